This is an optimization exercise on Yosys and OpenROAD, whose aim is a short achievable clock period and few clock cycles, not a production implementation.
The RTL was checked by simulation tests, not by an equivalence proof against the original design.
The runs stand in the order in which they began. Some may have run side by side, so a run need not build on the results above it, and the first need not be the original design.
The series may have gaps, and a smaller design here may also do less where the tests do not look.
Power is estimated from default activity; no workload was simulated.

[config.mk]
export PLATFORM = sky130hd
export DESIGN_NAME = s64_core
export DESIGN_NICKNAME = s64_core
export VERILOG_FILES = /design/flow/design.v
export SDC_FILE = /design/flow/constraint.sdc
export NUM_CORES = 4
export LEC_CHECK = 0
export CAP_MARGIN = 20
export CORE_MARGIN = 2
export CORE_UTILIZATION = 40
export SLEW_MARGIN = 20
[constraint.sdc]
create_clock -name core_clock -period 10.0 [get_ports {clk_i}]
set_input_delay 2.0000 -clock core_clock [delete_from_list [all_inputs] [get_ports {clk_i}]]
set_output_delay 2.0000 -clock core_clock [all_outputs]
set_load 0.01 [all_outputs]
[design.v]
module operand_stack #(
    parameter int W = 64
) (
    input  logic         clk_i,
    input  logic         rst_i,
    input  logic         push_i,
    input  logic         pop_i,
    input  logic         pop2_i,
    input  logic [W-1:0] dat_i,
    output logic [W-1:0] top_o,
    output logic [W-1:0] next_o
);
    localparam int DEPTH = 4;
    logic [W-1:0] cells [DEPTH];
    assign top_o  = cells[0];
    assign next_o = cells[1];
    always_ff @(posedge clk_i) begin
        if (rst_i) begin
            for (int i = 0; i < DEPTH; i++)
                cells[i] <= '0;
        end else if (push_i) begin
            cells[0] <= dat_i;   
            for (int i = 1; i < DEPTH; i++)
                cells[i] <= cells[i-1];
        end else if (pop2_i) begin
            for (int i = 0; i < DEPTH; i++)
                cells[i] <= cells[(i + 2 < DEPTH) ? i + 2 : DEPTH - 1];
        end else if (pop_i) begin
            for (int i = 0; i < DEPTH; i++)
                cells[i] <= cells[(i + 1 < DEPTH) ? i + 1 : DEPTH - 1];
        end
    end
endmodule
module alu (
    input  logic [64-1:0] a_i,
    input  logic [64-1:0] b_i,
    input  logic [2:0]         op_i,
    output logic [64-1:0] res_o
);
    logic              carry;
    logic              ovf;
    logic              lt_s;
    logic [64-1:0] diff;
    assign {carry, diff} = {1'b0, a_i} + {1'b0, ~b_i} + 1'b1;
    assign ovf  = (a_i[64-1] ^ b_i[64-1]) & (a_i[64-1] ^ diff[64-1]);
    assign lt_s = diff[64-1] ^ ovf;
    always_comb begin
        res_o = '0;
        case (op_i)
            3'd0:  res_o = a_i + b_i;
            3'd1:  res_o = diff;
            3'd2:  res_o = a_i ^ b_i;
            3'd3:   res_o = a_i | b_i;
            3'd4:  res_o = a_i & b_i;
            3'd5:  res_o = {{(64-1){1'b0}}, lt_s};
            3'd6: res_o = {{(64-1){1'b0}}, !carry};     
            3'd7:  res_o = {{(64-1){1'b0}}, diff == '0};
            default:   res_o = '0;
        endcase
    end
endmodule
module exec_unit (
    input  logic                clk_i,
    input  logic                rst_i,
    input  logic                slot_valid_i,
    input  logic [3:0]          opcode_i,
    input  logic [64-1:0]  operand_i,
    input  logic                commit_i,     
    input  logic [64-1:0]  rdata_i,
    output logic                mem_req_o,
    output logic                mem_we_o,
    output logic [61-1:0] mem_adr_o,
    output logic [64-1:0]  mem_wdat_o,
    output logic                tos_nonzero_o
);
    localparam logic [2:0] ACT_NONE  = 3'd0;
    localparam logic [2:0] ACT_LIT   = 3'd1;
    localparam logic [2:0] ACT_BIN   = 3'd2;
    localparam logic [2:0] ACT_STORE = 3'd3;
    localparam logic [2:0] ACT_LOAD  = 3'd4;
    localparam logic [2:0] ACT_DROP  = 3'd5;
    logic [64-1:0] x;
    logic [64-1:0] y;
    logic [64-1:0] z;      
    logic [64-1:0] lit;
    logic [64-1:0] alu_res;
    logic [64-1:0] ds_top;
    logic [64-1:0] ds_next;
    logic [2:0]         alu_op;
    logic [2:0]         act;
    logic [3:0]         sub;
    logic               ds_push;
    logic               ds_pop;
    logic               ds_pop2;
    assign sub = operand_i[3:0];
    always_comb begin
        act    = ACT_NONE;
        alu_op = 3'd0;
        lit    = '0;
        case (opcode_i)
            4'd1: begin
                act = ACT_LIT;
                lit = {{(64-8){operand_i[7]}}, operand_i[7:0]};
            end
            4'd2: begin
                act = ACT_LIT;
                lit = {{(64-16){operand_i[15]}}, operand_i[15:0]};
            end
            4'd3: begin
                act = ACT_LIT;
                lit = {{(64-32){operand_i[31]}}, operand_i[31:0]};
            end
            4'd4: if (sub == 4'd3) act = ACT_STORE;
            4'd5:  if (sub == 4'd3) act = ACT_LOAD;
            4'd6: begin
                act = ACT_BIN;
                case (sub)
                    4'd0:  alu_op = 3'd0;
                    4'd1:  alu_op = 3'd1;
                    4'd3:  alu_op = 3'd5;
                    4'd4: alu_op = 3'd6;
                    4'd7:  alu_op = 3'd7;
                    4'd9:  alu_op = 3'd2;
                    4'd12:   alu_op = 3'd3;
                    4'd13:  alu_op = 3'd4;
                    default:   act = ACT_NONE;
                endcase
            end
            4'd7: if (sub == 4'd0 || sub == 4'd1) act = ACT_DROP;
            default: act = ACT_NONE;
        endcase
    end
    assign mem_req_o     = slot_valid_i && (act == ACT_STORE || act == ACT_LOAD);
    assign mem_we_o      = act == ACT_STORE;
    assign mem_adr_o     = z[64-1:3];
    assign mem_wdat_o    = y;
    assign tos_nonzero_o = |z;
    assign ds_push = commit_i && act == ACT_LIT;
    assign ds_pop  = commit_i && (act == ACT_BIN || act == ACT_DROP);
    assign ds_pop2 = commit_i && act == ACT_STORE;
    alu u_alu (
        .a_i  (y),
        .b_i  (z),
        .op_i (alu_op),
        .res_o(alu_res)
    );
    operand_stack #(.W(64)) u_data_stack (
        .clk_i (clk_i),
        .rst_i (rst_i),
        .push_i(ds_push),
        .pop_i (ds_pop),
        .pop2_i(ds_pop2),
        .dat_i (x),
        .top_o (ds_top),
        .next_o(ds_next)
    );
    always_ff @(posedge clk_i) begin
        if (rst_i) begin
            x <= '0;
            y <= '0;
            z <= '0;
        end else if (commit_i) begin
            case (act)
                ACT_LIT: begin
                    x <= y;
                    y <= z;
                    z <= lit;
                end
                ACT_BIN: begin
                    x <= ds_top;
                    y <= x;
                    z <= alu_res;
                end
                ACT_STORE: begin    
                    x <= ds_next;
                    y <= ds_top;
                    z <= x;
                end
                ACT_LOAD: z <= rdata_i;
                ACT_DROP: begin
                    x <= ds_top;
                    y <= x;
                    z <= y;
                end
                default: ;
            endcase
        end
    end
endmodule
module instr_sequencer (
    input  logic                clk_i,
    input  logic                rst_i,
    input  logic                ack_i,
    input  logic [64-1:0]  dat_i,
    output logic [61-1:0] adr_o,
    output logic                cyc_o,
    output logic                we_o,
    output logic                vpa_o,
    output logic [64-1:0]  dat_o,
    output logic                slot_valid_o,
    output logic [3:0]          opcode_o,
    output logic [64-1:0]  operand_o,
    output logic                commit_o,
    output logic [64-1:0]  rdata_o,
    input  logic                mem_req_i,
    input  logic                mem_we_i,
    input  logic [61-1:0] mem_adr_i,
    input  logic [64-1:0]  mem_wdat_i,
    input  logic                tos_nonzero_i
);
    logic                run;         
    logic [3:0]          slot_cnt;
    logic [64-1:0]  ir;
    logic [64-1:0]  dr;          
    logic [61-1:0] next_pa;
    logic [61-1:0] cur_pa;
    logic [61-1:0] ret_pa;
    logic [61-1:0] jump_pa;
    logic [3:0]          sub;
    logic [3:0]          pkt_slots;
    logic [3:0]          slot_op;
    logic [5:0]          op_len;
    logic                need_fetch;
    logic                fetch_cyc;
    logic                data_cyc;
    logic                fetch_done;
    logic                jump_taken;
    logic                is_call;
    logic                is_ret;
    assign pkt_slots = ir[64-1 -: 4];
    always_comb begin
        case (slot_cnt)
            4'd1:    slot_op = ir[64-5  -: 4];
            4'd2:    slot_op = ir[64-9  -: 4];
            4'd3:    slot_op = ir[64-13 -: 4];
            4'd4:    slot_op = ir[64-17 -: 4];
            4'd5:    slot_op = ir[64-21 -: 4];
            4'd6:    slot_op = ir[64-25 -: 4];
            4'd7:    slot_op = ir[64-29 -: 4];
            default: slot_op = 4'd0;
        endcase
    end
    always_comb begin
        case (opcode_o)
            4'd1:   op_len = 6'd8;
            4'd2:  op_len = 6'd16;
            4'd3:  op_len = 6'd32;
            4'd4: op_len = 6'd4;
            4'd5:  op_len = 6'd4;
            4'd6: op_len = 6'd4;
            4'd7:  op_len = 6'd12;
            default:    op_len = 6'd0;
        endcase
    end
    assign need_fetch = slot_cnt == 4'd0 || slot_cnt > pkt_slots || slot_cnt > 7;
    assign fetch_cyc  = run && need_fetch;
    assign fetch_done = fetch_cyc && ack_i;
    assign slot_valid_o = run && !need_fetch;
    assign opcode_o     = slot_valid_o ? slot_op : 4'd0;
    assign operand_o    = dr;
    assign rdata_o      = dat_i;
    assign commit_o     = slot_valid_o && (!mem_req_i || ack_i);
    assign data_cyc = slot_valid_o && mem_req_i;
    assign cyc_o    = fetch_cyc || data_cyc;
    assign vpa_o    = fetch_cyc;
    assign we_o     = data_cyc && mem_we_i;
    assign adr_o    = fetch_cyc ? next_pa : mem_adr_i;
    assign dat_o    = we_o ? mem_wdat_i : '0;
    assign sub     = dr[3:0];
    assign jump_pa = cur_pa + {{(61-8){1'b0}}, dr[11:4]};
    always_comb begin
        jump_taken = 1'b0;
        is_call    = 1'b0;
        is_ret     = 1'b0;
        case (opcode_o)
            4'd7: begin
                case (sub)
                    4'd0:  jump_taken = tos_nonzero_i;
                    4'd1:  jump_taken = !tos_nonzero_i;
                    4'd2:   jump_taken = 1'b1;
                    4'd3: begin
                        jump_taken = 1'b1;
                        is_call    = 1'b1;
                    end
                    default: ;
                endcase
            end
            4'd8: is_ret = 1'b1;
            default: ;
        endcase
    end
    operand_stack #(.W(61)) u_ret_stack (
        .clk_i (clk_i),
        .rst_i (rst_i),
        .push_i(commit_o && is_call),
        .pop_i (commit_o && is_ret),
        .pop2_i(1'b0),
        .dat_i (next_pa),        
        .top_o (ret_pa),
        .next_o()
    );
    always_ff @(posedge clk_i) begin
        if (rst_i) begin
            run      <= 1'b0;
            slot_cnt <= 4'd0;
            next_pa  <= 61'h1C00_0000_0000_0000;
        end else begin
            run <= 1'b1;
            if (fetch_done) begin
                next_pa  <= next_pa + 1'b1;
                slot_cnt <= 4'd1;
            end else if (commit_o) begin
                if (is_ret) begin
                    next_pa  <= ret_pa;
                    slot_cnt <= 4'd0;
                end else if (jump_taken) begin
                    next_pa  <= jump_pa;
                    slot_cnt <= 4'd0;
                end else begin
                    slot_cnt <= slot_cnt + 4'd1;
                end
            end
        end
    end
    always_ff @(posedge clk_i) begin
        if (fetch_done) begin
            ir     <= dat_i;
            dr     <= dat_i;
            cur_pa <= next_pa;
        end else if (commit_o) begin
            dr <= dr >> op_len;
        end
    end
endmodule
module s64_core (
    input  logic                clk_i,
    input  logic                rst_i,
    input  logic                ack_i,
    input  logic [64-1:0]  dat_i,
    output logic [61-1:0] adr_o,
    output logic                cyc_o,
    output logic                we_o,
    output logic                vpa_o,
    output logic [64-1:0]  dat_o
);
    logic                slot_valid;
    logic [3:0]          opcode;
    logic [64-1:0]  operand;
    logic                commit;
    logic [64-1:0]  rdata;
    logic                mem_req;
    logic                mem_we;
    logic [61-1:0] mem_adr;
    logic [64-1:0]  mem_wdat;
    logic                tos_nonzero;
    instr_sequencer u_seq (
        .clk_i        (clk_i),
        .rst_i        (rst_i),
        .ack_i        (ack_i),
        .dat_i        (dat_i),
        .adr_o        (adr_o),
        .cyc_o        (cyc_o),
        .we_o         (we_o),
        .vpa_o        (vpa_o),
        .dat_o        (dat_o),
        .slot_valid_o (slot_valid),
        .opcode_o     (opcode),
        .operand_o    (operand),
        .commit_o     (commit),
        .rdata_o      (rdata),
        .mem_req_i    (mem_req),
        .mem_we_i     (mem_we),
        .mem_adr_i    (mem_adr),
        .mem_wdat_i   (mem_wdat),
        .tos_nonzero_i(tos_nonzero)
    );
    exec_unit u_exec (
        .clk_i        (clk_i),
        .rst_i        (rst_i),
        .slot_valid_i (slot_valid),
        .opcode_i     (opcode),
        .operand_i    (operand),
        .commit_i     (commit),
        .rdata_i      (rdata),
        .mem_req_o    (mem_req),
        .mem_we_o     (mem_we),
        .mem_adr_o    (mem_adr),
        .mem_wdat_o   (mem_wdat),
        .tos_nonzero_o(tos_nonzero)
    );
endmodule
[run.sh]
#!/bin/bash
# synth_recipe.tcl (not shown) runs the flow's synth.tcl, then flattens the netlist and writes it again
# the make line also repeats each setting of config.mk as NAME=value (left out here)
make -C /OpenROAD-flow-scripts/flow DESIGN_CONFIG=/design/flow/config.mk WORK_HOME=/design/flow/orfs CLKGATE_MAP_FILE= SYNTH_SCRIPT=/design/flow/synth_recipe.tcl finish
==> run notes, run 1 <==
status timing/DRC/antenna clean; Period Utilization, post-route 0.7900; CP Launch Point u_exec.y[1]; RSZ-0062 raised after global routing no; clk_skew 0.04238 ns; Mapped Area 57,290 um2; H-tree depth 3; critical path fanouts, max 7; average size of a mapped cell 7.518 um2; worst vdd ir 0.1310 mV; Core Area 141,900 um2; gr usage total 0.3655; Net Sw Power 3144 uW; Mapped Cells 7,621; root buffer cell clkbuf_16; starting density of the core 0.4037; first-pass iteration count of the detailed router 10; pre-CTS setup slack 2.282 ns; Die ar. 146,300 um2; Cell Rows 138; crit path capture type flop; fraction of layout cells with a size suffix above 1 0.05749; xor/xnor share of the synthesized area 0.02431; Compound-Gate Fraction of Synth Area 0.2577; Seq/Total Area, Yosys 0.3485; Final nets 7,704; synth-to-layout area growth 12.45%; Filler cells 14,220; Detailed Route Iter0 Violations 8,044; Final setup viols 0; Clock power frac 0.429; Fin. Hold Viols 0; Reg2Reg Depth 27; number of synthesized flops with an enable pin 157; largest net degree at the start of global routing 221; first-pass GRT wire length 396.4 mm; Hold-fix buffers, CTS 0; Final GP Congestion 1.015; hpwl dp 198.2 mm; Worst EP required 10.67 ns; crit path DAT 8.57 ns; initial antenna violation count 30; post-CTS setup repair buffer count 0; Die Ht 382.5 um; IO Pins 195; Vias 60,010; Total Wirelength 278.4 mm; CTS max path bufs 3; sw frac 0.3111; hold slack 0.4496 ns; Most used DFF post-synth dfxtp_1; clock latency on the worst-skew pair 0.76 ns; Clock Pin Slew Worst Setup and Hold Paths 0.06 ns; leakage 0.02259 uW; fin. max-slew vios 0; Simple-Gate Fraction of Synth Area 0.2201; post-CTS sizing 0; #FFs+latches synth 919; clock tree sinks 919; adder-cell share of the synthesized area 0.04791; power density cells 156.9 nW/um2; routed vias/inst 6.373; Max-cap violations 0; Period minus WS final 7.900 ns; setup tns final 0 ns; Antenna Nets Post-Route 0; yosys warns 7; Startpoint Class flop; total CTS buffers 107; Setup CP Type reg2reg; Async S/R FF share, synth 0; DR DRC count 0; RR Startpoint u_exec.y[1]; gr ovfl total 0; Flop pwr share 0.396; Gate power share 0.175; main combinational cell family by area after synthesis compound AO/OA/AOI/OAI gates; fmax 126.6 MHz; Least-Margin Pin Slew 1.275 ns; WL/cell 29.57 um; worst min path class reg2reg; port buffer count 194; hold path startpoint u_seq.u_ret_stack.cells[3][57]; Max transition margin 0.1412; post-synthesis mux area share 0.04267; CTS tree built; PnR worst setup slack 2.100 ns; Die Span X 382.5 um; syn nets 7,905; vias in the first global route 54,220; count of cell types in the netlist 100; worst hold path stage count 2; Pint 6963 uW
[critical path, stage by stage, from the launching register on]
cell and delay [ns]:
dfxtp_1 0.45, inv_1 0.15, ha_1 0.37, nor2_1 0.24, o311ai_2 0.20, a31o_2 0.30
o211ai_1 0.39, a21boi_1 0.52, a211oi_1 0.19, buf_4 0.20, o21ai_1 0.50, nand4_1 0.21
a21oi_1 0.47, a21oi_1 0.15, o21bai_1 0.15, a221oi_1 0.12, fa_1 0.53, nand4b_1 0.12
a21oi_1 0.19, nand4_1 0.12, nor4_1 0.38, nand4_1 0.18, a2111o_1 0.44, or4_1 0.41
nor4_1 0.26, nand4_1 0.12, nor4_1 0.23, a41o_1 0.21
[power by group through the flow]
stage / clock network (uW) / logic, uW / registers, uW
2_1_floorplan: 0 / 986 / 4010
3_3_place_gp: 0 / 1700 / 4070
3_5_place_dp: 0 / 1690 / 4070
4_1_cts: 4380 / 1700 / 3990
5_1_grt: 4530 / 1820 / 4010
6_report: 4340 / 1770 / 4000
[cells in the final DEF, fill, tap and decap left out, types with 105 or more instances in the layout]
cell type and n:
nor2_1 755, a22oi_1 160, nand2_1 1424, clkbuf_16 110, a21oi_1 598, o21ai_0 585, nand3_1 292, xnor2_1 120
ha_1 213, edfxtp_1 157, o211ai_1 105, clkdlybuf4s50_1 193, inv_1 223, dfxtp_1 762, mux2i_1 224, nor3_1 147
a311oi_1 208, buf_4 109
[metrics by stage]
stage | utilization | instances | total power, uW | instance area, um2
2_1_floorplan | - | 7621 | 4998 | 57290
3_3_place_gp | 0.4259 | 9199 | 5774 | 60440
3_5_place_dp | 0.4262 | 9201 | 5761 | 60500
4_1_cts | 0.4536 | 9404 | 10070 | 64380
5_1_grt | 0.4537 | 9404 | 10360 | 64400
6_report | 0.4539 | 9416 | 10110 | 64430
[routing by layer]
layer	global-route usage	part of all wire	up-vias
met5	0	0.00045	-
met4	0.2324	0.074	20
met3	0.06719	0.090	672
met2	0.5360	0.42	3187
met1	0.4924	0.42	29120
li1	-	-	27010
[worst paths after layout]
path                                         end  slack [ns]
hold / removal    u_seq.u_ret_stack.cells[3][57]        0.45
hold reg to reg   u_seq.u_ret_stack.cells[3][57]        0.45
setup reg to reg                     u_exec.z[0]        2.10
setup / recovery                     u_exec.z[0]        2.10
[kinds of logic (layout without fill, tap and decap cells)]
logic type	count (synthesis)	count (layout)
adders and majority gates	217	217
and+or+nand+nor	2965	2965
muxes	242	242
xor gates and xnor gates	159	159
AOI/OAI and AO/OA	2266	2266
buffers and inverters	853	746
other	0	12
DFF	919	919
[cell usage after synthesis, types with 25 or more instances]
cell type     n  share of area
o21ai_0     590          0.052
o31ai_1      51         0.0067
nor2_1      767          0.050
a22oi_1     160          0.021
nor4_1       73         0.0080
a22o_1       30         0.0046
and3_1       48         0.0052
mux2i_1     224          0.039
xor2_1       39         0.0060
o21bai_1     40         0.0052
buf_1        25         0.0016
a311oi_1    208          0.032
a222oi_1     50         0.0087
dfxtp_1     762           0.27
nand3_1     294          0.026
edfxtp_1    157          0.082
buf_2        44         0.0038
nor3_1      155          0.014
nand4_1      60         0.0066
xnor2_1     120          0.018
o221ai_1     51         0.0078
clkbuf_1    535          0.035
a211oi_1     72         0.0094
inv_1       224          0.015
ha_1        213          0.047
o211ai_1    105          0.014
nor2b_1      28         0.0031
a221oi_1     46         0.0070
a31oi_1      64         0.0070
a21o_1       27         0.0035
a21oi_1     598          0.052
nand2_1    1430          0.094
[layout make-up]
cell class,count,area (um2),share of cell area
Inverter,226,853.3,0.01324
Antenna cell,12,30.03,0.0004661
Multi-Input combinational cell,5849,34280,0.5321
Clock inverter,51,708.2,0.01099
Tap cell,1890,2365,0.03670
Sequential cell,919,19970,0.3099
Timing Repair Buffer,317,3048,0.04731
Clock buffer,152,3174,0.04927
[state kept, by name, indices dropped and copies added, names as in the netlist, named ones only]
| signal | flops |
|---|---|
| u_exec.u_data_stack.cells | 256 |
| u_exec.x | 64 |
| u_exec.y | 64 |
| u_exec.z | 64 |
| u_seq.cur_pa | 61 |
| u_seq.dr | 64 |
| u_seq.ir | 32 |
| u_seq.next_pa | 61 |
| u_seq.run | 1 |
| u_seq.slot_cnt | 4 |
| u_seq.u_ret_stack.cells | 244 |
Testbench counts, summed over its fixed seeds: cycles 151,328.
==> run 2: changes to the inputs <==
==> design.v (replaced) <==
module operand_stack #(
    parameter int W = 61
) (
    input  logic           clk_i,
    input  logic           rst_i,
    input  logic           push_i,
    input  logic           pop_i,
    input  logic [W-1:0]   dat_i,
    input  logic           load_i,
    input  logic [4*W-1:0] load_dat_i,
    output logic [W-1:0]   top_o,
    output logic [4*W-1:0] all_o
);
    logic [W-1:0] c0, c1, c2, c3;
    assign top_o = c0;
    assign all_o = {c3, c2, c1, c0};
    always_ff @(posedge clk_i) begin
        if (rst_i) begin
            c0 <= '0;
            c1 <= '0;
            c2 <= '0;
            c3 <= '0;
        end else if (load_i) begin
            {c3, c2, c1, c0} <= load_dat_i;
        end else if (push_i) begin
            c0 <= dat_i;
            c1 <= c0;
            c2 <= c1;
            c3 <= c2;
        end else if (pop_i) begin
            c0 <= c1;
            c1 <= c2;
            c2 <= c3;
        end
    end
endmodule
module ks_add #(
    parameter int W = 64
) (
    input  logic [W-1:0] a_i,
    input  logic [W-1:0] b_i,
    input  logic         cin_i,
    output logic [W-1:0] sum_o,
    output logic         cout_o
);
    localparam int L = (W <= 2) ? 1 : (W <= 4) ? 2 : (W <= 8) ? 3 : (W <= 16) ? 4 : (W <= 32) ? 5 : 6;
    logic [(L+1)*W-1:0] g;
    logic [(L+1)*W-1:0] p;
    logic [W-1:0]       p0;
    assign p0 = a_i ^ b_i;
    always_comb begin
        g = '0;
        p = '0;
        for (int i = 0; i < W; i++) begin
            g[i] = (a_i[i] & b_i[i]) | ((i == 0) ? (p0[0] & cin_i) : 1'b0);
            p[i] = p0[i];
        end
        for (int l = 1; l <= L; l++) begin
            for (int i = 0; i < W; i++) begin
                if (i >= (1 << (l-1))) begin
                    g[l*W+i] = g[(l-1)*W+i] | (p[(l-1)*W+i] & g[(l-1)*W+i-(1<<(l-1))]);
                    p[l*W+i] = p[(l-1)*W+i] & p[(l-1)*W+i-(1<<(l-1))];
                end else begin
                    g[l*W+i] = g[(l-1)*W+i];
                    p[l*W+i] = p[(l-1)*W+i];
                end
            end
        end
    end
    assign sum_o  = p0 ^ {g[L*W +: W-1], cin_i};
    assign cout_o = g[L*W+W-1];
endmodule
module inc_add #(
    parameter int W = 61
) (
    input  logic [W-1:0] a_i,
    output logic [W-1:0] sum_o
);
    logic c_unused;
    ks_add #(.W(W)) u_add (.a_i(a_i), .b_i('0), .cin_i(1'b1), .sum_o(sum_o), .cout_o(c_unused));
endmodule
module alu (
    input  logic [64-1:0] a_i,
    input  logic [64-1:0] b_i,
    input  logic [7:0]         op_i,
    output logic [64-1:0] res_o
);
    logic [64-1:0] sum;
    logic [64-1:0] diff;
    logic               carry;
    logic               c_unused;
    logic               lt_s;
    logic               eq;
    logic               bit0;
    ks_add #(.W(64)) u_add (.a_i(a_i), .b_i(b_i),  .cin_i(1'b0), .sum_o(sum),  .cout_o(c_unused));
    ks_add #(.W(64)) u_sub (.a_i(a_i), .b_i(~b_i), .cin_i(1'b1), .sum_o(diff), .cout_o(carry));
    assign lt_s = (a_i[64-1] ^ b_i[64-1]) ? a_i[64-1] : diff[64-1];
    assign eq   = a_i == b_i;
    assign bit0 = (op_i[5] & lt_s) | (op_i[6] & !carry) | (op_i[7] & eq);
    assign res_o = ({64{op_i[0]}} & sum)
                 | ({64{op_i[1]}} & diff)
                 | ({64{op_i[2]}} & (a_i ^ b_i))
                 | ({64{op_i[3]}}  & (a_i | b_i))
                 | ({64{op_i[4]}} & (a_i & b_i))
                 | {{(64-1){1'b0}}, bit0};
endmodule
module exec_unit (
    input  logic         run_i,      
    input  logic         adv_i,      
    input  logic [7:0]   k_i,        
    input  logic [7:0]   aop_i,      
    input  logic [63:0]  lit_i,
    input  logic [63:0]  rdata_i,
    input  logic [63:0]  z_i, y_i, x_i,
    input  logic [63:0]  c0_i, c1_i, c2_i, c3_i,
    output logic [63:0]  z_o, y_o, x_o,
    output logic [63:0]  c0_o, c1_o, c2_o, c3_o
);
    logic push, ld, st, bin, drop, litld, litst, litbin, nop;
    logic pushes, pops, alu, hold;
    logic [63:0] a, b;
    logic        s_xor, s_or, s_and;
    assign {litbin, litst, litld, drop, bin, st, ld, push} =
        k_i & {run_i, adv_i, adv_i, run_i, run_i, adv_i, adv_i, run_i};
    assign hold   = !adv_i || k_i == 8'd0;
    assign pushes = push | litld;
    assign pops   = bin | drop | litst;      
    assign alu    = bin | litbin;
    logic [63:0] sum1, diff1, sum2, diff2;
    logic        carry1, carry2, cu1, cu2;
    logic        lt1, lt2, eq1, eq2, b01, b02;
    logic        bin_add, bin_sub, lb_add, lb_sub;
    ks_add #(.W(64)) u_add1 (.a_i(y_i), .b_i(z_i),    .cin_i(1'b0), .sum_o(sum1),  .cout_o(cu1));
    ks_add #(.W(64)) u_sub1 (.a_i(y_i), .b_i(~z_i),   .cin_i(1'b1), .sum_o(diff1), .cout_o(carry1));
    ks_add #(.W(64)) u_add2 (.a_i(z_i), .b_i(lit_i),  .cin_i(1'b0), .sum_o(sum2),  .cout_o(cu2));
    ks_add #(.W(64)) u_sub2 (.a_i(z_i), .b_i(~lit_i), .cin_i(1'b1), .sum_o(diff2), .cout_o(carry2));
    assign lt1 = (y_i[63] ^ z_i[63]) ? y_i[63] : diff1[63];
    assign lt2 = (z_i[63] ^ lit_i[63]) ? z_i[63] : diff2[63];
    assign eq1 = y_i == z_i;
    assign eq2 = z_i == lit_i;
    assign b01 = (aop_i[5] & lt1) | (aop_i[6] & !carry1) | (aop_i[7] & eq1);
    assign b02 = (aop_i[5] & lt2) | (aop_i[6] & !carry2) | (aop_i[7] & eq2);
    assign a = bin ? y_i : z_i;              
    assign b = bin ? z_i : lit_i;
    assign bin_add = bin & aop_i[0];
    assign bin_sub = bin & aop_i[1];
    assign lb_add  = litbin & aop_i[0];
    assign lb_sub  = litbin & aop_i[1];
    assign s_xor   = alu & aop_i[2];
    assign s_or    = alu & aop_i[3];
    assign s_and   = alu & aop_i[4];
    function automatic logic [63:0] m(input logic s, input logic [63:0] v);
        m = {64{s}} & v;
    endfunction
    assign z_o  = m(bin_add, sum1) | m(bin_sub, diff1) | m(lb_add, sum2) | m(lb_sub, diff2)
                | {63'd0, (bin & b01) | (litbin & b02)}
                | m(s_xor, a ^ b) | m(s_or, a | b) | m(s_and, a & b)
                | m(push, lit_i) | m(ld | litld, rdata_i) | m(st, x_i)
                | m(drop | litst, y_i) | m(hold, z_i);
    assign y_o  = m(pushes, z_i) | m(ld | litbin | hold, y_i) | m(st, c0_i) | m(pops, x_i);
    assign x_o  = m(pushes, y_i) | m(ld | litbin | hold, x_i) | m(st, c1_i) | m(pops, c0_i);
    assign c0_o = m(pushes, x_i)  | m(ld | litbin | hold, c0_i) | m(st, c2_i) | m(pops, c1_i);
    assign c1_o = m(pushes, c0_i) | m(ld | litbin | hold, c1_i) | m(st, c3_i) | m(pops, c2_i);
    assign c2_o = m(pushes, c1_i) | m(ld | litbin | litst | hold, c2_i) | m(st | bin | drop, c3_i);
    assign c3_o = m(pushes | litbin | litst, c2_i) | m(ld | st | bin | drop | hold, c3_i);
endmodule
function automatic logic [5:0] op_lenu(input logic [3:0] op);
    case (op)
        4'd1:   op_lenu = 6'd2;
        4'd2:  op_lenu = 6'd4;
        4'd3:  op_lenu = 6'd8;
        4'd4: op_lenu = 6'd1;
        4'd5:  op_lenu = 6'd1;
        4'd6: op_lenu = 6'd1;
        4'd7:  op_lenu = 6'd3;
        default:    op_lenu = 6'd0;
    endcase
endfunction
module pkt_off (
    input  logic [63:0]  p_i,
    output logic [41:0]  off_o        
);
    logic [5:0] l [1:7];
    logic [5:0] p12, p34, p56, p14;
    always_comb begin
        for (int s = 1; s <= 7; s++)
            l[s] = op_lenu(p_i[63-4*s -: 4]);
        p12 = l[1] + l[2];
        p34 = l[3] + l[4];
        p56 = l[5] + l[6];
        p14 = p12 + p34;
        off_o = {p14 + p56, p14 + l[5], p14, p12 + l[3], p12, l[1], 6'd0};
    end
endmodule
module pkt_slots (
    input  logic [63:0]       p_i,
    input  logic [41:0]       off_i,      
    output logic [7*49-1:0]  slot_o      
);
    logic [2:0]  neff;
    logic [5:0]  o [1:7];
    logic [95:0] ext;
    logic [3:0]  op;
    logic [31:0] a;
    logic [3:0]  sb;
    logic [4:0]  kind;
    logic [7:0]  aop;
    logic [31:0] lit;
    logic        unc, call, ret;
    always_comb begin
        neff = (p_i[63:60] > 4'd7) ? 3'd7 : p_i[62:60];
        for (int s = 1; s <= 7; s++)
            o[s] = off_i[6*(s-1) +: 6];
        ext  = {32'd0, p_i};
        slot_o = '0;
        for (int s = 1; s <= 7; s++) begin
            op = p_i[63-4*s -: 4];
            a  = (o[s] >= 6'd16) ? 32'd0 : ext[{o[s][3:0], 2'b00} +: 32];
            sb   = a[3:0];
            kind = '0;
            aop  = '0;
            lit  = a;
            unc  = 1'b0;
            call = 1'b0;
            ret  = 1'b0;
            case (op)
                4'd1: begin
                    kind[0] = 1'b1;
                    lit = {{24{a[7]}}, a[7:0]};
                end
                4'd2: begin
                    kind[0] = 1'b1;
                    lit = {{16{a[15]}}, a[15:0]};
                end
                4'd3:  kind[0] = 1'b1;
                4'd5:  kind[1] = sb == 4'd3;
                4'd4: kind[2] = sb == 4'd3;
                4'd6: begin
                    case (sb)
                        4'd0:  aop[0]  = 1'b1;
                        4'd1:  aop[1]  = 1'b1;
                        4'd3:  aop[5]  = 1'b1;
                        4'd4: aop[6] = 1'b1;
                        4'd7:  aop[7]  = 1'b1;
                        4'd9:  aop[2]  = 1'b1;
                        4'd12:   aop[3]   = 1'b1;
                        4'd13:  aop[4]  = 1'b1;
                        default: ;
                    endcase
                    kind[3] = aop != 8'd0;
                end
                4'd7: begin
                    lit  = {23'd0, sb == 4'd0, a[11:4]};
                    kind[4] = sb == 4'd0 || sb == 4'd1;
                    unc  = sb == 4'd2 || sb == 4'd3;
                    call = sb == 4'd3;
                end
                4'd8: begin
                    unc = 1'b1;
                    ret = 1'b1;
                end
                default: ;
            endcase
            slot_o[49*(s-1) +: 49] = {kind, aop, lit, s <= neff, unc, call, ret};
        end
    end
endmodule
function automatic logic [6:0] slots_run(input logic [7*49-1:0] slot);
    logic seen;
    seen = 1'b0;
    for (int i = 0; i < 7; i++) begin
        slots_run[i] = slot[49*i + 3] && !seen;
        seen = seen | (slot[49*i + 3] && slot[49*i + 2]);
    end
endfunction
module pkt_uops (
    input  logic [7*49-1:0]  slot_i,
    output logic [7*48-1:0]  uop_o,      
    output logic [6:0]        emit_o
);
    logic [6:0]     run;
    logic [6:0]     is_push;
    logic [6:0]     is_part;
    logic [6:0]     is_uop;
    logic [6:0]     fuse;
    logic [4:0]     kd, nk;
    always_comb begin
        run = slots_run(slot_i);
        for (int i = 0; i < 7; i++) begin
            kd = slot_i[49*i + 44 +: 5];
            is_push[i] = kd[0] && run[i];
            is_part[i] = (kd[1] || kd[2] || kd[3]) && run[i];
            is_uop[i]  = (kd != 5'd0) && run[i];
        end
        for (int i = 0; i < 7; i++) begin
            fuse[i]   = (i < 6) ? (is_push[i] && is_part[(i+1)%7]) : 1'b0;
            emit_o[i] = is_uop[i] && !((i > 0) ? fuse[(i+6)%7] : 1'b0);
            kd = slot_i[49*i + 44 +: 5];
            nk = slot_i[49*((i+1)%7) + 44 +: 5];
            if (fuse[i])
                uop_o[48*i +: 48] = {nk[3], nk[2], nk[1], 5'd0, slot_i[49*((i+1)%7) + 36 +: 8], slot_i[49*i + 4 +: 32]};
            else
                uop_o[48*i +: 48] = {3'd0, kd, slot_i[49*i + 4 +: 40]};
        end
    end
endmodule
module pkt_pack (
    input  logic [7*48-1:0]  uop_i,
    input  logic [6:0]        emit_i,
    output logic [7*48-1:0]  u_o,
    output logic [6:0]        v_o         
);
    logic [7:0] ceq [0:7];    
    logic       le;
    always_comb begin
        ceq[0] = 8'd1;
        for (int i = 0; i < 7; i++)
            for (int j = 0; j < 8; j++)
                ceq[i+1][j] = (ceq[i][j] & !emit_i[i]) | ((j > 0) ? (ceq[i][(j+7)%8] & emit_i[i]) : 1'b0);
        u_o = '0;
        for (int j = 0; j < 7; j++)
            for (int i = j; i < 7; i++)
                u_o[48*j +: 48] = u_o[48*j +: 48] | ({48{emit_i[i] && ceq[i][j]}} & uop_i[48*i +: 48]);
        le = 1'b0;
        for (int j = 0; j < 7; j++) begin
            le = le | ceq[7][j];           
            v_o[j] = (j == 0) || !le;
        end
    end
endmodule
module pkt_xfer (
    input  logic [7*49-1:0]  slot_i,
    output logic              call_o,
    output logic              ret_o,
    output logic              jmp_o,      
    output logic [7:0]        off_o
);
    logic [6:0] run;
    always_comb begin
        run    = slots_run(slot_i);
        call_o = 1'b0;
        ret_o  = 1'b0;
        jmp_o  = 1'b0;
        off_o  = 8'd0;
        for (int i = 0; i < 7; i++) begin
            if (run[i] && slot_i[49*i + 2]) begin
                ret_o  = ret_o | slot_i[49*i + 0];
                call_o = call_o | slot_i[49*i + 1];
                jmp_o  = jmp_o | !slot_i[49*i + 0];
                off_o  = off_o | slot_i[49*i + 4 +: 8];
            end
        end
    end
endmodule
module pkt_next (
    input  logic                 ret_i,
    input  logic                 jmp_i,
    input  logic [7:0]           off_i,
    input  logic [61-1:0]  pa_i,
    input  logic [61-9:0]  pa_hi_inc_i,    
    input  logic [61-1:0]  npa_i,          
    input  logic [61-1:0]  ras_top_i,
    output logic [61-1:0]  next_o
);
    logic [8:0] lo;
    ks_add #(.W(8)) u_lo (.a_i(pa_i[7:0]), .b_i(off_i), .cin_i(1'b0), .sum_o(lo[7:0]), .cout_o(lo[8]));
    always_comb begin
        if (ret_i)
            next_o = ras_top_i;
        else if (jmp_i)
            next_o = {lo[8] ? pa_hi_inc_i : pa_i[61-1:8], lo[7:0]};
        else
            next_o = npa_i;
    end
endmodule
module pkt_fast (
    input  logic [63:0]          p_i,
    input  logic [61-1:0]  pa_i,
    input  logic [61-9:0]  pa_hi_inc_i,
    input  logic [61-1:0]  npa_i,
    input  logic [61-1:0]  ras_top_i,
    output logic                 ctl_o,       
    output logic                 fast_o,
    output logic [61-1:0]  next_o,
    output logic                 call_o,
    output logic                 ret_o
);
    logic [2:0]  neff;
    logic [3:0]  op;
    logic        seen;       
    logic        opnd;       
    logic        first_ret, first_jmp, later;
    logic [3:0]  sb;
    logic [8:0]  lo;
    ks_add #(.W(8)) u_lo (.a_i(pa_i[7:0]), .b_i(p_i[11:4]), .cin_i(1'b0), .sum_o(lo[7:0]), .cout_o(lo[8]));
    always_comb begin
        neff      = (p_i[63:60] > 4'd7) ? 3'd7 : p_i[62:60];
        seen      = 1'b0;
        opnd      = 1'b0;
        first_ret = 1'b0;
        first_jmp = 1'b0;
        later     = 1'b0;
        for (int s = 1; s <= 7; s++) begin
            op = p_i[63-4*s -: 4];
            if (s <= neff) begin
                if (op == 4'd8 || op == 4'd7) begin
                    if (seen) later = 1'b1;
                    else if (op == 4'd8) first_ret = 1'b1;
                    else if (!opnd) first_jmp = 1'b1;
                    seen = 1'b1;
                end
                if (op >= 4'd1 && op <= 4'd7) opnd = 1'b1;
            end
        end
        ctl_o  = seen;
        sb     = p_i[3:0];
        ret_o  = first_ret;
        call_o = first_jmp && sb == 4'd3;
        fast_o = first_ret || (first_jmp && (sb == 4'd2 || sb == 4'd3 || !later));
        if (first_ret)
            next_o = ras_top_i;
        else if (first_jmp && (sb == 4'd2 || sb == 4'd3))
            next_o = {lo[8] ? pa_hi_inc_i : pa_i[61-1:8], lo[7:0]};
        else
            next_o = npa_i;
    end
endmodule
module s64_core (
    input  logic                clk_i,
    input  logic                rst_i,
    input  logic                ack_i,
    input  logic [64-1:0]  dat_i,
    output logic [61-1:0] adr_o,
    output logic                cyc_o,
    output logic                we_o,
    output logic                vpa_o,
    output logic [64-1:0]  dat_o
);
    localparam int QN = 5;
    localparam int QW = 7*48 + 7 + 61 + (61-8) + 2;
    logic                cyc_q, we_q, vpa_q;
    logic [61-1:0] adr_q;
    logic [63:0]         dat_q;
    logic                bk_f, bk_s, bk_l;    
    logic                fpend;      
    logic [61-1:0] fpc;
    logic                pn_pend;    
    logic                f_disc;     
    logic                r0_v;
    logic                r0_slow;
    logic [63:0]         r0_p;
    logic [41:0]         r0_off;
    logic [61-1:0] r0_pa, r0_npa;
    logic [61-9:0] r0_hi;
    logic                r_v;
    logic [7*48-1:0]    r_uop;
    logic [6:0]          r_emit;
    logic [61-1:0] r_pa, r_npa;
    logic [61-9:0] r_hi;
    logic [QN-1:0]       qv;
    logic [QN*QW-1:0]    q;
    logic                sb_v;
    logic [61-1:0] sb_a;
    logic [63:0]         sb_d;
    logic [7*48-1:0]    eu;
    logic [6:0]          ev;
    logic [61-1:0] e_pa;
    logic [61-9:0] e_hi;       
    logic                e_call, e_ret;
    logic [63:0]         x, y, z, c0, c1, c2, c3;
    logic bus_free, f_ack, l_ack;
    assign cyc_o = cyc_q;
    assign adr_o = adr_q;
    assign we_o  = we_q;
    assign vpa_o = vpa_q;
    assign dat_o = dat_q;
    assign bus_free = !cyc_q || ack_i;
    assign f_ack    = cyc_q && bk_f && ack_i;
    assign l_ack    = cyc_q && bk_l && ack_i;
    logic [7:0]          k, k1;
    logic [7:0]          aop;
    logic [31:0]         lit32;
    logic [63:0]         lit, lit1;
    logic                is_ld, is_st;
    logic                st_direct, st_ok;
    logic                adv, taken, flush, e_fin;
    logic [61-1:0] st_adr;
    logic [63:0]         st_dat;
    logic [63:0]         nz, ny, nx, nc0, nc1, nc2, nc3;
    logic [8:0]          tlo;
    logic [61-1:0] tgt;
    logic [61-1:0] e_npa;
    assign k     = eu[47:40];
    assign aop   = eu[39:32];
    assign lit32 = eu[31:0];
    assign lit   = {{32{lit32[31]}}, lit32};
    assign k1    = eu[48 + 40 +: 8];
    assign lit1  = {{32{eu[48 + 31]}}, eu[48 +: 32]};
    assign is_ld = k[1] | k[5];
    assign is_st = k[2] | k[6];
    assign st_adr    = k[6] ? lit[63:3] : z[63:3];
    assign st_dat    = k[6] ? z : y;
    assign st_direct = ev[0] && is_st && !sb_v && bus_free;
    assign st_ok     = !sb_v || bus_free;
    always_comb begin
        if (!ev[0])     adv = 1'b0;
        else if (is_ld) adv = l_ack;
        else if (is_st) adv = st_ok;
        else            adv = 1'b1;
    end
    assign taken = k[4] && (lit32[8] ? (z != 64'd0) : (z == 64'd0));
    assign flush = adv && taken;
    assign e_fin = adv && !ev[1] && !flush;
    ks_add #(.W(8)) u_tlo (.a_i(e_pa[7:0]), .b_i(lit32[7:0]), .cin_i(1'b0), .sum_o(tlo[7:0]), .cout_o(tlo[8]));
    assign tgt = {tlo[8] ? e_hi : e_pa[61-1:8], tlo[7:0]};
    exec_unit u_exec (
        .run_i(ev[0]), .adv_i(adv), .k_i(k), .aop_i(aop), .lit_i(lit), .rdata_i(dat_i),
        .z_i(z), .y_i(y), .x_i(x), .c0_i(c0), .c1_i(c1), .c2_i(c2), .c3_i(c3),
        .z_o(nz), .y_o(ny), .x_o(nx), .c0_o(nc0), .c1_o(nc1), .c2_o(nc2), .c3_o(nc3)
    );
    always_ff @(posedge clk_i) begin
        if (rst_i) begin
            {x, y, z, c0, c1, c2, c3} <= '0;
        end else begin
            {x, y, z, c0, c1, c2, c3} <= {nx, ny, nz, nc0, nc1, nc2, nc3};
        end
    end
    logic                ld_now, ld_next;
    logic [61-1:0] ld_adr;
    assign ld_now  = ev[0] && is_ld && !(cyc_q && bk_l);
    assign ld_next = adv && !taken && ev[1] && k1[5] && !is_st;
    assign ld_adr  = ld_now ? (k[5] ? lit[63:3] : z[63:3]) : lit1[63:3];
    logic [7*49-1:0]    arr_slot;
    logic                pre_ctl;
    logic                arrive;
    logic                f_known;
    logic [61-1:0] f_addr;
    logic [61-1:0] adr_inc;
    logic [61-9:0] adr_hi_inc;
    logic                room;
    logic [61-1:0] pn_next;
    logic                pn_call, pn_ret;
    logic                pn;
    logic [61-1:0] fras_top;
    logic [4*61-1:0] aras_all;
    logic [61-1:0] aras_top;
    logic [41:0]         arr_off;
    logic [7*48-1:0]    arr_uop;
    logic [6:0]          arr_emit;
    pkt_off   u_off   (.p_i(dat_i), .off_o(arr_off));
    pkt_slots u_slots (.p_i(r0_p), .off_i(r0_off), .slot_o(arr_slot));
    pkt_uops  u_uops  (.slot_i(arr_slot), .uop_o(arr_uop), .emit_o(arr_emit));
    logic                fast, fast_call, fast_ret, a_fast;
    logic [61-1:0] fast_next;
    pkt_fast u_fast (
        .p_i(dat_i), .pa_i(adr_q), .pa_hi_inc_i(adr_hi_inc), .npa_i(adr_inc), .ras_top_i(fras_top),
        .ctl_o(pre_ctl), .fast_o(fast), .next_o(fast_next), .call_o(fast_call), .ret_o(fast_ret)
    );
    assign a_fast = arrive && pre_ctl && fast;
    inc_add #(.W(61))   u_ainc (.a_i(adr_q), .sum_o(adr_inc));
    inc_add #(.W(61-8)) u_hinc (.a_i(adr_q[61-1:8]), .sum_o(adr_hi_inc));
    logic                x_call, x_ret, x_jmp;
    logic [7:0]          x_off;
    logic                r_xcall, r_xret, r_xjmp;
    logic [7:0]          r_xoff;
    pkt_xfer u_xfer (.slot_i(arr_slot), .call_o(x_call), .ret_o(x_ret), .jmp_o(x_jmp), .off_o(x_off));
    assign pn_call = r_xcall;
    assign pn_ret  = r_xret;
    pkt_next u_next (
        .ret_i(r_xret), .jmp_i(r_xjmp), .off_i(r_xoff), .pa_i(r_pa), .pa_hi_inc_i(r_hi),
        .npa_i(r_npa), .ras_top_i(fras_top), .next_o(pn_next)
    );
    assign arrive  = f_ack && !f_disc && !flush;
    assign pn      = pn_pend && !flush;
    assign f_known = flush || (arrive && !pre_ctl) || a_fast || pn_pend || fpend;
    always_comb begin
        if (flush)                   f_addr = tgt;
        else if (arrive && !pre_ctl) f_addr = adr_inc;
        else if (a_fast)             f_addr = fast_next;
        else if (pn_pend)            f_addr = pn_next;
        else                         f_addr = fpc;
    end
    always_comb begin
        case ({1'b0, r_v} + {1'b0, r0_v} + {1'b0, arrive})
            2'd0:    room = !qv[QN-1];
            2'd1:    room = !qv[QN-2];
            2'd2:    room = !qv[QN-3];
            default: room = !qv[QN-4];
        endcase
    end
    logic c_sb, c_st, c_ld, c_f;
    assign c_sb = sb_v;
    assign c_st = !c_sb && st_direct;
    assign c_ld = !c_sb && !c_st && !sb_v && (ld_now || ld_next);
    assign c_f  = !c_sb && !c_st && !c_ld && f_known && room;
    always_ff @(posedge clk_i) begin
        if (rst_i) begin
            cyc_q <= 1'b0;
            bk_f  <= 1'b0;
            bk_s  <= 1'b0;
            bk_l  <= 1'b0;
        end else if (bus_free) begin
            cyc_q <= c_sb || c_st || c_ld || c_f;
            bk_s  <= c_sb || c_st;
            bk_l  <= c_ld;
            bk_f  <= c_f;
        end
    end
    always_ff @(posedge clk_i) begin
        if (bus_free) begin
            we_q  <= c_sb || c_st;
            vpa_q <= c_f;
            if (c_sb) begin
                adr_q <= sb_a;
                dat_q <= sb_d;
            end else if (c_st) begin
                adr_q <= st_adr;
                dat_q <= st_dat;
            end else if (c_ld) begin
                adr_q <= ld_adr;
            end else begin
                adr_q <= f_addr;
            end
        end
    end
    always_ff @(posedge clk_i) begin
        if (rst_i) begin
            sb_v <= 1'b0;
        end else if (adv && is_st && !st_direct) begin
            sb_v <= 1'b1;
            sb_a <= st_adr;
            sb_d <= st_dat;
        end else if (bus_free && c_sb) begin
            sb_v <= 1'b0;
        end
    end
    always_ff @(posedge clk_i) begin
        if (arrive) begin
            r0_p    <= dat_i;
            r0_off  <= arr_off;
            r0_slow <= pre_ctl && !fast;
            r0_pa   <= adr_q;
            r0_npa  <= adr_inc;
            r0_hi   <= adr_hi_inc;
        end
        r_uop  <= arr_uop;
        r_emit <= arr_emit;
        r_xcall <= x_call;
        r_xret  <= x_ret;
        r_xjmp  <= x_jmp;
        r_xoff  <= x_off;
        r_pa   <= r0_pa;
        r_npa  <= r0_npa;
        r_hi   <= r0_hi;
        if (rst_i) begin
            fpend   <= 1'b1;
            fpc     <= 61'h1C00_0000_0000_0000;
            pn_pend <= 1'b0;
            f_disc  <= 1'b0;
            r_v     <= 1'b0;
            r0_v    <= 1'b0;
        end else begin
            r0_v    <= arrive;
            r_v     <= r0_v && !flush;
            fpend   <= f_known && !(bus_free && c_f);
            fpc     <= f_addr;
            pn_pend <= r0_v && r0_slow && !flush;
            if (flush)
                f_disc <= cyc_q && bk_f && !ack_i;
            else if (f_ack)
                f_disc <= 1'b0;
        end
    end
    logic                e_free;
    logic                deq, take_r, r_to_q;
    logic [QW-1:0]       q_in;
    logic [7*48-1:0]    dec_u;
    logic [6:0]          dec_v;
    logic [7*48-1:0]    q_u0;
    logic [6:0]          q_v0;
    logic [61-1:0] q_pa0;
    logic [61-9:0] q_hi0;
    logic                q_call0, q_ret0;
    pkt_pack u_pack (
        .uop_i(r_uop), .emit_i(r_emit), .u_o(dec_u), .v_o(dec_v)
    );
    assign q_in = {dec_u, dec_v, r_pa, r_hi, r_xcall, r_xret};
    logic [QN-1:0]       q_hd, q_tl;
    logic [QW-1:0]       q_head;
    always_comb begin
        q_head = '0;
        for (int e = 0; e < QN; e++)
            q_head = q_head | ({QW{q_hd[e]}} & q[QW*e +: QW]);
    end
    assign {q_u0, q_v0, q_pa0, q_hi0, q_call0, q_ret0} = q_head;
    assign e_free = !ev[0] || (adv && !ev[1]);
    assign deq    = e_free && qv[0] && !flush;
    assign take_r = e_free && !qv[0] && r_v && !flush;
    assign r_to_q = r_v && !take_r && !flush;
    always_ff @(posedge clk_i) begin
        if (rst_i) begin
            q_hd <= {{(QN-1){1'b0}}, 1'b1};
            q_tl <= {{(QN-1){1'b0}}, 1'b1};
        end else if (flush) begin
            q_tl <= q_hd;
        end else begin
            if (deq)    q_hd <= {q_hd[QN-2:0], q_hd[QN-1]};
            if (r_to_q) q_tl <= {q_tl[QN-2:0], q_tl[QN-1]};
        end
        if (rst_i || flush)
            qv <= '0;
        else if (deq && !r_to_q)
            qv <= qv >> 1;
        else if (r_to_q && !deq)
            qv <= {qv[QN-2:0], 1'b1};
        for (int e = 0; e < QN; e++)
            if (r_to_q && q_tl[e])
                q[QW*e +: QW] <= q_in;
    end
    always_ff @(posedge clk_i) begin
        if (rst_i || flush) begin
            ev <= '0;
        end else if (deq) begin
            eu     <= q_u0;
            ev     <= q_v0;
            e_pa   <= q_pa0;
            e_hi   <= q_hi0;
            e_call <= q_call0;
            e_ret  <= q_ret0;
        end else if (take_r) begin
            eu     <= dec_u;
            ev     <= dec_v;
            e_pa   <= r_pa;
            e_hi   <= r_hi;
            e_call <= r_xcall;
            e_ret  <= r_xret;
        end else if (adv) begin
            eu <= eu >> 48;
            ev <= ev >> 1;
        end
    end
    inc_add #(.W(61)) u_einc (.a_i(e_pa), .sum_o(e_npa));
    operand_stack #(.W(61)) u_aras (
        .clk_i     (clk_i),
        .rst_i     (rst_i),
        .push_i    (e_fin && e_call),
        .pop_i     (e_fin && e_ret),
        .dat_i     (e_npa),
        .load_i    (1'b0),
        .load_dat_i('0),
        .top_o     (aras_top),
        .all_o     (aras_all)
    );
    operand_stack #(.W(61)) u_fras (
        .clk_i     (clk_i),
        .rst_i     (rst_i),
        .push_i    ((pn && pn_call) || (a_fast && fast_call)),
        .pop_i     ((pn && pn_ret) || (a_fast && fast_ret)),
        .dat_i     (pn ? r_npa : adr_inc),
        .load_i    (flush),
        .load_dat_i(aras_all),
        .top_o     (fras_top),
        .all_o     ()
    );
endmodule
--- a/config.mk
+++ b/config.mk
@@ -6,6 +6,12 @@
 export NUM_CORES = 4
 export LEC_CHECK = 0
+export ABC_CLOCK_PERIOD_IN_PS = 3000
 export CAP_MARGIN = 20
+export CELL_PAD_IN_SITES_DETAIL_PLACEMENT = 1
+export CELL_PAD_IN_SITES_GLOBAL_PLACEMENT = 2
 export CORE_MARGIN = 2
 export CORE_UTILIZATION = 40
+export PLACE_DENSITY = 0.5
+export SETUP_SLACK_MARGIN = 5
 export SLEW_MARGIN = 20
+export TNS_END_PERCENT = 10
==> run 2 against run 1 <==
Effect of this change: final cell count grew to 3.1 times the previous value; core utilization increased by 0.76 points; critical path type is now in2reg; register-to-register slack better by 2.6 ns; synthesized area grew to 4.0 times the previous value; global-route usage rose by 0.79 points; setup slack improved by 2.6 ns; non-clock buffer count up 808; hold slack got worse by 0.14 ns; first-iteration DRC count rose to 3.2 times the previous value; cell area increased to 4.1 times the previous value; combinational power increased to 7.6 times the previous value.
==> run notes, run 2 <==
average size of a mapped cell 10.79 um2 (+44%); gr usage total 0.3734 (+0.007888); Least-Margin Pin Slew 1.342 ns (+0.06743 ns); WL/cell 38.96 um (+32%); fmax 188.2 MHz (+49%); total power 57,180 uW (+470%); commonest cells after routing, fill and taps aside 3,249 x edfxtp_1, 2,547 x nand2_1, 1,619 x nor2_1; max reg flops 2,275 (+790%); sw frac 0.3392 (+0.02810); Cell Rows 278 (+100%); Mapped Cells 21,320 (+180%); fraction of layout cells with a size suffix above 1 0.1210 (+0.06352); Reg2Reg Depth 14 (-48%); worst min path class reg2reg; leakage 0.09096 uW (+300%); pre-CTS setup slack 1.914 ns (-0.3680 ns); Detailed Route Iter0 Violations 25,830 (+220%); CTS max path bufs 4 (+1); fin. max-slew vios 0 (unchanged); first-pass GRT wire length 1559 mm (+290%); worst vdd ir 0.1706 mV (+30%); starting density of the core 0.4015 (-0.002170); IO Pins 195 (unchanged); Period minus WS final 5.313 ns (-2.587 ns); #FFs+latches synth 4,811 (+420%); Final setup viols 0 (unchanged); Filler cells 60,510 (+330%); setup tns final 0 ns (unchanged); hpwl dp 749.9 mm (+280%); top flop regs q (2275), eu (333), r_uop (333); Pint 37,780 uW (+440%); number of synthesized flops with an enable pin 3,249 (+2000%); count of cell types in the netlist 104 (+4.0%); DR DRC count 0 (unchanged); Startpoint Class primary input; crit path DAT 6.06 ns (-2.51 ns); Hold-fix buffers, CTS 0 (unchanged); first-pass iteration count of the detailed router 14 (+4); Period Utilization, post-route 0.5313 (-0.2587); Gate power share 0.235 (+0.060); Flop pwr share 0.404 (+0.008); status timing/DRC/antenna clean; Worst EP required 10.74 ns (+0.07 ns); Post-synth top cells 3,249 x edfxtp_1, 2,573 x nand2_1, 1,654 x nor2_1; Most used DFF post-synth edfxtp_1; most common cell in the synthesized netlist edfxtp_1; largest net degree at the start of global routing 159 (-28%); worst hold path stage count 0 (-2); power density cells 216.1 nW/um2 (+38%); flop2flop setup slack 4.71 ns (+2.61 ns); critical path fanouts, max 59 (+52); root buffer cell clkbuf_16; cell taking the most area after synthesis edfxtp_1; total CTS buffers 557 (+420%); Mapped Area 230,200 um2 (+300%); Async S/R FF share, synth 0 (unchanged); routed vias/inst 6.681 (+4.8%); yosys warns 17 (+10); Fin. Hold Viols 0 (unchanged); clock tree sinks 4,811 (+420%); Total Wirelength 1138 mm (+310%); clk_skew 0.1208 ns (+0.07842 ns); PnR worst setup slack 4.687 ns (+2.587 ns); gr ovfl total 0 (unchanged); Die ar. 581,500 um2 (+300%); clock latency on the worst-skew pair 1.16 ns (+0.40 ns); Seq/Total Area, Yosys 0.5598 (+0.2112); H-tree depth 6 (+3); share of the synthesized area in the top cell type 0.4239 (+0.1577); port buffer count 194 (unchanged); crit path capture type flop; vias in the first global route 190,600 (+250%); CTS tree built; Largest Register q; top cells by area, synth edfxtp_1 42%, dfxtp_1 14%, a222oi_1 4.6%, nand2_1 4.2%, a21oi_1 3.6%; Die Span X 762.5 um (+99%); Net Sw Power 19,390 uW (+520%); Setup CP Type in2reg; Max transition margin 0.1013 (-0.03991); Final nets 21,620 (+180%); Max-cap violations 0 (unchanged); Die Ht 762.5 um (+99%); Antenna Nets Post-Route 0 (unchanged); synth-to-layout area growth 14.97%; syn nets 21,850 (+180%); RSZ-0062 raised after global routing yes; Clock Pin Slew Worst Setup and Hold Paths 0.06 ns (about the same); Core Area 573,200 um2 (+300%); Vias 195,200 (+230%); Clock power frac 0.362 (-0.067); Final GP Congestion 0.9892 (-2.5%); initial antenna violation count 106 (+250%); commonest non-fill, non-tap cell in the layout edfxtp_1
==> run 2: cell count changes in the layout (fill, tap and decap cells not counted), moves of 440 or more <==
cell / change
edfxtp_1: +3092
nand2_1: +1123
a21oi_1: +1008
a222oi_1: +999
nor2_1: +864
dfxtp_1: +761
buf_4: +623
clkbuf_16: +466
a22oi_1: +440
==> run 2: cell type report <==
type / count / area [um2] / share of cell area
sequential: 4811 / 128900 / 0.4873
multi-input combinational: 14060 / 94450 / 0.3569
clock buffer: 736 / 15120 / 0.05715
timing repair buffer: 1125 / 11140 / 0.04211
tap: 7560 / 9459 / 0.03575
clock inverter: 287 / 3173 / 0.01199
inverter: 533 / 2063 / 0.007798
antenna: 103 / 257.7 / 0.0009741
timing repair inverter: 1 / 8.758 / 0.00003310
==> run 2: power by group through the flow <==
stage | clock network [uW] | logic [uW] | registers [uW]
6_report | 20700 | 13400 | 23100
5_1_grt | 21600 | 14000 | 23100
4_1_cts | 20900 | 12800 | 23000
3_5_place_dp | 0 | 12400 | 23400
3_3_place_gp | 0 | 12300 | 23400
2_1_floorplan | 0 | 6750 | 23000
==> run 2: cells by family after synthesis <==
family,synth area share
compound gates,0.2132
xor+xnor,0.01214
fa+ha+maj,0.02566
buf+inv,0.04097
flops,0.5598
mux,0.04378
simple gates,0.1044
==> run 2: repair_timing <==
action                     4_1_cts  5_1_grt
pin swaps                       40       55
setup endpoints to repair     4013     2332
resized for setup              340      252
setup buffers                  107       80
gates cloned                    26       11
==> run 2: metrics by stage <==
stage | std cells | util | instance area (um2) | hold slack (ns)
4_1_cts | 29020 | 0.4577 | 262400 | 0.3035
3_5_place_dp | 27860 | 0.4212 | 241400 | 0.3279
5_1_grt | 29180 | 0.4614 | 264500 | 0.3143
3_3_place_gp | 27860 | 0.4211 | 241400 | 0.3238
2_1_floorplan | 21320 | - | 230300 | 0.3233
6_report | 29220 | 0.4616 | 264600 | 0.3131
==> run 2: layer usage <==
metal  vias to the layer above  global-route usage  routed length, um
met1                    101500              0.4891             457500
met5                         -                   0                183
li1                      82010                   -                  -
met3                      2253             0.06633              89800
met2                      9412              0.5829             512200
met4                        26              0.2156              78570
==> run 2: path summary, 6_finish.rpt <==
kind,endpoint,start
worst max-delay path,eu[70],ack_i
worst min-delay path,r_npa[50],r0_npa[50]
worst max register to register,eu[70],r_emit[0]
worst min register to register,r_npa[50],r0_npa[50]
==> run 2: critical path, stage by stage <==
cell             delay (ns)
clkdlybuf4s50_1        0.56
and3_1                 0.24
o21a_2                 0.24
o21ai_2                0.07
buf_4                  0.24
o21ai_0                0.25
nand2_1                0.17
nor3b_2                0.23
buf_6                  0.31
buf_12                 0.37
mux2i_1                0.13
o21ai_0                1.03
Testbench counts for the RTL of run 2, summed over its fixed seeds: cycles 99,500.
==> run 3: changes to the inputs <==
--- a/design.v
+++ b/design.v
@@ -35,4 +35,41 @@
     end
 endmodule
+module fetch_ras #(
+    parameter int W = 61
+) (
+    input  logic           clk_i,
+    input  logic           rst_i,
+    input  logic           push_i,
+    input  logic           pop_i,
+    input  logic [W-1:0]   dat_i,
+    input  logic           restore_i,
+    input  logic [4*W-1:0] alt_i,
+    output logic [W-1:0]   top_o
+);
+    logic [W-1:0] c0, c1, c2, c3;
+    logic [W-1:0] b0, b1, b2, b3;
+    assign {b3, b2, b1, b0} = restore_i ? alt_i : {c3, c2, c1, c0};
+    assign top_o = b0;
+    always_ff @(posedge clk_i) begin
+        if (rst_i) begin
+            c0 <= '0;
+            c1 <= '0;
+            c2 <= '0;
+            c3 <= '0;
+        end else if (push_i) begin
+            c0 <= dat_i;
+            c1 <= b0;
+            c2 <= b1;
+            c3 <= b2;
+        end else if (pop_i) begin
+            c0 <= b1;
+            c1 <= b2;
+            c2 <= b3;
+            c3 <= b3;
+        end else begin
+            {c3, c2, c1, c0} <= {b3, b2, b1, b0};
+        end
+    end
+endmodule
 module ks_add #(
     parameter int W = 64
@@ -114,4 +151,6 @@
     input  logic [63:0]  z_i, y_i, x_i,
     input  logic [63:0]  c0_i, c1_i, c2_i, c3_i,
+    input  logic         zz_i,       
+    output logic         zz_o,       
     output logic [63:0]  z_o, y_o, x_o,
     output logic [63:0]  c0_o, c1_o, c2_o, c3_o
@@ -150,4 +189,18 @@
     assign s_or    = alu & aop_i[3];
     assign s_and   = alu & aop_i[4];
+    function automatic logic sum_zero(input logic [63:0] a, input logic [63:0] b);
+        sum_zero = ((a ^ b) ^ {(a[62:0] | b[62:0]), 1'b0}) == 64'd0;
+    endfunction
+    logic s_cmp, cmpb, eqs, orz, andz;
+    assign s_cmp = alu & (aop_i[5] | aop_i[6] | aop_i[7]);
+    assign cmpb  = bin ? b01 : b02;
+    assign eqs   = bin ? eq1 : eq2;
+    assign orz   = (bin ? (y_i == 64'd0) : (lit_i == 64'd0)) & (z_i == 64'd0);
+    assign andz  = (bin ? (y_i & z_i) : (z_i & lit_i)) == 64'd0;
+    assign zz_o = (bin_add & sum_zero(y_i, z_i)) | (bin_sub & eq1)
+                | (lb_add & sum_zero(z_i, lit_i)) | (lb_sub & eq2)
+                | (s_cmp & !cmpb) | (s_xor & eqs) | (s_or & orz) | (s_and & andz)
+                | (push & (lit_i == 64'd0)) | ((ld | litld) & (rdata_i == 64'd0))
+                | (st & (x_i == 64'd0)) | ((drop | litst) & (y_i == 64'd0)) | (hold & zz_i);
     function automatic logic [63:0] m(input logic s, input logic [63:0] v);
         m = {64{s}} & v;
@@ -469,4 +522,6 @@
     logic                e_call, e_ret;
     logic [63:0]         x, y, z, c0, c1, c2, c3;
+    logic                zz;         
+    logic                nzz;
     logic bus_free, f_ack, l_ack;
     assign cyc_o = cyc_q;
@@ -509,5 +564,5 @@
         else            adv = 1'b1;
     end
-    assign taken = k[4] && (lit32[8] ? (z != 64'd0) : (z == 64'd0));
+    assign taken = k[4] && (lit32[8] ? !zz : zz);
     assign flush = adv && taken;
     assign e_fin = adv && !ev[1] && !flush;
@@ -517,4 +572,5 @@
         .run_i(ev[0]), .adv_i(adv), .k_i(k), .aop_i(aop), .lit_i(lit), .rdata_i(dat_i),
         .z_i(z), .y_i(y), .x_i(x), .c0_i(c0), .c1_i(c1), .c2_i(c2), .c3_i(c3),
+        .zz_i(zz), .zz_o(nzz),
         .z_o(nz), .y_o(ny), .x_o(nx), .c0_o(nc0), .c1_o(nc1), .c2_o(nc2), .c3_o(nc3)
     );
@@ -522,6 +578,8 @@
         if (rst_i) begin
             {x, y, z, c0, c1, c2, c3} <= '0;
+            zz <= 1'b1;
         end else begin
             {x, y, z, c0, c1, c2, c3} <= {nx, ny, nz, nc0, nc1, nc2, nc3};
+            zz <= nzz;
         end
     end
@@ -752,5 +810,7 @@
         .all_o     (aras_all)
     );
-    operand_stack #(.W(61)) u_fras (
+    logic ras_restore;
+    always_ff @(posedge clk_i) ras_restore <= !rst_i && flush;
+    fetch_ras #(.W(61)) u_fras (
         .clk_i     (clk_i),
         .rst_i     (rst_i),
@@ -758,8 +818,7 @@
         .pop_i     ((pn && pn_ret) || (a_fast && fast_ret)),
         .dat_i     (pn ? r_npa : adr_inc),
-        .load_i    (flush),
-        .load_dat_i(aras_all),
-        .top_o     (fras_top),
-        .all_o     ()
+        .restore_i (ras_restore),
+        .alt_i     (aras_all),
+        .top_o     (fras_top)
     );
 endmodule
==> flow/run.sh (new file) <==
#!/bin/bash
# The standard layout (synthesis and every step are the standard flow's own, run by
# standard.sh), with two changes to how it is made:
# - timing repair aims at a shorter period than the design's clock:
#   SETUP_SLACK_MARGIN 5.7 asks for 5.7 ns of slack on the 10 ns clock;
# - global routing counts less of met1 and met2 as free (flow/fastroute.tcl),
#   which eases detailed routing of this dense design.
set -euo pipefail
bash standard.sh SETUP_SLACK_MARGIN=5.7 FASTROUTE_TCL="$PWD/flow/fastroute.tcl" finish > standard_flow.log 2>&1
==> flow/fastroute.tcl (new file) <==
# Global routing layers: less of met1 and met2 counted as free, so that
# global routing moves more wiring up to met3 and met4
set_global_routing_layer_adjustment met1 0.5
set_global_routing_layer_adjustment met2 0.35
set_global_routing_layer_adjustment met3-met5 0.2

set_routing_layers -clock $::env(MIN_CLK_ROUTING_LAYER)-$::env(MAX_ROUTING_LAYER)
set_routing_layers -signal $::env(MIN_ROUTING_LAYER)-$::env(MAX_ROUTING_LAYER)
==> standard.sh (new file) <==
#!/bin/bash
# synth_recipe.tcl (not shown) runs the flow's synth.tcl, then flattens the netlist and writes it again
# the make line also repeats each setting of config.mk as NAME=value (left out here)
make -C /OpenROAD-flow-scripts/flow DESIGN_CONFIG=/design/flow/config.mk WORK_HOME=/design/flow/orfs CLKGATE_MAP_FILE= SYNTH_SCRIPT=/design/flow/synth_recipe.tcl "${@:-finish}"
--- a/config.mk
+++ b/config.mk
@@ -13,5 +13,4 @@
 export CORE_UTILIZATION = 40
 export PLACE_DENSITY = 0.5
-export SETUP_SLACK_MARGIN = 5
 export SLEW_MARGIN = 20
 export TNS_END_PERCENT = 10
removed: run.sh
==> run 3 against run 2 <==
Effect of this change: critical path depth is 2 lower; routed wire length grew 7.8%; core utilization grew 1.3 points; synthesized area grew 1.9%; first-iteration DRC count is 33% lower; largest power group unchanged; hold slack worse by 0.0077 ns; critical path type unchanged; setup slack improved by 0.28 ns; total power up 4.8%; critical endpoint is now zz; largest cell class unchanged; fmax is 5.5% higher; via count up 1.3%; register-to-register slack better by 0.32 ns.
==> run notes, run 3 <==
Largest Register q; Core Area 585,000 um2 (+2.1%); worst min path class reg2reg; starting density of the core 0.4010 (-0.0005393); register area 129,000 um2 (about the same); root buffer cell clkbuf_16; Worst EP required 10.87 ns (+0.13 ns); Die Ht 769.8 um (+0.95%); Pint 38,870 uW (+2.9%); worst vdd ir 0.2052 mV (+20%); hold path startpoint r0_pa[4]; power density cells 215.9 nW/um2 (about the same); total power 59,910 uW (+4.8%); Least-Margin Pin Slew 1.347 ns (+0.004423 ns); Hold-fix buffers, CTS 0 (unchanged); Filler cells 60,750 (+0.39%); cell taking the most area after synthesis edfxtp_1; Final nets 22,110 (+2.3%); clk_skew 0.1214 ns (+0.0006400 ns); area occupied by multi-input gates 101,500 um2 (+7.4%); fraction of layout cells with a size suffix above 1 0.1648 (+0.04379); Antenna Nets Post-Route 0 (unchanged); total CTS buffers 553 (-0.72%); gr ovfl total 0 (unchanged); RR Startpoint z[9]; IO Pins 195 (unchanged); Period Utilization, post-route 0.5037 (-0.02763); Most used DFF post-synth edfxtp_1; CTS max path bufs 4 (unchanged); Net Sw Power 21,040 uW (+8.5%); fmax 198.5 MHz (+5.5%); leakage 0.09785 uW (+7.6%); dpl cells 28,020 (+0.59%); commonest non-fill, non-tap cell in the layout edfxtp_1; syn nets 21,900 (+0.24%); Reg2Reg Depth 24 (+10); initial antenna violation count 131 (+24%); Startpoint Class primary input; crit path DAT 5.91 ns (-0.15 ns); flop2flop setup slack 5.03 ns (+0.32 ns); top cells by area, synth edfxtp_1 42%, dfxtp_1 13%, a222oi_1 4.8%, a21oi_1 3.2%, nand2_1 3.2%; Hold Path End r_pa[4]; synth-to-layout area growth 18.30%; first-pass GRT wire length 1669 mm (+7.1%); Total Wirelength 1227 mm (+7.8%); crit path capture type flop; RSZ-0062 raised after global routing yes; hpwl dp 811.6 mm (+8.2%); most common cell in the synthesized netlist edfxtp_1; DR DRC count 0 (unchanged); share of the synthesized area in the top cell type 0.4159 (-0.008000); Final setup viols 0 (unchanged); max reg flops 2,275 (unchanged); count of cell types in the netlist 93 (-11%); vias in the first global route 205,000 (+7.6%); Cell Rows 281 (+1.1%); Die Span X 769.8 um (+0.95%); Fin. Hold Viols 0 (unchanged); Flop pwr share 0.379 (-0.025); status timing/DRC/antenna clean; Post-synth top cells 3,249 x edfxtp_1, 2,020 x nand2_1, 1,700 x clkbuf_1; commonest cells after routing, fill and taps aside 3,249 x edfxtp_1, 1,991 x nand2_1, 1,521 x dfxtp_1; Seq/Total Area, Yosys 0.5494 (-0.01039); Detailed Route Iter0 Violations 17,220 (-33%); hold slack 0.3054 ns (-0.007698 ns); Async S/R FF share, synth 0 (unchanged); sw frac 0.3513 (+0.01207); gr usage total 0.4867 (+0.1133); Period minus WS final 5.037 ns (-0.2763 ns); critical path fanouts, max 3 (-95%); average size of a mapped cell 11.04 um2 (+2.3%); Max transition margin 0.09276 (-0.008497); largest net degree at the start of global routing 177 (+11%); Setup CP Type in2reg; Clock Pin Slew Worst Setup and Hold Paths 0.06 ns (about the same); Reg2Reg Capture Point z[63]; Mapped Cells 21,250 (-0.35%); Die ar. 592,600 um2 (+1.9%); Max-cap violations 0 (unchanged); H-tree depth 6 (unchanged); top flop regs q (2275), eu (333), r_uop (333); port buffer count 194 (unchanged); yosys warns 18 (+1); routed vias/inst 6.630 (-0.77%); Vias 197,700 (+1.3%); first-pass iteration count of the detailed router 13 (-1); Clock power frac 0.343 (-0.019); fin. max-slew vios 0 (unchanged); clock latency on the worst-skew pair 1.15 ns (about the same); Gate power share 0.278 (+0.043); WL/cell 41.16 um (+5.6%); Layout Cells excl Fill 29,810 (+2.1%); #FFs+latches synth 4,813 (+0.042%); worst hold path stage count 0 (unchanged); CTS tree built; Final GP Congestion 1.061 (+7.2%); Mapped Area 234,600 um2 (+1.9%); number of synthesized flops with an enable pin 3,249 (unchanged); clock tree sinks 4,813 (+0.042%)
-- run 3: cell type report --
| cell class | instances | share of cell area |
|---|---|---|
| diodes | 120 | 0.001082 |
| clock buffers | 731 | 0.05484 |
| clock inverters | 281 | 0.01055 |
| inverters | 624 | 0.009459 |
| multi-input cells | 13900 | 0.3656 |
| flip-flops and latches | 4813 | 0.4647 |
| well taps | 7782 | 0.03509 |
| repair buffers | 1558 | 0.05854 |
| repair inverters | 3 | 0.00007665 |
-- run 3: what timing repair did --
item,CTS,global route
gates cloned,39,24
setup endpoints to repair,4836,3548
setup buffers,294,293
gates resized for setup,869,779
pin swaps,130,180
-- run 3: how the worst max path moves through the flow --
| stage | startpoint | endpoint | slack, ns |
|---|---|---|---|
| after floorplan | ack_i | eu[0] | -0.76 |
| after global placement | dat_i[43] | adr_q[56] | 1.83 |
| after detailed placement | dat_i[43] | adr_q[56] | 1.86 |
| after CTS | eu[26] | z[63] | 5.04 |
| after global routing | z[37] | z[63] | 4.84 |
| final | dat_i[14] | zz | 4.96 |
-- run 3: per-stage QoR --
stage	utilization	setup TNS, ns	setup slack, ns	instance area (um2)
finish	0.4743	0	4.963	277500
global route	0.4740	0	4.838	277300
CTS	0.4627	0	5.039	270700
detailed placement	0.4207	0	1.860	246100
global placement	0.4206	0	1.835	246100
floorplan	-	-1454.26	-0.7648	234700
-- run 3: logic make-up (layout without fill, tap and decap cells) --
kind of cell,count (synthesis),in the layout,share of synthesized area
DFF,4813,4813,0.5494
and+or+nand+nor,5009,5027,0.09438
muxes,1100,1100,0.06026
AOI/OAI and AO/OA,6793,6796,0.2081
adders and majority gates,587,587,0.03185
xor gates and xnor gates,392,392,0.01464
other,0,120,0
buffers and inverters,2553,3197,0.04136
-- run 3: power by group through the flow --
stage / combinational, uW / clock, uW / sequential (uW)
6_report: 16700 / 20500 / 22700
2_1_floorplan: 7150 / 0 / 22900
3_3_place_gp: 13700 / 0 / 23200
5_1_grt: 17300 / 21500 / 22700
3_5_place_dp: 13700 / 0 / 23200
4_1_cts: 14900 / 20800 / 22800
-- run 3: critical path: stages --
cell and delay [ns]:
clkdlybuf4s50_1 0.90, nor4_1 0.24, nand4_1 0.45, nor4_1 0.12
a32oi_1 0.35, nand2_1 0.13, a31oi_1 0.58, o21ai_0 0.35
nor3_2 0.58, o311ai_4 0.18
-- run 3: routing by layer --
metal	vias up	part of all wire	global-route usage	routed length (um)
met3	4350	0.14	0.2459	169900
met4	108	0.11	0.3806	136500
met5	-	0.0021	0.02305	2540
met1	99180	0.35	0.6648	426100
li1	83180	-	-	-
met2	10840	0.40	0.6735	492200
Testbench counts for the RTL of run 3, summed over its fixed seeds: cycles 99,500.
==> run 4: changes to the inputs <==
--- a/design.v
+++ b/design.v
@@ -143,6 +143,4 @@
 endmodule
 module exec_unit (
-    input  logic         run_i,      
-    input  logic         adv_i,      
     input  logic [7:0]   k_i,        
     input  logic [7:0]   aop_i,      
@@ -160,7 +158,6 @@
     logic [63:0] a, b;
     logic        s_xor, s_or, s_and;
-    assign {litbin, litst, litld, drop, bin, st, ld, push} =
-        k_i & {run_i, adv_i, adv_i, run_i, run_i, adv_i, adv_i, run_i};
-    assign hold   = !adv_i || k_i == 8'd0;
+    assign {litbin, litst, litld, drop, bin, st, ld, push} = k_i;
+    assign hold   = k_i == 8'd0;
     assign pushes = push | litld;
     assign pops   = bin | drop | litst;      
@@ -494,4 +491,5 @@
     logic                cyc_q, we_q, vpa_q;
     logic [61-1:0] adr_q;
+    logic [61-1:0] fa_q;       
     logic [63:0]         dat_q;
     logic                bk_f, bk_s, bk_l;    
@@ -530,7 +528,7 @@
     assign vpa_o = vpa_q;
     assign dat_o = dat_q;
-    assign bus_free = !cyc_q || ack_i;
-    assign f_ack    = cyc_q && bk_f && ack_i;
-    assign l_ack    = cyc_q && bk_l && ack_i;
+    assign bus_free = !(bk_f || bk_s || bk_l) || ack_i;
+    assign f_ack    = bk_f && ack_i;
+    assign l_ack    = bk_l && ack_i;
     logic [7:0]          k, k1;
     logic [7:0]          aop;
@@ -570,5 +568,5 @@
     assign tgt = {tlo[8] ? e_hi : e_pa[61-1:8], tlo[7:0]};
     exec_unit u_exec (
-        .run_i(ev[0]), .adv_i(adv), .k_i(k), .aop_i(aop), .lit_i(lit), .rdata_i(dat_i),
+        .k_i(k), .aop_i(aop), .lit_i(lit), .rdata_i(dat_i),
         .z_i(z), .y_i(y), .x_i(x), .c0_i(c0), .c1_i(c1), .c2_i(c2), .c3_i(c3),
         .zz_i(zz), .zz_o(nzz),
@@ -579,5 +577,5 @@
             {x, y, z, c0, c1, c2, c3} <= '0;
             zz <= 1'b1;
-        end else begin
+        end else if (adv) begin
             {x, y, z, c0, c1, c2, c3} <= {nx, ny, nz, nc0, nc1, nc2, nc3};
             zz <= nzz;
@@ -586,5 +584,5 @@
     logic                ld_now, ld_next;
     logic [61-1:0] ld_adr;
-    assign ld_now  = ev[0] && is_ld && !(cyc_q && bk_l);
+    assign ld_now  = ev[0] && is_ld && !bk_l;
     assign ld_next = adv && !taken && ev[1] && k1[5] && !is_st;
     assign ld_adr  = ld_now ? (k[5] ? lit[63:3] : z[63:3]) : lit1[63:3];
@@ -612,10 +610,10 @@
     logic [61-1:0] fast_next;
     pkt_fast u_fast (
-        .p_i(dat_i), .pa_i(adr_q), .pa_hi_inc_i(adr_hi_inc), .npa_i(adr_inc), .ras_top_i(fras_top),
+        .p_i(dat_i), .pa_i(fa_q), .pa_hi_inc_i(adr_hi_inc), .npa_i(adr_inc), .ras_top_i(fras_top),
         .ctl_o(pre_ctl), .fast_o(fast), .next_o(fast_next), .call_o(fast_call), .ret_o(fast_ret)
     );
     assign a_fast = arrive && pre_ctl && fast;
-    inc_add #(.W(61))   u_ainc (.a_i(adr_q), .sum_o(adr_inc));
-    inc_add #(.W(61-8)) u_hinc (.a_i(adr_q[61-1:8]), .sum_o(adr_hi_inc));
+    inc_add #(.W(61))   u_ainc (.a_i(fa_q), .sum_o(adr_inc));
+    inc_add #(.W(61-8)) u_hinc (.a_i(fa_q[61-1:8]), .sum_o(adr_hi_inc));
     logic                x_call, x_ret, x_jmp;
     logic [7:0]          x_off;
@@ -679,4 +677,5 @@
             end else begin
                 adr_q <= f_addr;
+                fa_q  <= f_addr;
             end
         end
@@ -698,5 +697,5 @@
             r0_off  <= arr_off;
             r0_slow <= pre_ctl && !fast;
-            r0_pa   <= adr_q;
+            r0_pa   <= fa_q;
             r0_npa  <= adr_inc;
             r0_hi   <= adr_hi_inc;
@@ -725,5 +724,5 @@
             pn_pend <= r0_v && r0_slow && !flush;
             if (flush)
-                f_disc <= cyc_q && bk_f && !ack_i;
+                f_disc <= bk_f && !ack_i;
             else if (f_ack)
                 f_disc <= 1'b0;
==> run 4 against run 3 <==
Effect of this change: largest power group unchanged; fmax down 3.4%; first-iteration DRC count is 8.9% higher; still clean; highest routed layer unchanged; sequential power is 15% higher.
==> run notes, run 4 <==
Die Ht 776.1 um (+0.82%); Final GP Congestion 1.071 (+0.96%); delay of the slowest cell on the worst path 0.95 ns (+0.05 ns); #FFs+latches synth 4,875 (+1.3%); Core Area 593,800 um2 (+1.5%); first-pass GRT wire length 1792 mm (+7.3%); CTS max path bufs 4 (unchanged); max reg flops 2,275 (unchanged); Die Span X 776.1 um (+0.82%); RR Startpoint z[58]; Max transition margin 0.1060 (+0.01320); Clock Pin Slew Worst Setup and Hold Paths 0.07 ns (about the same); worst min path class reg2reg; Antenna Nets Post-Route 0 (unchanged); largest net degree at the start of global routing 172 (-2.8%); Total Wirelength 1322 mm (+7.7%); synth-to-layout area growth 18.02%; crit path buf inv count 1 (unchanged); crit path cell chain inv_1 -> ha_1 -> xnor2_1 -> nor4_1 -> nand4_1 -> nor4_1 -> a221oi_2 -> nand4_1 -> nor3_1 -> a21oi_1; most common cell in the synthesized netlist edfxtp_1; hold slack 0.3182 ns (+0.01282 ns); Hold-fix buffers, CTS 0 (unchanged); initial antenna violation count 218 (+66%); Mapped Cells 21,870 (+3.0%); met2 Use GR 0.6869 (+0.01339); Detailed Route Iter0 Violations 18,760 (+8.9%); Max-cap violations 0 (unchanged); Cell Rows 283 (+0.71%); leakage 0.09847 uW (+0.63%); share of the synthesized area in the top cell type 0.4168 (+0.0008860); power density cells 234.5 nW/um2 (+8.6%); DR DRC count 0 (unchanged); crit path capture type flop; commonest non-fill, non-tap cell in the layout edfxtp_1; IO Pins 195 (unchanged); Final setup viols 0 (unchanged); worst-path cell with the longest stage delay dfxtp_2; Least-Margin Pin Slew 1.331 ns (-0.01514 ns); Period minus WS final 5.213 ns (+0.1757 ns); syn nets 22,530 (+2.9%); gr usage total 0.5198 (+0.03313); status timing/DRC/antenna clean; Fin. Hold Viols 0 (unchanged); RSZ-0062 raised after global routing yes; worst hold path stage count 0 (unchanged); fmax 191.8 MHz (-3.4%); worst vdd ir 0.2634 mV (+28%); clk_skew 0.08658 ns (-0.03486 ns); Hold Path End r_npa[45]; Mapped Area 238,500 um2 (+1.7%); flop2flop setup slack 4.79 ns (-0.24 ns); top flop regs q (2275), eu (333), r_uop (333); setup tns final 0 ns (unchanged); first-pass iteration count of the detailed router 14 (+1); total CTS buffers 557 (+0.72%); clock latency on the worst-skew pair 1.17 ns (+0.02 ns); Final nets 22,680 (+2.6%); CTS tree built; average size of a mapped cell 10.90 um2 (-1.3%); Async S/R FF share, synth 0 (unchanged); Largest Register q; number of synthesized flops with an enable pin 3,310 (+1.9%); crit path DAT 6.24 ns (+0.33 ns); gr busiest metal met1; dpl cells 28,700 (+2.4%); hpwl dp 887.3 mm (+9.3%); crit-path leading delay family simple AND/OR/NAND/NOR gates; Vias 204,400 (+3.4%); top cells by area, synth edfxtp_1 42%, dfxtp_1 13%, a222oi_1 4.4%, a21oi_1 3.5%, nor2_1 3.3%; Period Utilization, post-route 0.5213 (+0.01757); Die ar. 602,400 um2 (+1.7%); cell taking the most area after synthesis edfxtp_1; gr ovfl total 0 (unchanged); fraction of layout cells with a size suffix above 1 0.1604 (-0.004379); Worst EP required 11.03 ns (+0.16 ns); H-tree depth 6 (unchanged); port buffer count 194 (unchanged); Layout Cells excl Fill 30,490 (+2.3%); clock tree sinks 4,875 (+1.3%); Filler cells 62,010 (+2.1%); fin. max-slew vios 0 (unchanged); yosys warns 18 (unchanged); commonest cells after routing, fill and taps aside 3,310 x edfxtp_1, 2,016 x nor2_1, 1,831 x nand2_1; count of cell types in the netlist 111 (+19%); met1 Usage GRT 0.6912 (+0.02636); Seq/Total Area, Yosys 0.5482 (-0.001211); critical path fanouts, max 12 (+9); WL/cell 43.35 um (+5.3%); hold path startpoint r0_npa[45]; Reg2Reg Depth 10 (-58%); Reg2Reg Capture Point zz; routed vias/inst 6.704 (+1.1%); Post-synth top cells 3,310 x edfxtp_1, 2,091 x nor2_1, 1,853 x nand2_1; Setup CP Type reg2reg; routing usage on met3 0.3160 (+0.07016); root buffer cell clkbuf_16; vias in the first global route 210,100 (+2.5%); Startpoint Class flop; Most used DFF post-synth edfxtp_1; starting density of the core 0.4016 (+0.0006415)
## run 4: cell count changes after synthesis, moves of 70 or more
cell      delta
a211oi_1   -135
o21ai_0     -72
a311oi_1   +123
mux2i_1     -87
a21o_1      -70
nand2_1    -167
nand3_1    +100
nor2_1     +574
a21oi_1    +149
## run 4: worst max path at each step
stage              start        end  cells after the start
6_report           z[58]         zz                     10
4_1_cts           eu[22]      z[63]                     23
3_3_place_gp   dat_i[61]  adr_q[38]                     13
3_5_place_dp   dat_i[36]  adr_q[38]                     14
5_1_grt            eu[2]      z[63]                     24
2_1_floorplan      ack_i      eu[0]                     11
## run 4: area by class of cell
class	instances	area [um2]	share of cell area
antenna	174	435.4	0.001547
clock buffer	766	15330	0.05447
clock inverter	248	2760	0.009807
inverter	667	2703	0.009603
multi-input combinational	14360	102700	0.3649
sequential	4875	130800	0.4648
tap	7837	9806	0.03484
timing repair buffer	1565	16880	0.05998
## run 4: power by group
group / leakage, uW / switching (uW) / internal (uW) / total, uW
Combinational: 0.0468 / 13500 / 5930 / 19400
Sequential: 0.0429 / 2340 / 23600 / 26000
Clock: 0.00875 / 9060 / 11600 / 20600
Total: 0.0985 / 24900 / 41100 / 66000
## run 4: through the flow
stage | util | worst slack, ns | cell area [um2] | total power (uW)
6_report | 0.4740 | 4.787 | 281400 | 66000
3_5_place_dp | 0.4214 | 2.125 | 250300 | 43010
2_1_floorplan | - | 1.411 | 238600 | 33820
3_3_place_gp | 0.4212 | 2.077 | 250100 | 42850
4_1_cts | 0.4673 | 4.961 | 277500 | 64690
5_1_grt | 0.4736 | 4.742 | 281200 | 67590
## run 4: cells by family after synthesis
kind of cell,after synthesis,share of synthesized area
AND/OR/NAND/NOR,5570,0.1030
flip-flops,4875,0.5482
XOR/XNOR,420,0.01543
AO/OA/AOI/OAI,6775,0.2042
buffers and inverters,2664,0.04292
multiplexers,983,0.05501
adder cells (fa/ha/maj),587,0.03133
## run 4: timing repair
action / in CTS / in global routing
endpoints found under the setup margin: 5840 / 4909
pin swaps: 232 / 108
resized for setup: 1083 / 460
cloned: 69 / 12
setup buffers: 386 / 120
## run 4: worst reg2reg max path: cells and delay by family (launching register included)
| kind | cells | cell delay (ns) |
|---|---|---|
| adders and majority gates | 1 | 0.69 |
| and+or+nand+nor | 5 | 1.30 |
| buffers and inverters | 1 | 0.68 |
| AOI/OAI and AO/OA | 2 | 0.79 |
| xor gates and xnor gates | 1 | 0.71 |
| DFF | 1 | 0.95 |
## run 4: layer usage
metal  vias up  wire length [um]
li1      85010                 -
met1    102800            452900
met2     12000            513800
met3      4437            209300
met4       181            142100
met5         -              3646
Testbench counts for the RTL of run 4, summed over its fixed seeds: cycles 99,500.

==> re-timing with driven ports <==
Ports are ideal in the flow. The routed layouts listed here were re-timed in OpenROAD. Step 1, drivers: a clkbuf_16 drives clk_i and a buf_2 each remaining input, both assumed. Step 2 also shifts input and output timing later by t, the mid clock arrival at the registers, as if the neighbouring blocks saw the same clock. Slacks: no drivers / after step 1 / after step 2; pairs: no drivers / after step 1.
run | t (ns) | slack for setup (ns) | worst data-port slew with drivers (ns)
run 1 | 0.818 | 2.100 / 2.100 / 2.100 | 0.18
run 2 | 1.246 | 4.687 / 4.538 / 3.292 | 0.31
run 3 | 1.227 | 4.963 / 5.026 / 3.847 | 0.56
run 4 | 1.280 | 4.787 / 4.787 / 3.892 | 0.34
After both steps every run listed still meets setup and hold. The setup slack of run 2, which loses most, moves by -0.149 ns with the drivers and by -1.395 ns with both steps.
